This design comes from an exercise in tuning for small area on the open sky130 flow, not from production work. Function was checked by simulation only, so behaviour that the tests miss may differ from the original. Runs are listed by start time; runs that overlapped did not see each other's results, and the first one shown may already differ from the original design. Some runs may be left out. An edit can pass the tests and still lose a function that they never use. No driver is modelled on the clock port, so clocking that relies on it looks cheaper here than on a real chip. Power is estimated from default activity; no workload was simulated.

[flow/run.sh]
#!/bin/bash
# synth_recipe.tcl (not shown) runs the flow's synth.tcl, then flattens the netlist and writes it again
# the make line also repeats each setting of config.mk as NAME=value (left out here)
make -C /OpenROAD-flow-scripts/flow DESIGN_CONFIG=/design/flow/config.mk WORK_HOME=/design/flow/orfs CLKGATE_MAP_FILE= SYNTH_SCRIPT=/design/flow/synth_recipe.tcl finish
[flow/config.mk]
export PLATFORM = sky130hd
export DESIGN_NAME = session_stat_counters
export DESIGN_NICKNAME = session_stat_counters
export VERILOG_FILES = /design/flow/design.v
export SDC_FILE = /design/flow/constraint.sdc
export NUM_CORES = 4
export LEC_CHECK = 0
export CAP_MARGIN = 20
export CORE_MARGIN = 2
export CORE_UTILIZATION = 40
export SLEW_MARGIN = 20
[flow/constraint.sdc]
create_clock -name core_clock -period 7.0 [get_ports {clk_i}]
set_input_delay 1.4000 -clock core_clock [delete_from_list [all_inputs] [get_ports {clk_i}]]
set_output_delay 1.4000 -clock core_clock [all_outputs]
set_load 0.01 [all_outputs]
[flow/design.v]
`timescale 1ns / 1ps
package ssc_pkg;
  localparam int MaxSessions = 1024;
  localparam int NumTotals   = 10;
  localparam int ModeW       = 4;
  localparam int AmountW     = 64;
  localparam int ActiveW     = 11;
  localparam int GaugeW      = $clog2(MaxSessions + 1);
  localparam int AddrW       = $clog2(NumTotals);
  typedef enum logic [ModeW-1:0] {
    MODE_CREATED   = 4'd0,
    MODE_CLOSED    = 4'd1,
    MODE_BYTES_C2B = 4'd2,
    MODE_BYTES_B2C = 4'd3,
    MODE_DGRAM_C2B = 4'd4,
    MODE_DGRAM_B2C = 4'd5,
    MODE_REJECTED  = 4'd6,
    MODE_DROPPED   = 4'd7,
    MODE_ERROR     = 4'd8,
    MODE_TIMEOUT   = 4'd9
  } ssc_mode_e;
  typedef struct packed {
    logic               en;
    logic [AddrW-1:0]   addr;
    logic [AmountW-1:0] data;
  } ssc_wr_t;
endpackage
`timescale 1ns / 1ps
module ssc_total_ram (
  input  logic                           clk_i,
  input  logic                           rst_ni,
  input  logic                           rd_en_i,
  input  logic [ssc_pkg::ModeW-1:0]      rd_addr_i,
  output logic [ssc_pkg::AmountW-1:0]    rd_data_o,
  input  ssc_pkg::ssc_wr_t               wr_i
);
  logic [ssc_pkg::AmountW-1:0]   mem [ssc_pkg::NumTotals];
  logic [ssc_pkg::NumTotals-1:0] vld_q;
  logic [ssc_pkg::AmountW-1:0]   rd_data_q;
  logic [ssc_pkg::AddrW-1:0]     rd_idx;
  logic                          rd_in_range;
  logic                          rd_hit_wr;
  assign rd_idx      = rd_addr_i[ssc_pkg::AddrW-1:0];
  assign rd_in_range = (rd_addr_i < ssc_pkg::ModeW'(ssc_pkg::NumTotals));
  assign rd_hit_wr   = wr_i.en && (wr_i.addr == rd_idx);
  always_ff @(posedge clk_i or negedge rst_ni) begin
    if (!rst_ni) begin
      vld_q <= '0;
    end else if (wr_i.en) begin
      vld_q[wr_i.addr] <= 1'b1;
    end
  end
  always_ff @(posedge clk_i) begin
    if (wr_i.en) begin
      mem[wr_i.addr] <= wr_i.data;
    end
    if (rd_en_i) begin
      if (!rd_in_range) begin
        rd_data_q <= '0;
      end else if (rd_hit_wr) begin
        rd_data_q <= wr_i.data;
      end else if (vld_q[rd_idx]) begin
        rd_data_q <= mem[rd_idx];
      end else begin
        rd_data_q <= '0;
      end
    end
  end
  assign rd_data_o = rd_data_q;
endmodule
`timescale 1ns / 1ps
module session_stat_counters (
  input  logic                             clk_i,
  input  logic                             rst_ni,
  input  logic                             start,
  output logic                             busy,
  input  logic [ssc_pkg::ModeW-1:0]        mode_i,
  input  logic [ssc_pkg::AmountW-1:0]      amount_i,
  output logic                             valid_o,
  output logic                             accepted_o,
  output logic [ssc_pkg::AmountW-1:0]      total_value_o,
  output logic [ssc_pkg::ActiveW-1:0]      active_sessions_o,
  output logic                             saturated_o,
  input  logic                             cfg_valid_i,
  output logic                             cfg_ready_o,
  input  logic                             cfg_data_i
);
  localparam logic [ssc_pkg::GaugeW-1:0] MaxGauge = ssc_pkg::GaugeW'(ssc_pkg::MaxSessions);
  logic                          accept;
  logic                          udp_q;
  logic                          s1_valid_q;
  logic [ssc_pkg::ModeW-1:0]     s1_mode_q;
  logic [ssc_pkg::AmountW-1:0]   s1_amount_q;
  logic [ssc_pkg::AmountW-1:0]   cur_total;
  logic [ssc_pkg::AmountW-1:0]   new_total;
  logic                          hits_top;
  logic                          ok;
  logic                          amount_is_one;
  ssc_pkg::ssc_wr_t              wr;
  logic [ssc_pkg::GaugeW-1:0]    gauge_q, gauge_d;
  logic                          sat_q, sat_d;
  logic                          valid_q;
  logic                          accepted_q;
  logic [ssc_pkg::AmountW-1:0]   total_q;
  assign busy        = 1'b0;
  assign accept      = start && !busy;
  assign cfg_ready_o = 1'b1;
  always_ff @(posedge clk_i or negedge rst_ni) begin
    if (!rst_ni) begin
      udp_q <= 1'b0;
    end else if (cfg_valid_i && cfg_ready_o) begin
      udp_q <= cfg_data_i;
    end
  end
  ssc_total_ram u_ram (
    .clk_i     (clk_i),
    .rst_ni    (rst_ni),
    .rd_en_i   (accept),
    .rd_addr_i (mode_i),
    .rd_data_o (cur_total),
    .wr_i      (wr)
  );
  always_ff @(posedge clk_i or negedge rst_ni) begin
    if (!rst_ni) begin
      s1_valid_q <= 1'b0;
    end else begin
      s1_valid_q <= accept;
    end
  end
  always_ff @(posedge clk_i) begin
    if (accept) begin
      s1_mode_q   <= mode_i;
      s1_amount_q <= amount_i;
    end
  end
  assign amount_is_one = (s1_amount_q == ssc_pkg::AmountW'(1));
  always_comb begin
    case (s1_mode_q)
      ssc_pkg::MODE_CREATED:
        ok = amount_is_one && (gauge_q < MaxGauge);
      ssc_pkg::MODE_CLOSED:
        ok = amount_is_one && (gauge_q != '0);
      ssc_pkg::MODE_DGRAM_C2B, ssc_pkg::MODE_DGRAM_B2C, ssc_pkg::MODE_DROPPED:
        ok = udp_q;
      ssc_pkg::MODE_BYTES_C2B, ssc_pkg::MODE_BYTES_B2C, ssc_pkg::MODE_REJECTED,
      ssc_pkg::MODE_ERROR, ssc_pkg::MODE_TIMEOUT:
        ok = 1'b1;
      default:
        ok = 1'b0;
    endcase
  end
  assign hits_top  = (s1_amount_q >= ~cur_total);
  assign new_total = hits_top ? '1 : (cur_total + s1_amount_q);
  assign wr.en   = s1_valid_q && ok;
  assign wr.addr = s1_mode_q[ssc_pkg::AddrW-1:0];
  assign wr.data = new_total;
  always_comb begin
    gauge_d = gauge_q;
    sat_d   = sat_q;
    if (wr.en) begin
      if (s1_mode_q == ssc_pkg::MODE_CREATED) begin
        gauge_d = gauge_q + ssc_pkg::GaugeW'(1);
      end else if (s1_mode_q == ssc_pkg::MODE_CLOSED) begin
        gauge_d = gauge_q - ssc_pkg::GaugeW'(1);
      end
      if (hits_top) begin
        sat_d = 1'b1;
      end
    end
  end
  always_ff @(posedge clk_i or negedge rst_ni) begin
    if (!rst_ni) begin
      gauge_q <= '0;
      sat_q   <= 1'b0;
      valid_q <= 1'b0;
    end else begin
      gauge_q <= gauge_d;
      sat_q   <= sat_d;
      valid_q <= s1_valid_q;
    end
  end
  always_ff @(posedge clk_i) begin
    if (s1_valid_q) begin
      accepted_q <= ok;
      total_q    <= ok ? new_total : '0;
    end
  end
  assign valid_o           = valid_q;
  assign accepted_o        = accepted_q;
  assign total_value_o     = total_q;
  assign active_sessions_o = gauge_q[ssc_pkg::ActiveW-1:0];
  assign saturated_o       = sat_q;
endmodule
==> results_dict.tcl, run 1 <==
set metrics [dict create \
    fp.dieH_um 311 \
    crit_path_max_fanout 54 \
    clk_pin_slew_ps 60 \
    num-nets-final 2746 \
    cts_tree "built" \
    via_per_inst 5.83 \
    drt-initial-drc-count 2566 \
    final-instance-count-excl-fill 3924 \
    slew_headroom 0.222 \
    grt_pass1_wl_um 158000 \
    dr.pass1.iters 5 \
    max_freq_mhz 202 \
    die_w_um 311 \
    rsz0062_at_grt "no" \
    totalWireLength_um 108000 \
    clockBufferDepth 3 \
    combPwrFrac 0.165 \
    power_density_nw_per_um2 319 \
    power_frac_clock 0.380 \
    grt_usage 0.221 \
    area_growth_pct 16.5 \
    die-area_sq_um 96800 \
    critical_path_arrival_ps 5320 \
    yosysWarnings 2 \
    setup_tns_ps 0 \
    seq_area_sq_um 25800 \
    clk_latency_ps 700 \
    finalSetupViolCount 0 \
    grt_pass1_vias 22800 \
    p_sw_mw 3.86 \
    syn_nets 2595 \
    cts.sinks 862 \
    fp-row-count 112 \
    status "finished clean" \
    leakage_nw 15.0 \
    worstHoldPathType "flip-flop to flip-flop" \
    hpwl_um 70700 \
    hold_violations 0 \
    wl_per_cell_um 27.5 \
    yosysSeqAreaShare 0.683 \
    nFillCells 8068 \
    post_cts_buffers 0 \
    maxCapViolCount 0 \
    htreeDepth 3 \
    place_area_sq_um 40600 \
    endpoint_kind "flip-flop" \
    drive_above_1_share 0.142 \
    whs_path_depth 1 \
    syn_area_per_cell_sq_um 15.5 \
    antenna_found_initial 4 \
    n_antenna_cell 0 \
    netlist_instances 2439 \
    skew_ps 39.5 \
    io_buffers 150 \
    numCtsBuffers 92 \
    io_pins 153 \
    worst_r2r_path_depth 11 \
    gp_congestion 0.961 \
    period_minus_slack_ps 4950 \
    switching_share 0.275 \
    seqPwrFrac 0.456 \
    ant_nets 0 \
    tightest_slew_ps 1150 \
    synthArstFlopShare 0.0290 \
    post-place-cells 3750 \
    clockRootBuffer "clkbuf_16" \
    cp.required_ps 7370 \
    cp-start-kind "flip-flop" \
    ys_ff_latch 862 \
    synth_edf_count 837 \
    ys_types 81 \
    ir_worst_vdd_v 0.000201 \
    grt_max_degree 106 \
    remaining_drc_errors 0 \
    slew_viol_final 0 \
    min_period_over_period 0.707 \
    hold_buffers 0 \
    netlist_area_sq_um 37700 \
    start_util 0.404 \
    stdcell_area_sq_um 44000 \
    synth_ff_type "edfxtp_1" \
    coreArea_sq_um 93500 \
    worstSetupPathType "flip-flop to flip-flop" \
    internal_power_mw 10.2 \
    grt_overflow 0 \
    cts.repair.resized 0 \
    via_count 22900 \
    multiInputGateArea_sq_um 11300 \
]
synthesized netlist by cell type, types with 10 or more instances:
library cell / number / area, sq um
a211oi_1: 73 / 548
a21o_1: 32 / 240
a21oi_1: 199 / 996
a22oi_1: 26 / 195
and2_1: 26 / 163
and3_1: 18 / 113
buf_1: 10 / 37.5
buf_2: 43 / 215
clkbuf_1: 79 / 297
dfrtp_1: 25 / 626
edfxtp_1: 837 / 25100
ha_1: 81 / 1010
inv_1: 33 / 124
mux2i_1: 68 / 681
mux4_2: 130 / 2930
nand2_1: 173 / 649
nand2b_1: 10 / 62.6
nand3_1: 20 / 100
nand4_1: 28 / 175
nor2_1: 115 / 432
nor2b_1: 69 / 432
nor3_1: 16 / 80.1
nor4_1: 20 / 125
o211ai_1: 20 / 150
o21a_1: 11 / 82.6
o21ai_0: 75 / 375
o21bai_1: 16 / 120
xnor2_1: 31 / 272
xor2_1: 40 / 350
critical path, stage by stage, from the launching register on:
cell	delay [ps]
edfxtp_1	530
inv_1	170
ha_1	340
or3b_1	730
nor2_1	200
a21oi_1	130
o21a_2	300
inv_6	280
nand2_1	300
nor2_1	280
and3_4	960
buf_4	350
final timing paths:
| check | start | slack [ps] | end |
|---|---|---|---|
| min in group asynchronous | rst_ni | 720 | gauge_q[4] |
| worst min register to register | u_ram.vld_q[3] | 450 | u_ram.vld_q[3] |
| worst max register to register | s1_mode_q[0] | 2050 | u_ram.mem[8][29] |
| worst min-delay path | u_ram.vld_q[3] | 450 | u_ram.vld_q[3] |
| max in group asynchronous | rst_ni | 5840 | s1_valid_q |
| worst max-delay path | s1_mode_q[0] | 2050 | u_ram.mem[8][29] |
power by group through the flow:
stage	registers [mW]	logic, mW	clock network [mW]
2_1_floorplan	6.48	1.27	0
3_3_place_gp	6.49	2.21	0
4_1_cts	6.39	2.28	5.40
6_report	6.39	2.31	5.32
5_1_grt	6.41	2.48	5.61
3_5_place_dp	6.49	2.27	0
stage by stage:
step	total power, mW	utilization	worst slack, ps	hold WS [ps]
floorplan	7.75	-	1570	423
global placement	8.70	0.435	2250	438
detailed placement	8.76	0.435	2080	442
CTS	14.1	0.470	2090	458
global route	14.5	0.470	1760	465
finish	14.0	0.470	2050	454
layer usage:
layer | vias up | share of wire | track usage
li1 | 9894 | - | -
met1 | 11800 | 0.44 | 0.322
met2 | 1051 | 0.45 | 0.336
met3 | 147 | 0.085 | 0.0435
met4 | 2 | 0.025 | 0.0654
met5 | - | 0.00012 | 0
layout make-up:
class / instances / area share
clock buffers: 105 / 0.0542
clock inverters: 69 / 0.0215
inverters: 34 / 0.00302
multi-input cells: 1404 / 0.257
flip-flops and latches: 862 / 0.586
well taps: 1254 / 0.0357
repair buffers: 196 / 0.0425
state kept, by name, summed over array words and instances, names as in the netlist:
register / cells
s1_mode_q: 4
s1_amount_q: 64
u_ram.vld_q: 10
u_ram.rd_data_q: 64
valid_q: 1
udp_q: 1
total_q: 64
u_ram.mem: 640
s1_valid_q: 1
gauge_q: 11
accepted_q: 1
sat_q: 1
cell families after synthesis:
| group | Yosys count | synth area share |
|---|---|---|
| flip-flops | 862 | 0.683 |
| AND/OR/NAND/NOR | 528 | 0.0685 |
| AO/OA/AOI/OAI | 520 | 0.0883 |
| multiplexers | 200 | 0.0962 |
| buffers and inverters | 173 | 0.0197 |
| adder cells (fa/ha/maj) | 83 | 0.0279 |
| XOR/XNOR | 71 | 0.0165 |
| other | 2 | 0.000199 |
cells in the final DEF (no fill, tap or decap), types with 16 or more instances in the layout:
cell type | Yosys | layout
edfxtp_1 | 837 | 837
a21oi_1 | 199 | 199
nand2_1 | 173 | 173
clkdlybuf4s50_1 | 0 | 144
mux4_2 | 130 | 130
nor2_1 | 115 | 111
clkbuf_16 | 0 | 93
ha_1 | 81 | 81
o21ai_0 | 75 | 75
a211oi_1 | 73 | 73
nor2b_1 | 69 | 69
mux2i_1 | 68 | 68
buf_4 | 5 | 46
xor2_1 | 40 | 40
inv_1 | 33 | 33
a21o_1 | 32 | 32
xnor2_1 | 31 | 31
nand4_1 | 28 | 28
and2_1 | 26 | 26
a22oi_1 | 26 | 26
dfrtp_1 | 25 | 24
nand3_1 | 20 | 20
o211ai_1 | 20 | 20
nor4_1 | 20 | 20
bufinv_16 | 0 | 19
o21bai_1 | 16 | 16
nor3_1 | 16 | 16
clkinv_2 | 0 | 16
==> run 2, diff against run 1 <==
==> flow/design.v (replaced) <==
`timescale 1ns / 1ps
package ssc_pkg;
  localparam int MaxSessions = 1024;
  localparam int NumTotals   = 10;
  localparam int ModeW       = 4;
  localparam int AmountW     = 64;
  localparam int ActiveW     = 11;
  localparam int GaugeW      = $clog2(MaxSessions + 1);
  localparam int AddrW       = $clog2(NumTotals);
  typedef enum logic [ModeW-1:0] {
    MODE_CREATED   = 4'd0,
    MODE_CLOSED    = 4'd1,
    MODE_BYTES_C2B = 4'd2,
    MODE_BYTES_B2C = 4'd3,
    MODE_DGRAM_C2B = 4'd4,
    MODE_DGRAM_B2C = 4'd5,
    MODE_REJECTED  = 4'd6,
    MODE_DROPPED   = 4'd7,
    MODE_ERROR     = 4'd8,
    MODE_TIMEOUT   = 4'd9
  } ssc_mode_e;
  typedef struct packed {
    logic               en;
    logic [AddrW-1:0]   addr;
    logic [AmountW-1:0] data;
  } ssc_wr_t;
endpackage
`timescale 1ns / 1ps
module session_stat_counters (
  input  logic                             clk_i,
  input  logic                             rst_ni,
  input  logic                             start,
  output logic                             busy,
  input  logic [ssc_pkg::ModeW-1:0]        mode_i,
  input  logic [ssc_pkg::AmountW-1:0]      amount_i,
  output logic                             valid_o,
  output logic                             accepted_o,
  output logic [ssc_pkg::AmountW-1:0]      total_value_o,
  output logic [ssc_pkg::ActiveW-1:0]      active_sessions_o,
  output logic                             saturated_o,
  input  logic                             cfg_valid_i,
  output logic                             cfg_ready_o,
  input  logic                             cfg_data_i
);
  localparam int N = ssc_pkg::NumTotals;
  localparam int W = ssc_pkg::AmountW;
  logic                          udp_q;
  logic                          s1_valid_q;
  logic [ssc_pkg::ModeW-1:0]     s1_mode_q;
  logic [W-1:0]                  s1_amount_q;
  logic [W-1:0]                  mem [N];
  logic [N-1:0]                  vld_q;
  logic [N-1:0]                  sel;
  logic [W-1:0]                  cur_total;
  logic [W-1:0]                  sum;
  logic                          carry;
  logic                          hits_top;
  logic                          ok;
  logic                          amount_is_one;
  logic [W-1:0]                  result;
  logic [ssc_pkg::GaugeW-1:0]    gauge_q;
  logic                          sat_q;
  logic                          valid_q;
  logic                          accepted_q;
  logic [W-1:0]                  total_q;
  assign busy        = 1'b0;
  assign cfg_ready_o = 1'b1;
  always_ff @(posedge clk_i or negedge rst_ni) begin
    if (!rst_ni) begin
      udp_q <= 1'b0;
    end else if (cfg_valid_i) begin
      udp_q <= cfg_data_i;
    end
  end
  always_ff @(posedge clk_i or negedge rst_ni) begin
    if (!rst_ni) begin
      s1_valid_q <= 1'b0;
    end else begin
      s1_valid_q <= start;
    end
  end
  always_ff @(posedge clk_i) begin
    s1_mode_q   <= mode_i;
    s1_amount_q <= amount_i;
  end
  always_comb begin
    for (int k = 0; k < 8; k++) begin
      sel[k] = !s1_mode_q[3] && (s1_mode_q[2:0] == 3'(k)) && vld_q[k];
    end
    sel[8] = s1_mode_q[3] && !s1_mode_q[0] && vld_q[8];
    sel[9] = s1_mode_q[3] &&  s1_mode_q[0] && vld_q[9];
  end
  always_comb begin
    cur_total = '0;
    for (int k = 0; k < N; k++) begin
      cur_total = cur_total | (mem[k] & {W{sel[k]}});
    end
  end
  assign amount_is_one = (s1_amount_q == W'(1));
  always_comb begin
    case (s1_mode_q)
      4'd0:             ok = amount_is_one && !gauge_q[10];
      4'd1:             ok = amount_is_one && (gauge_q != '0);
      4'd4, 4'd5, 4'd7: ok = udp_q;
      4'd2, 4'd3, 4'd6, 4'd8, 4'd9: ok = 1'b1;
      default:          ok = 1'b0;
    endcase
  end
  assign {carry, sum} = {1'b0, cur_total} + {1'b0, s1_amount_q};
  assign hits_top     = carry || (&sum);
  assign result       = (sum | {W{hits_top}}) & {W{ok}};
  logic wr_en;
  assign wr_en = s1_valid_q && ok;
  always_ff @(posedge clk_i or negedge rst_ni) begin
    if (!rst_ni) begin
      vld_q <= '0;
    end else if (wr_en) begin
      vld_q[s1_mode_q] <= 1'b1;
    end
  end
  always_ff @(posedge clk_i) begin
    if (wr_en) begin
      mem[s1_mode_q] <= result;
    end
  end
  always_ff @(posedge clk_i or negedge rst_ni) begin
    if (!rst_ni) begin
      gauge_q <= '0;
      sat_q   <= 1'b0;
      valid_q <= 1'b0;
    end else begin
      valid_q <= s1_valid_q;
      if (wr_en) begin
        if (s1_mode_q == 4'd0) begin
          gauge_q <= gauge_q + 1'b1;
        end else if (s1_mode_q == 4'd1) begin
          gauge_q <= gauge_q - 1'b1;
        end
        if (hits_top) begin
          sat_q <= 1'b1;
        end
      end
    end
  end
  always_ff @(posedge clk_i) begin
    accepted_q <= ok;
    total_q    <= result;
  end
  assign valid_o           = valid_q;
  assign accepted_o        = accepted_q;
  assign total_value_o     = total_q;
  assign active_sessions_o = gauge_q[ssc_pkg::ActiveW-1:0];
  assign saturated_o       = sat_q;
endmodule
==> run 2 against run 1 <==
Net effect:
- cell count down 11%
- largest cell class unchanged
- synthesized cell count down 12%
- highest routed layer is now met4
- global-route usage up 1.9 points
- hold slack better by 1.5 ps
- via count down 7.6%
==> results_dict.tcl, run 2 <==
set metrics [dict create \
    status "finished clean" \
    cts.sinks 798 \
    synth-simple-area-share 0.0711 \
    largest_reg_flops 640 \
    htreeDepth 3 \
    setup_tns_ps 0 \
    path_cells "inv_1 > ha_1 > ha_1 > and3b_2 > buf_4 > a222oi_1 > nand3_1 > ha_1 > and4_1 > and2b_1 > o211ai_4 > a2111oi_4 > nor2_2 > o41ai_4 > a21o_2 > a21oi_2 > buf_12 > a21oi_1" \
    syn_area_per_cell_sq_um 14.8 \
    grt_usage 0.240 \
    ant_nets 0 \
    min_to "vld_q[6]" \
    period_minus_slack_ps 6720 \
    rsz0062_at_grt "no" \
    worstHoldPathType "flip-flop to flip-flop" \
    critical-path-top-delay-family "compound AO/OA/AOI/OAI gates" \
    cts_tree "built" \
    finalSetupViolCount 0 \
    yosys.area.top_type "edfxtp_1" \
    cp-start-kind "flip-flop" \
    drt-initial-drc-count 2600 \
    slew_headroom 0.262 \
    setup_slack_ps 276 \
    start_util 0.403 \
    skew_ps 24.5 \
    yosysTopAreaCellShare 0.607 \
    top_register "mem" \
    yosys-top-cells-count "640 x edfxtp_1, 133 x dfxtp_1, 128 x a222oi_1" \
    critPathMaxStageDelay_ps 820 \
    antenna_found_initial 0 \
    final_common_cell "edfxtp_1" \
    clockRootBuffer "clkbuf_16" \
    power.total_mw 12.3 \
    die-area_sq_um 81400 \
    area_growth_pct 20.2 \
    wl_per_cell_um 28.2 \
    synth_xor_area_frac 0.0166 \
    critical_path_buf_inv_count 3 \
    cp_slowest_cell "a21oi_1" \
    ys_types 89 \
    grt_pass1_vias 20900 \
    worst_hold_slack_ps 455 \
    via_per_inst 6.02 \
    num-nets-final 2554 \
    mostFrequentLayoutCells "640 x edfxtp_1, 150 x clkdlybuf4s50_1, 133 x dfxtp_1" \
    hpwl_um 65500 \
    yosysSeqAreaShare 0.711 \
    remaining_drc_errors 0 \
    reg2reg_from "s1_mode_q[0]" \
    max_freq_mhz 149 \
    cts.repair.resized 0 \
    synth_most_common_cell "edfxtp_1" \
    maxCapViolCount 0 \
    synth_edf_count 640 \
    place_ws_ps 298 \
    clockBufferDepth 3 \
    regToRegSetupSlack_ps 280 \
    netlist_instances 2141 \
    drive_above_1_share 0.130 \
    dr.pass1.iters 9 \
    hold_buffers 0 \
    netlist_area_sq_um 31700 \
    yosysWarnings 1 \
    hold_start "vld_q[6]" \
    io_pins 153 \
    fp-row-count 103 \
    clk_latency_ps 630 \
    post_cts_buffers 0 \
    synth_ff_type "edfxtp_1" \
    worstReg2RegEnd "mem[1][56]" \
    endpoint_kind "flip-flop" \
    worstSetupPathType "flip-flop to flip-flop" \
    numCtsBuffers 81 \
    hold_violations 0 \
    synth_comb_area_leader "compound AO/OA/AOI/OAI gates" \
    worst_r2r_path_depth 18 \
    slew_viol_final 0 \
    nFillCells 6724 \
    io_buffers 150 \
    synthAdderAreaFrac 0.0357 \
    grt_overflow 0 \
    synth.area.mux_share 0.00134 \
    path_common_cell "ha_1" \
    via_count 21100 \
    critical_path_arrival_ps 6990 \
    synthArstFlopShare 0.0313 \
    leakage_nw 13.5 \
    ir_worst_vdd_v 0.000178 \
    power_density_nw_per_um2 322 \
    min_period_over_period 0.961 \
    cp.required_ps 7270 \
    synth-compound-area-share 0.145 \
    ys_ff_latch 798 \
    whs_path_depth 1 \
    gp_congestion 0.956 \
    coreArea_sq_um 78600 \
    fp.dieH_um 285 \
    die_w_um 285 \
    clk_pin_slew_ps 60 \
    synth.top_cells.by_area "edfxtp_1 61%, dfxtp_1 8.4%, a222oi_1 4.0%" \
    crit_path_max_fanout 26 \
    grt_max_degree 66 \
    top_regs "mem x640, s1_amount_q x64, total_q x64" \
    tightest_slew_ps 1100 \
    syn_nets 2303 \
    n_antenna_cell 0 \
    grt_pass1_wl_um 144000 \
    totalWireLength_um 98900 \
]
-- run 2: cell types whose count changed after synthesis, sizes merged, moves of 67 or more --
cell / delta
a21oi: -78
a221oi: +68
a211oi: -67
mux4: -130
nand2: -86
dfxtp: +133
a222oi: +128
edfxtp: -197
-- run 2: worst max path at each step --
| stage | endpoint | from | slack (ps) | cells past startpoint |
|---|---|---|---|---|
| after floorplan | mem[8][0] | s1_mode_q[3] | -430 | 10 |
| after global placement | mem[9][4] | s1_mode_q[0] | 180 | 18 |
| after detailed placement | mem[1][45] | s1_mode_q[0] | 300 | 18 |
| after CTS | mem[5][45] | s1_mode_q[0] | 230 | 18 |
| after global routing | mem[4][15] | s1_mode_q[0] | 20 | 18 |
| final | mem[1][56] | s1_mode_q[0] | 280 | 18 |
-- run 2: report_power, final --
group / total (mW) / internal, mW / leakage, nW / switching, mW
Clock: 4.31 / 2.50 / 1.31 / 1.80
Sequential: 5.59 / 5.45 / 7.30 / 0.132
Combinational: 2.37 / 0.921 / 4.86 / 1.45
Total: 12.3 / 8.88 / 13.5 / 3.38
-- run 2: layout make-up --
cell class / instances / area (sq um) / share of cell area
clock buffer: 112 / 2350 / 0.0618
clock inverter: 37 / 313 / 0.00822
inverter: 31 / 116 / 0.00306
multi-input combinational: 1192 / 8640 / 0.227
sequential: 798 / 22500 / 0.592
tap: 1050 / 1310 / 0.0345
timing repair buffer: 288 / 2800 / 0.0736
-- run 2: cells by family (layout without fill, tap and decap cells) --
| kind of cell | Yosys count | in the layout |
|---|---|---|
| AOI/OAI and AO/OA | 592 | 592 |
| muxes | 4 | 4 |
| adders and majority gates | 89 | 89 |
| buffers and inverters | 151 | 468 |
| DFF | 798 | 798 |
| other | 2 | 2 |
| xor gates and xnor gates | 60 | 60 |
| and+or+nand+nor | 445 | 445 |
-- run 2: layer usage --
layer  track usage  part of all wire
met3        0.0327             0.075
met1         0.342              0.44
met2         0.385              0.47
met4        0.0683             0.022
met5             0                 0
-- run 2: through the flow --
stage                      util  instances  area (sq um)
final                     0.484       3508         38000
after global routing      0.484       3508         38000
after CTS                 0.484       3508         38000
after detailed placement  0.450       3359         35400
after global placement    0.450       3359         35400
after floorplan               -       2141         31700
==> run 3, diff against run 2 <==
--- a/flow/design.v
+++ b/flow/design.v
@@ -49,5 +49,5 @@
   logic [ssc_pkg::ModeW-1:0]     s1_mode_q;
   logic [W-1:0]                  s1_amount_q;
-  logic [W-1:0]                  mem [N];
+  logic [N-1:0][W-1:0]           mem;
   logic [N-1:0]                  vld_q;
   logic [N-1:0]                  sel;
@@ -107,6 +107,30 @@
     endcase
   end
-  assign {carry, sum} = {1'b0, cur_total} + {1'b0, s1_amount_q};
-  assign hits_top     = carry || (&sum);
+  logic [W-1:0] pg_p, pg_g;
+  logic [W-1:0] cg, cp;    
+  always_comb begin
+    logic [W-1:0] gg, pp;
+    pg_p = cur_total ^ s1_amount_q;
+    pg_g = cur_total & s1_amount_q;
+    gg = pg_g;
+    pp = pg_p;
+    for (int l = 1; l < W; l = l * 2) begin
+      for (int i = 2 * l - 1; i < W; i = i + 2 * l) begin
+        gg[i] = gg[i] | (pp[i] & gg[i - l]);
+        pp[i] = pp[i] & pp[i - l];
+      end
+    end
+    for (int l = W / 4; l >= 1; l = l / 2) begin
+      for (int i = 3 * l - 1; i < W; i = i + 2 * l) begin
+        gg[i] = gg[i] | (pp[i] & gg[i - l]);
+        pp[i] = pp[i] & pp[i - l];
+      end
+    end
+    cg = gg;
+    cp = pp;
+  end
+  assign sum      = pg_p ^ {cg[W-2:0], 1'b0};
+  assign carry    = cg[W-1];
+  assign hits_top = cg[W-1] | cp[W-1];
   assign result       = (sum | {W{hits_top}}) & {W{ok}};
   logic wr_en;
@@ -119,7 +143,13 @@
     end
   end
+  logic [N-1:0] we;
+  always_comb begin
+    for (int k = 0; k < N; k++) begin
+      we[k] = wr_en && (s1_mode_q == 4'(k));
+    end
+  end
   always_ff @(posedge clk_i) begin
-    if (wr_en) begin
-      mem[s1_mode_q] <= result;
+    for (int k = 0; k < N; k++) begin
+      mem[k] <= (result & {W{we[k]}}) | (mem[k] & {W{!we[k]}});
     end
   end
==> flow/flow/run.sh (new file) <==
#!/bin/bash
# Standard layout with a lighter clock tree: small clock buffers and no dummy loads.
set -euo pipefail
CTS="-sink_clustering_enable -repair_clock_nets -dont_use_dummy_load -buf_list sky130_fd_sc_hd__clkbuf_4 -root_buf sky130_fd_sc_hd__clkbuf_8"
bash standard.sh "CTS_ARGS=$CTS" finish > flow_make.log 2>&1
==> flow/standard.sh (new file) <==
#!/bin/bash
# synth_recipe.tcl (not shown) runs the flow's synth.tcl, then flattens the netlist and writes it again
# the make line also repeats each setting of config.mk as NAME=value (left out here)
make -C /OpenROAD-flow-scripts/flow DESIGN_CONFIG=/design/flow/config.mk WORK_HOME=/design/flow/orfs CLKGATE_MAP_FILE= SYNTH_SCRIPT=/design/flow/synth_recipe.tcl "${@:-finish}"
--- a/flow/config.mk
+++ b/flow/config.mk
@@ -8,4 +8,4 @@
 export CAP_MARGIN = 20
 export CORE_MARGIN = 2
-export CORE_UTILIZATION = 40
+export CORE_UTILIZATION = 60
 export SLEW_MARGIN = 20
removed: flow/run.sh
==> run 3 against run 2 <==
Net effect:
- still clean on timing, DRC and antenna
- first-iteration DRC count decreased by 17%
- via count down 12%
- clock-buffer cell count rose by 79
- global-route usage rose by 7.5 points
- critical path depth shrank 1
- hold slack lost 1.4 ps
- flip-flop and latch count is the same
- sequential power hardly changed
- clock skew up 64 ps
- utilization rose by 20 points
- cell count fell by 19%
- synthesized cell count is 13% lower
- largest cell class unchanged
==> results_dict.tcl, run 3 <==
set metrics [dict create \
    status "finished clean" \
    cp.required_ps 7470 \
    synth_edf_count 640 \
    remaining_drc_errors 0 \
    synth_ff_type "edfxtp_1" \
    maxCapViolCount 0 \
    antenna_found_initial 1 \
    seqPwrFrac 0.562 \
    hpwl_um 48500 \
    finalSetupViolCount 0 \
    hold_buffers 0 \
    hold_violations 0 \
    p_sw_mw 2.58 \
    skew_ps 88.8 \
    synthArstFlopShare 0.0313 \
    fp.dieH_um 229 \
    numCtsBuffers 191 \
    dr.pass1.iters 6 \
    setup_tns_ps 0 \
    yosysSeqAreaShare 0.744 \
    num-nets-final 2345 \
    totalWireLength_um 80900 \
    netlist_area_sq_um 30300 \
    grt_usage 0.315 \
    via_count 18700 \
    worstHoldPathType "flip-flop to flip-flop" \
    combPwrFrac 0.160 \
    tightest_slew_ps 1080 \
    max_freq_mhz 150 \
    syn_area_per_cell_sq_um 16.3 \
    ys_ff_latch 798 \
    wl_per_cell_um 28.5 \
    cts.sinks 798 \
    cp-start-kind "flip-flop" \
    setup_slack_ps 355 \
    place_area_sq_um 32800 \
    leakage_nw 12.2 \
    synth.top_cells.by_area "edfxtp_1 64%, dfxtp_1 8.8%, a222oi_1 3.7%" \
    ys_types 71 \
    die_w_um 229 \
    cts.repair.resized 0 \
    rsz0062_at_grt "no" \
    nFillCells 3511 \
    gp_congestion 0.853 \
    clk_pin_slew_ps 60 \
    ir_worst_vdd_v 0.000195 \
    power_density_nw_per_um2 289 \
    grt_pass1_wl_um 119000 \
    place_ws_ps 492 \
    yosys.area.top_type "edfxtp_1" \
    final_common_cell "edfxtp_1" \
    seq_area_sq_um 22500 \
    drive_above_1_share 0.139 \
    clockRootBuffer "clkbuf_8" \
    internal_power_mw 7.33 \
    area_growth_pct 13.4 \
    power_frac_clock 0.278 \
    yosys-top-cells-count "640 x edfxtp_1, 133 x dfxtp_1, 112 x a222oi_1" \
    period_minus_slack_ps 6640 \
    critical_path_arrival_ps 7110 \
    io_pins 153 \
    multiInputGateArea_sq_um 7260 \
    worst_hold_slack_ps 454 \
    switching_share 0.260 \
    synth_most_common_cell "edfxtp_1" \
    coreArea_sq_um 50000 \
    start_util 0.605 \
    die-area_sq_um 52200 \
    slew_headroom 0.279 \
    mostFrequentLayoutCells "640 x edfxtp_1, 190 x clkbuf_4, 150 x clkdlybuf4s50_1" \
    regToRegSetupSlack_ps 360 \
    io_buffers 150 \
    yosysWarnings 1 \
    fp-row-count 82 \
    via_per_inst 6.58 \
    htreeDepth 4 \
    clockBufferDepth 3 \
    cts_tree "built" \
    netlist_instances 1852 \
    worstSetupPathType "flip-flop to flip-flop" \
    post_cts_buffers 0 \
    crit_path_max_fanout 26 \
    grt_max_degree 65 \
    yosysTopAreaCellShare 0.635 \
    syn_nets 2037 \
    drt-initial-drc-count 2147 \
    slew_viol_final 0 \
    endpoint_kind "flip-flop" \
    grt_overflow 0 \
    min_period_over_period 0.949 \
    stdcell_area_sq_um 34300 \
    clk_latency_ps 820 \
    ant_nets 0 \
    grt_pass1_vias 18900 \
]
## run 3: cell count changes in the layout (fill, tap and decap cells not counted), moves of 17 or more
cell       delta
clkbuf_4    +190
clkbuf_16    -86
a21oi_1      -83
nor2_1       -75
buf_4        -66
a22oi_1      +47
a31oi_1      +39
fa_1         +31
nand4_1      -24
a221oi_1     -21
a22o_1       -17
## run 3: worst paths after layout
path                       cells after the start   endpoint         start
max                                           17  flip-flop  s1_mode_q[3]
min                                            1   vld_q[6]      vld_q[6]
max reg2reg                                   17  flip-flop  s1_mode_q[3]
min reg2reg                                    1   vld_q[6]      vld_q[6]
max in group asynchronous                      2   vld_q[4]        rst_ni
min in group asynchronous                      2   vld_q[5]        rst_ni
## run 3: cell families (layout without fill, tap and decap cells)
logic type / after synthesis / after routing / share of synthesized area
flops: 798 / 798 / 0.744
buf+inv: 140 / 446 / 0.0196
other cells: 2 / 10 / 0.000248
simple gates: 309 / 309 / 0.0507
mux: 2 / 2 / 0.000744
xor+xnor: 42 / 42 / 0.0122
compound gates: 447 / 447 / 0.118
fa+ha+maj: 112 / 112 / 0.0545
## run 3: power groups by stage
stage          Combinational [mW]  Sequential, mW  Clock [mW]
3_5_place_dp                 1.56            5.66           0
6_report                     1.58            5.57        2.76
4_1_cts                      1.57            5.57        2.83
2_1_floorplan               0.917            5.66           0
5_1_grt                      1.74            5.58        3.07
3_3_place_gp                 1.53            5.66           0
## run 3: critical path, cell delays in order (launching register included)
cell	delay (ps)
dfxtp_1	680
nor2b_1	180
and3_2	570
buf_4	350
a222oi_1	500
nand3_1	170
ha_1	400
nand4_1	170
nor3_1	380
nand2_1	260
a21oi_2	440
nor2_1	190
o21ai_0	410
inv_1	170
o21a_1	230
fa_1	400
xor2_1	150
a31oi_1	680
## run 3: cell type report
class / instances / area share
clock buffer: 191 / 0.0420
tap: 672 / 0.0245
multi-input combinational: 914 / 0.212
inverter: 46 / 0.00504
timing repair buffer: 209 / 0.0598
sequential: 798 / 0.656
antenna: 8 / 0.000584
## run 3: metrics by stage
stage	power, mW	utilization	std cells
floorplan	6.58	-	1852
global placement	7.19	0.656	2637
detailed placement	7.22	0.657	2639
CTS	9.97	0.686	2830
global route	10.4	0.686	2838
finish	9.91	0.686	2838
## run 3: layer usage
metal | vias up | track usage | routed length, um
met3 | 155 | 0.0828 | 8140
met2 | 1074 | 0.495 | 38200
li1 | 8109 | - | -
met4 | 0 | 0.127 | 2190
met1 | 9348 | 0.423 | 32400
met5 | - | 0 | 0
==> run 4, diff against run 3 <==
==> flow/flow/run.sh (replaced) <==
#!/bin/bash
# Standard layout with a lighter clock tree (clkbuf_8 clusters, no dummy loads)
# and minimum-size port buffers. Each step's full log stays under orfs/logs/;
# make's own output goes to flow_make.log.
set -euo pipefail
CTS="-sink_clustering_enable -repair_clock_nets -dont_use_dummy_load -buf_list sky130_fd_sc_hd__clkbuf_8 -root_buf sky130_fd_sc_hd__clkbuf_8 -sink_clustering_size 16 -sink_clustering_max_diameter 60"
bash standard.sh "CTS_ARGS=$CTS" "BUFFER_PORTS_ARGS=-buffer_cell sky130_fd_sc_hd__buf_1" finish > flow_make.log 2>&1
==> run 4 against run 3 <==
Net effect:
- clock-buffer cell count down 132
- flip-flop and latch count unchanged
- sequential share of layout area up 3.2 points
- worst setup slack better by 99 ps
- critical path type unchanged
- largest cell class unchanged
- largest power group unchanged
==> results_dict.tcl, run 4 <==
set metrics [dict create \
    maxCapViolCount 0 \
    io_buffers 150 \
    post_cts_buffers 0 \
    regToRegSetupSlack_ps 450 \
    io_pins 153 \
    leakage_nw 11.3 \
    grt_usage 0.307 \
    final_common_cell "edfxtp_1" \
    worstSetupPathType "flip-flop to flip-flop" \
    yosysSeqAreaShare 0.744 \
    grt_pass1_wl_um 118000 \
    syn_area_per_cell_sq_um 16.3 \
    cts.repair.resized 0 \
    antenna_found_initial 1 \
    place_area_sq_um 31900 \
    ant_nets 0 \
    ir_worst_vdd_v 0.000203 \
    reg2reg_from "s1_mode_q[0]" \
    via_count 17800 \
    hold_start "vld_q[7]" \
    n_antenna_cell 0 \
    totalWireLength_um 79500 \
    grt_overflow 0 \
    num-nets-final 2201 \
    netlist_instances 1852 \
    synth_edf_count 640 \
    hold_buffers 0 \
    ys_types 71 \
    worst_r2r_path_depth 19 \
    critical_path_arrival_ps 6890 \
    critPathMaxStageDelay_ps 990 \
    fp-row-count 82 \
    wl_per_cell_um 29.6 \
    worstHoldPathType "flip-flop to flip-flop" \
    yosys-top-cells-count "640 x edfxtp_1, 133 x dfxtp_1, 112 x a222oi_1" \
    synth.top_cells.by_area "edfxtp_1 64%, dfxtp_1 8.8%, a222oi_1 3.7%" \
    cp.required_ps 7340 \
    synth_most_common_cell "edfxtp_1" \
    min_period_over_period 0.935 \
    coreArea_sq_um 50000 \
    clk_pin_slew_ps 100 \
    area_growth_pct 8.09 \
    hpwl_um 46800 \
    netlist_area_sq_um 30300 \
    drive_above_1_share 0.0765 \
    max_freq_mhz 153 \
    crit_path_max_fanout 33 \
    slew_viol_final 0 \
    ys_ff_latch 798 \
    grt_max_degree 65 \
    cp_slowest_cell "and3_2" \
    die-area_sq_um 52200 \
    htreeDepth 2 \
    mostFrequentLayoutCells "640 x edfxtp_1, 150 x buf_1, 133 x dfxtp_1" \
    via_per_inst 6.63 \
    cp-startpoint "s1_mode_q[0]" \
    grt_pass1_vias 17900 \
    clk_latency_ps 720 \
    clockRootBuffer "clkbuf_8" \
    syn_nets 2037 \
    yosys.area.top_type "edfxtp_1" \
    skew_ps 88.3 \
    slew_headroom 0.237 \
    stdcell_area_sq_um 32700 \
    period_minus_slack_ps 6550 \
    status "finished clean" \
    die_w_um 229 \
    tightest_slew_ps 1140 \
    whs_path_depth 1 \
    synthArstFlopShare 0.0313 \
    setup_tns_ps 0 \
    nFillCells 3615 \
    dr.pass1.iters 7 \
    cts.sinks 798 \
    endpoint_kind "flip-flop" \
    cp-start-kind "flip-flop" \
    cts_tree "built" \
    synth_ff_type "edfxtp_1" \
    numCtsBuffers 59 \
    fp.dieH_um 229 \
    clockBufferDepth 3 \
    remaining_drc_errors 0 \
    hold_violations 0 \
    drt-initial-drc-count 2360 \
    rsz0062_at_grt "no" \
    path_cells "ha_1 > nor2b_1 > and3_2 > a22o_1 > a221oi_1 > nand3_1 > ha_1 > inv_1 > fa_1 > nand3b_1 > a21oi_1 > o31ai_2 > a21oi_2 > nor2_1 > o21ai_0 > inv_1 > o21a_1 > fa_1 > a31oi_1" \
    gp_congestion 0.881 \
    power_density_nw_per_um2 279 \
    finalSetupViolCount 0 \
    min_to "vld_q[7]" \
    yosysWarnings 1 \
    start_util 0.605 \
    yosysTopAreaCellShare 0.635 \
]
## run 4: per-stage QoR
| step | utilization | total power [mW] | hold WS, ps | worst slack (ps) | std cells |
|---|---|---|---|---|---|
| floorplan | - | 6.58 | 420 | 1970 | 1852 |
| global placement | 0.638 | 7.06 | 432 | 662 | 2626 |
| detailed placement | 0.638 | 7.08 | 435 | 553 | 2626 |
| CTS | 0.654 | 9.13 | 464 | 506 | 2685 |
| global route | 0.654 | 9.49 | 483 | 72.1 | 2686 |
| finish | 0.654 | 9.11 | 460 | 454 | 2686 |
## run 4: kinds of logic after synthesis
family	count (synthesis)	synth area share
adders and majority gates	112	0.0545
AOI/OAI and AO/OA	447	0.118
muxes	2	0.000744
DFF	798	0.744
buffers and inverters	140	0.0196
and+or+nand+nor	309	0.0507
other	2	0.000248
xor gates and xnor gates	42	0.0122
## run 4: routing by layer
layer | global-route usage | vias up | wire (um)
li1 | - | 7753 | -
met1 | 0.439 | 9166 | 32900
met2 | 0.500 | 776 | 38200
met3 | 0.0498 | 111 | 6510
met4 | 0.0739 | 0 | 1890
met5 | 0 | - | 0
## run 4: power by group
part | internal, mW | switching [mW] | leakage, nW
Combinational | 0.506 | 0.931 | 3.57
Sequential | 5.43 | 0.126 | 7.31
Clock | 0.750 | 1.37 | 0.424
## run 4: layout make-up
cell class              count  area, sq um  share of cell area
inverters                  46          173             0.00528
repair buffers            197         1120              0.0341
flip-flops and latches    798        22500               0.688
well taps                 672          841              0.0257
multi-input cells         914         7250               0.222
clock buffers              59          812              0.0248
## run 4: worst max-delay path: cells and delay by family (launching register included)
| kind | cells | cell delay, ps |
|---|---|---|
| AOI/OAI and AO/OA | 8 | 2490 |
| buffers and inverters | 2 | 210 |
| DFF | 1 | 470 |
| and+or+nand+nor | 5 | 1720 |
| adders and majority gates | 4 | 1270 |
## run 4: worst max-delay path by stage
stage               depth (start not counted)  slack, ps         to
global route                               19         70  flip-flop
global placement                           19        660  flip-flop
detailed placement                         18        550  flip-flop
CTS                                        18        510  flip-flop
floorplan                                  23       1970  flip-flop
finish                                     19        450  flip-flop
==> run 5, diff against run 4 <==
--- a/flow/design.v
+++ b/flow/design.v
@@ -26,4 +26,16 @@
   } ssc_wr_t;
 endpackage
+`timescale 1ns / 1ps
+module ssc_total_ram (
+  input  logic                        clk_i,
+  input  logic                        we_i,     
+  input  logic                        hold_i,   
+  input  logic [ssc_pkg::AmountW-1:0] d_i,
+  output logic [ssc_pkg::AmountW-1:0] q_o
+);
+  always_ff @(posedge clk_i) begin
+    q_o <= (d_i & {ssc_pkg::AmountW{we_i}}) | (q_o & {ssc_pkg::AmountW{hold_i}});
+  end
+endmodule
 `timescale 1ns / 1ps
 module session_stat_counters (
@@ -149,8 +161,12 @@
     end
   end
-  always_ff @(posedge clk_i) begin
-    for (int k = 0; k < N; k++) begin
-      mem[k] <= (result & {W{we[k]}}) | (mem[k] & {W{!we[k]}});
-    end
+  for (genvar k = 0; k < N; k++) begin : g_total
+    ssc_total_ram u_total (
+      .clk_i  (clk_i),
+      .we_i   (we[k]),
+      .hold_i (!we[k]),
+      .d_i    (result),
+      .q_o    (mem[k])
+    );
   end
   always_ff @(posedge clk_i or negedge rst_ni) begin
==> flow/flow/run.sh (replaced) <==
#!/bin/bash
# Standard layout (standard synthesis) with a lighter clock tree: clkbuf_8
# clusters without dummy loads, slow leaves upsized after CTS (post_cts.tcl),
# and minimum-size port buffers. Each step's full log stays under orfs/logs/;
# make's own output goes to flow_make.log.
set -euo pipefail
HERE=$(pwd)
CTS="-sink_clustering_enable -repair_clock_nets -dont_use_dummy_load -buf_list sky130_fd_sc_hd__clkbuf_8 -root_buf sky130_fd_sc_hd__clkbuf_8 -sink_clustering_size 16 -sink_clustering_max_diameter 60"
bash standard.sh "CTS_ARGS=$CTS" "POST_CTS_TCL=$HERE/flow/post_cts.tcl" \
  "BUFFER_PORTS_ARGS=-buffer_cell sky130_fd_sc_hd__buf_1" finish > flow_make.log 2>&1
==> flow/flow/post_cts.tcl (new file) <==
# Post-CTS hook: upsize the clock buffers whose sinks see a slow clock edge,
# then legalize again.
set clk_slew_lim 0.100
set clk_sizes {sky130_fd_sc_hd__clkbuf_4 sky130_fd_sc_hd__clkbuf_8 sky130_fd_sc_hd__clkbuf_16}
estimate_parasitics -placement
for {set it 0} {$it < 3} {incr it} {
  set changed 0
  foreach inst [get_cells -hierarchical clkbuf*] {
    set m [get_property $inst ref_name]
    set i [lsearch $clk_sizes $m]
    if {$i < 0 || $i >= [expr [llength $clk_sizes] - 1]} { continue }
    set opin [get_pins -of_objects $inst -filter "direction == output"]
    set worst 0
    foreach p [get_pins -of_objects [get_nets -of_objects $opin] -filter "direction == input"] {
      set s [get_property $p slew_max]
      if {$s > $worst} { set worst $s }
    }
    if {$worst > $clk_slew_lim} {
      replace_cell $inst [lindex $clk_sizes [expr $i + 1]]
      incr changed
    }
  }
  estimate_parasitics -placement
  puts "post_cts: pass $it upsized $changed clock buffers"
  if {$changed == 0} { break }
}
detailed_placement
check_placement -verbose
estimate_parasitics -placement
--- a/flow/config.mk
+++ b/flow/config.mk
@@ -10,2 +10,4 @@
 export CORE_UTILIZATION = 60
 export SLEW_MARGIN = 20
+export SYNTH_HIERARCHICAL = 1
+export SYNTH_MINIMUM_KEEP_SIZE = 0
==> run 5 against run 4 <==
Net effect:
- highest routed layer is now met5
- flip-flop and latch count did not move
- maximum frequency is 2.6% lower
- clock skew is 8.1 ps lower
- utilization fell by 2.5 points
- largest power group unchanged
- first-iteration DRC count increased by 34%
- critical path depth down 2
- still clean on timing, DRC and antenna
- non-clock buffer count grew 14
==> results_dict.tcl, run 5 <==
set metrics [dict create \
    ys_types 71 \
    synth_comb_area_leader "compound AO/OA/AOI/OAI gates" \
    status "finished clean" \
    critical_path_arrival_ps 7250 \
    synth-simple-area-share 0.0447 \
    synth.area.mux_share 0.000721 \
    fp-row-count 83 \
    maxCapViolCount 0 \
    power_density_nw_per_um2 276 \
    top_regs "g_total.u_total.q_o x640, s1_amount_q x64, total_q x64" \
    top_register "g_total.u_total.q_o" \
    gp_congestion 0.866 \
    die_w_um 232 \
    worst_r2r_path_depth 17 \
    dr.pass1.iters 7 \
    synth-compound-area-share 0.302 \
    cts.sinks 798 \
    num-nets-final 2838 \
    setup_tns_ps 0 \
    finalSetupViolCount 0 \
    skew_ps 80.2 \
    yosys.area.top_type "dfxtp_1" \
    cts_tree "built" \
    synth_xor_area_frac 0.0118 \
    setup_slack_ps 278 \
    tightest_slew_ps 1180 \
    yosysSeqAreaShare 0.515 \
    grt_pass1_wl_um 151000 \
    synth.top_cells.by_area "dfxtp_1 50%, a22o_1 18%, buf_6 5.3%" \
    netlist_area_sq_um 31200 \
    synthAdderAreaFrac 0.0528 \
    rsz0062_at_grt "no" \
    clk_pin_slew_ps 100 \
    yosysTopAreaCellShare 0.495 \
    io_pins 153 \
    n_antenna_cell 0 \
    yosys-top-cells-count "773 x dfxtp_1, 658 x a22o_1, 146 x buf_6" \
    netlist_instances 2616 \
    place_ws_ps 501 \
    ys_ff_latch 798 \
    synth_edf_count 0 \
    io_buffers 150 \
    syn_area_per_cell_sq_um 11.9 \
    period_minus_slack_ps 6720 \
    ant_nets 0 \
    min_to "vld_q[7]" \
    hpwl_um 57600 \
    remaining_drc_errors 0 \
    drive_above_1_share 0.0886 \
    cp.required_ps 7530 \
    synth_most_common_cell "dfxtp_1" \
    whs_path_depth 1 \
    coreArea_sq_um 51400 \
    via_count 24200 \
    final_common_cell "dfxtp_1" \
    clk_latency_ps 620 \
    via_per_inst 7.27 \
    synthArstFlopShare 0.0313 \
    mostFrequentLayoutCells "773 x dfxtp_1, 658 x a22o_1, 150 x buf_1" \
    area_growth_pct 3.55 \
    regToRegSetupSlack_ps 280 \
    slew_viol_final 0 \
    endpoint_kind "flip-flop" \
    synth_ff_type "dfxtp_1" \
    cp-start-kind "flip-flop" \
    worstHoldPathType "flip-flop to flip-flop" \
    max_freq_mhz 149 \
    grt_max_degree 65 \
    min_period_over_period 0.960 \
    die-area_sq_um 53900 \
    start_util 0.608 \
    worstReg2RegEnd "g_total[6].u_total.q_o[54]" \
    leakage_nw 12.9 \
    syn_nets 2801 \
    crit_path_max_fanout 34 \
    grt_pass1_vias 24000 \
    ir_worst_vdd_v 0.000217 \
    fp.dieH_um 232 \
    totalWireLength_um 102000 \
    hold_violations 0 \
    antenna_found_initial 2 \
    wl_per_cell_um 30.5 \
    drt-initial-drc-count 3155 \
    reg2reg_from "s1_mode_q[0]" \
    grt_overflow 0 \
    grt_usage 0.368 \
    slew_headroom 0.210 \
    largest_reg_flops 640 \
    hold_start "vld_q[7]" \
    worstSetupPathType "flip-flop to flip-flop" \
    yosysWarnings 8 \
]
run 5: cell count changes in the layout (fill, tap and decap cells not counted), moves of 16 or more:
cell / before / now
nand3_1: 72 / 53
inv_1: 44 / 60
a31oi_2: 0 / 33
nand2_1: 93 / 56
buf_4: 30 / 50
a22o_2: 0 / 30
edfxtp_1: 640 / 0
dfxtp_1: 133 / 773
a22o_1: 48 / 658
run 5: area by class of cell:
| class | count | area [sq um] |
|---|---|---|
| multi-input combinational | 1513 | 13000 |
| fill | 4127 | 19100 |
| clock buffer | 58 | 933 |
| timing repair buffer | 211 | 1140 |
| sequential | 798 | 16100 |
| tap | 680 | 851 |
| inverter | 71 | 267 |
run 5: metrics by stage:
| step | std cells | power, mW | util | hold WS, ps | cell area, sq um |
|---|---|---|---|---|---|
| floorplan | 2616 | 6.21 | - | 414 | 31200 |
| global placement | 3272 | 6.59 | 0.610 | 436 | 31400 |
| detailed placement | 3273 | 6.64 | 0.611 | 439 | 31400 |
| global route | 3331 | 9.25 | 0.629 | 469 | 32300 |
| finish | 3331 | 8.92 | 0.629 | 459 | 32300 |
run 5: critical path, stage by stage (launching register included):
cell and delay, ps:
dfxtp_1 450, ha_1 580, and3_2 1040, buf_4 410, a22oi_1 90, and3_1 210
nand2_1 110, ha_1 170, nand4_1 130, nand2b_1 230, nor3_1 450, o41ai_4 320
a21boi_2 410, o21bai_1 130, a311o_1 420, fa_1 460, a31oi_1 710, a22o_1 270
run 5: per-module statistics from Yosys, one instance, submodules excluded:
module / times used / cell area, sq um
session_stat_counters: 1 / 11200
ssc_total_ram: 10 / 2000
run 5: cell families (layout without fill, tap and decap cells):
family / count (synthesis) / after routing
xor+xnor: 42 / 42
flops: 798 / 798
other cells: 2 / 2
simple gates: 267 / 267
compound gates: 1088 / 1088
mux: 2 / 2
fa+ha+maj: 112 / 112
buf+inv: 305 / 340
run 5: routing by layer:
metal / global-route usage / vias to the layer above / part of all wire
li1: - / 10300 / -
met1: 0.496 / 12100 / 0.41
met2: 0.578 / 1492 / 0.45
met3: 0.0781 / 295 / 0.10
met4: 0.143 / 2 / 0.039
met5: 0 / - / 0.00013
run 5: worst max-delay path by stage:
| stage | startpoint | to | slack, ps | depth (start not counted) |
|---|---|---|---|---|
| 2_1_floorplan | s1_mode_q[0] | g_total[0].u_total.q_o[30] | 1630 | 20 |
| 3_5_place_dp | s1_mode_q[0] | g_total[7].u_total.q_o[46] | 500 | 16 |
| 3_3_place_gp | s1_mode_q[0] | g_total[4].u_total.q_o[54] | 640 | 17 |
| 5_1_grt | s1_mode_q[0] | g_total[8].u_total.q_o[46] | 50 | 16 |
| 6_report | s1_mode_q[0] | g_total[6].u_total.q_o[54] | 280 | 17 |
run 5: where the power goes:
| part | internal, mW | switching, mW |
|---|---|---|
| Sequential | 5.01 | 0.297 |
| Combinational | 0.540 | 0.733 |
| Clock | 0.897 | 1.45 |
==> run 6, diff against run 5 <==
--- a/flow/design.v
+++ b/flow/design.v
@@ -63,5 +63,5 @@
   logic [N-1:0][W-1:0]           mem;
   logic [N-1:0]                  vld_q;
-  logic [N-1:0]                  sel;
+  logic [N-1:0]                  sel_q;    
   logic [W-1:0]                  cur_total;
   logic [W-1:0]                  sum;
@@ -76,4 +76,6 @@
   logic                          accepted_q;
   logic [W-1:0]                  total_q;
+  logic                          wr_en;
+  logic [N-1:0]                  we;
   assign busy        = 1'b0;
   assign cfg_ready_o = 1'b1;
@@ -96,15 +98,13 @@
     s1_amount_q <= amount_i;
   end
-  always_comb begin
-    for (int k = 0; k < 8; k++) begin
-      sel[k] = !s1_mode_q[3] && (s1_mode_q[2:0] == 3'(k)) && vld_q[k];
+  always_ff @(posedge clk_i) begin
+    for (int k = 0; k < N; k++) begin
+      sel_q[k] <= (mode_i == 4'(k)) && (vld_q[k] || we[k]);
     end
-    sel[8] = s1_mode_q[3] && !s1_mode_q[0] && vld_q[8];
-    sel[9] = s1_mode_q[3] &&  s1_mode_q[0] && vld_q[9];
   end
   always_comb begin
     cur_total = '0;
     for (int k = 0; k < N; k++) begin
-      cur_total = cur_total | (mem[k] & {W{sel[k]}});
+      cur_total = cur_total | (mem[k] & {W{sel_q[k]}});
     end
   end
@@ -146,5 +146,4 @@
   assign hits_top = cg[W-1] | cp[W-1];
   assign result       = (sum | {W{hits_top}}) & {W{ok}};
-  logic wr_en;
   assign wr_en = s1_valid_q && ok;
   always_ff @(posedge clk_i or negedge rst_ni) begin
@@ -155,5 +154,4 @@
     end
   end
-  logic [N-1:0] we;
   always_comb begin
     for (int k = 0; k < N; k++) begin
==> flow/flow/run.sh (replaced) <==
#!/bin/bash
# Standard layout with these changes:
#  - synthesis: synth_recipe.tcl with an area-oriented ABC script (flow/synth.tcl,
#    flow/area.abc); registers are untouched;
#  - CTS: clkbuf_8 clusters without dummy loads, slow leaves upsized after CTS
#    (flow/post_cts.tcl);
#  - minimum-size port buffers.
# Each step's full log stays under orfs/logs/; make's own output goes to flow_make.log.
set -euo pipefail
HERE=$(pwd)
export AREA_ABC_SCRIPT=$HERE/flow/area.abc
CTS="-sink_clustering_enable -repair_clock_nets -dont_use_dummy_load -buf_list sky130_fd_sc_hd__clkbuf_8 -root_buf sky130_fd_sc_hd__clkbuf_8 -sink_clustering_size 16 -sink_clustering_max_diameter 60"
bash standard.sh "SYNTH_SCRIPT=$HERE/flow/synth.tcl" "CTS_ARGS=$CTS" "POST_CTS_TCL=$HERE/flow/post_cts.tcl" \
  "BUFFER_PORTS_ARGS=-buffer_cell sky130_fd_sc_hd__buf_1" finish > flow_make.log 2>&1
==> flow/flow/area.abc (new file) <==
strash
dch
amap
topo
stime -c
==> flow/flow/synth.tcl (new file) <==
# synth_recipe.tcl (the standard synthesis) with one change: ABC maps the logic
# with this flow's area-oriented script (flow/area.abc) instead of ORFS's
# speed script. ABC never sees the registers, so they are the standard
# synthesis's, with the same names and cells.
proc synth {args} { yosys synth -nofsm -noshare {*}$args }
proc abc {args} {
  set i [lsearch $args -script]
  if {$i >= 0} { set args [lreplace $args [expr $i + 1] [expr $i + 1] $::env(AREA_ABC_SCRIPT)] }
  yosys abc {*}$args
}
source $::env(SCRIPTS_DIR)/synth.tcl
# left out here: clear keep_hierarchy, flatten, clean up, hide names made inside functions, write 1_2_yosys.v
==> run 6 against run 5 <==
Net effect:
- non-clock buffer count fell by 11
- utilization rose by 3.4 points
- combinational power is 9% lower
- sequential power up 2%
- clock power about the same
- still clean on timing, DRC and antenna
- hold slack worse by 28 ps
- clock skew decreased by 16 ps
- critical path type unchanged
- area after synthesis decreased by 8.3%
- register-to-register slack better by 330 ps
- final area down 2.8%
==> results_dict.tcl, run 6 <==
set metrics [dict create \
    yosys-top-cells-count "783 x dfxtp_1, 641 x a22o_1, 192 x a222oi_1" \
    fp-row-count 80 \
    grt_max_degree 66 \
    netlist_area_sq_um 28700 \
    start_util 0.604 \
    synth.top_cells.by_area "dfxtp_1 55%, a22o_1 20%, a222oi_1 6.7%" \
    max_freq_mhz 156 \
    grt_pass1_wl_um 146000 \
    via_per_inst 7.40 \
    wl_per_cell_um 29.7 \
    min_period_over_period 0.913 \
    synth_most_common_cell "dfxtp_1" \
    synth_comb_area_leader "compound AO/OA/AOI/OAI gates" \
    crit_path_max_fanout 14 \
    clk_pin_slew_ps 100 \
    synthArstFlopShare 0.0309 \
    final-instance-count-excl-fill 3274 \
    yosysWarnings 8 \
    synth-compound-area-share 0.302 \
    endpoint_kind "flip-flop" \
    synth_ff_type "dfxtp_1" \
    tightest_slew_ps 1230 \
    maxCapViolCount 0 \
    via_count 24200 \
    cp.required_ps 7470 \
    io_pins 153 \
    synth.area.mux_share 0 \
    coreArea_sq_um 47400 \
    synth_xor_area_frac 0.000306 \
    yosysTopAreaCellShare 0.547 \
    finalSetupViolCount 0 \
    ys_ff_latch 808 \
    grt_pass1_vias 23700 \
    area_growth_pct 9.77 \
    top_register "g_total.u_total.q_o" \
    status "finished clean" \
    n_antenna_cell 0 \
    drt-initial-drc-count 3317 \
    ys_types 42 \
    worstSetupPathType "flip-flop to flip-flop" \
    period_minus_slack_ps 6390 \
    reg2reg_from "sel_q[9]" \
    die-area_sq_um 49500 \
    synth-simple-area-share 0.0598 \
    slew_viol_final 0 \
    whs_path_depth 0 \
    leakage_nw 12.0 \
    io_buffers 150 \
    top_regs "g_total.u_total.q_o x640, s1_amount_q x64, total_q x64" \
    setup_tns_ps 0 \
    rsz0062_at_grt "no" \
    fp.dieH_um 223 \
    hpwl_um 53300 \
    nFillCells 3795 \
    final_common_cell "dfxtp_1" \
    grt_overflow 0 \
    hold_violations 0 \
    totalWireLength_um 97100 \
    ant_nets 0 \
    power_density_nw_per_um2 282 \
    dr.pass1.iters 10 \
    cts_tree "built" \
    die_w_um 223 \
    seq_area_sq_um 16300 \
    multiInputGateArea_sq_um 12200 \
    gp_congestion 0.882 \
    synthAdderAreaFrac 0.0567 \
    clk_latency_ps 620 \
    synth_edf_count 0 \
    hold_start "s1_valid_q" \
    largest_reg_flops 640 \
    cp-start-kind "flip-flop" \
    worstReg2RegEnd "g_total[3].u_total.q_o[62]" \
    critical_path_arrival_ps 6860 \
    cp-startpoint "sel_q[9]" \
    skew_ps 63.8 \
    slew_headroom 0.179 \
    remaining_drc_errors 0 \
    antenna_found_initial 1 \
    min_to "valid_q" \
    worst_r2r_path_depth 21 \
    post-place-cells 3217 \
    netlist_instances 2404 \
    ir_worst_vdd_v 0.000222 \
    regToRegSetupSlack_ps 610 \
    yosys.area.top_type "dfxtp_1" \
    cts.sinks 808 \
    grt_usage 0.382 \
    mostFrequentLayoutCells "773 x dfxtp_1, 641 x a22o_1, 192 x a222oi_1" \
    syn_nets 2587 \
    num-nets-final 2844 \
    yosysSeqAreaShare 0.569 \
    worstHoldPathType "flip-flop to flip-flop" \
    drive_above_1_share 0.0575 \
    syn_area_per_cell_sq_um 11.9 \
]
[run 6: power breakdown]
| part | switching [mW] | total [mW] | internal [mW] | leakage, nW |
|---|---|---|---|---|
| registers | 0.306 | 5.38 | 5.08 | 6.71 |
| logic | 0.626 | 1.16 | 0.532 | 4.80 |
| clock network | 1.45 | 2.32 | 0.873 | 0.466 |
| total | 2.38 | 8.86 | 6.48 | 12.0 |
[run 6: Yosys stat by module (local to each module, per instance)]
module,cells inside,copies in the design,cell area [sq um]
ssc_total_ram,128,10,1840
session_stat_counters,1124,1,10200
[run 6: per-stage QoR]
stage	utilization	area [sq um]	hold slack, ps	power (mW)	worst slack [ps]
global placement	0.643	30500	387	6.55	388
detailed placement	0.643	30500	381	6.60	170
global route	0.663	31500	435	9.18	110
floorplan	-	28700	354	6.22	-113
finish	0.663	31500	431	8.86	609
[run 6: metal layers]
metal,vias up,wire length (um),GRT usage
met3,288,11200,0.0819
li1,10300,-,-
met2,1597,43100,0.584
met4,2,3900,0.157
met1,12000,39000,0.529
met5,-,13,0
[run 6: worst max path at each step]
stage                            endpoint  slack [ps]  cells past startpoint
2_1_floorplan  g_total[0].u_total.q_o[61]        -110                     14
3_3_place_gp   g_total[3].u_total.q_o[55]         390                     22
3_5_place_dp   g_total[1].u_total.q_o[63]         170                     23
5_1_grt        g_total[6].u_total.q_o[62]         110                     21
6_report       g_total[3].u_total.q_o[62]         610                     21
[run 6: area by class of cell]
| cell class | instances | share of cell area |
|---|---|---|
| inverter | 92 | 0.0110 |
| clock buffer | 57 | 0.0289 |
| multi-input combinational | 1502 | 0.387 |
| timing repair buffer | 200 | 0.0302 |
| tap | 615 | 0.0245 |
| sequential | 808 | 0.519 |
[run 6: worst max-delay path, cell delays in order (launching register included)]
cell and delay (ps):
dfxtp_2 540, buf_4 320, a222oi_1 100, nand4_1 160
clkinv_1 90, fa_1 420, o21ai_0 350, clkinv_1 170
o221ai_1 370, clkinv_1 200, o221ai_1 370, clkinv_1 300
o221ai_2 330, clkinv_1 250, o221ai_2 340, a21oi_1 240
o21a_1 260, o31ai_1 350, fa_1 490, nor2_1 110
nor2_1 170, a22o_1 310
[run 6: cell families (layout without fill, tap and decap cells)]
kind of cell,Yosys count,count (layout)
xor gates and xnor gates,1,1
other,2,2
buffers and inverters,94,349
adders and majority gates,110,110
DFF,808,808
AOI/OAI and AO/OA,1018,1018
and+or+nand+nor,371,371
==> run 7, diff against run 6 <==
--- a/flow/config.mk
+++ b/flow/config.mk
@@ -8,5 +8,5 @@
 export CAP_MARGIN = 20
 export CORE_MARGIN = 2
-export CORE_UTILIZATION = 60
+export CORE_UTILIZATION = 70
 export SLEW_MARGIN = 20
 export SYNTH_HIERARCHICAL = 1
==> run 7 against run 6 <==
Net effect:
- still clean on timing, DRC and antenna
- wire length fell by 4.8%
- critical path depth did not move
- clock-buffer cell count stayed put
- die area shrank 14%
- utilization grew 11 points
- sequential share of layout area rose by 0.27 points
- clock power is 3% lower
- area after synthesis unchanged
- worst setup slack got worse by 99 ps
==> results_dict.tcl, run 7 <==
set metrics [dict create \
    status "finished clean" \
    clk_latency_ps 610 \
    power_frac_clock 0.256 \
    synth_comb_area_leader "compound AO/OA/AOI/OAI gates" \
    netlist_instances 2404 \
    stdcell_area_sq_um 31300 \
    max_freq_mhz 154 \
    leakage_nw 11.9 \
    yosysWarnings 8 \
    place_ws_ps 296 \
    syn_area_per_cell_sq_um 11.9 \
    drt-initial-drc-count 4403 \
    hold_violations 0 \
    area_growth_pct 9.17 \
    power_density_nw_per_um2 282 \
    worstHoldPathType "flip-flop to flip-flop" \
    place_area_sq_um 30300 \
    cts_tree "built" \
    slew_headroom 0.155 \
    synth.area.mux_share 0 \
    setup_tns_ps 0 \
    endpoint_kind "flip-flop" \
    combPwrFrac 0.132 \
    cp-start-kind "flip-flop" \
    synthAdderAreaFrac 0.0567 \
    die_w_um 206 \
    synth_ff_type "dfxtp_1" \
    cts.sinks 808 \
    die-area_sq_um 42600 \
    yosysTopAreaCellShare 0.547 \
    syn_nets 2587 \
    final_common_cell "dfxtp_1" \
    switching_share 0.267 \
    fp-row-count 74 \
    dr.pass1.iters 10 \
    ant_nets 0 \
    io_pins 153 \
    n_antenna_cell 0 \
    totalWireLength_um 92500 \
    netlist_area_sq_um 28700 \
    fp.dieH_um 206 \
    remaining_drc_errors 0 \
    synth-compound-area-share 0.302 \
    via_count 24300 \
    synth_edf_count 0 \
    ys_ff_latch 808 \
    synth-simple-area-share 0.0598 \
    finalSetupViolCount 0 \
    hpwl_um 50700 \
    seqPwrFrac 0.612 \
    rsz0062_at_grt "no" \
    drive_above_1_share 0.0573 \
    yosys-top-cells-count "783 x dfxtp_1, 641 x a22o_1, 192 x a222oi_1" \
    cp_slowest_cell "dfxtp_2" \
    maxCapViolCount 0 \
    wl_per_cell_um 29.0 \
    p_sw_mw 2.36 \
    tightest_slew_ps 1260 \
    worst_r2r_path_depth 21 \
    cp.required_ps 7520 \
    io_buffers 150 \
    ys_types 42 \
    coreArea_sq_um 40600 \
    yosysSeqAreaShare 0.569 \
    internal_power_mw 6.46 \
    critPathMaxStageDelay_ps 730 \
    num-nets-final 2840 \
    critical_path_arrival_ps 7010 \
    start_util 0.705 \
    skew_ps 61.3 \
    clk_pin_slew_ps 100 \
    grt_max_degree 66 \
    synth_xor_area_frac 0.000306 \
    largest_reg_flops 640 \
    synth.top_cells.by_area "dfxtp_1 55%, a22o_1 20%, a222oi_1 6.7%" \
    antenna_found_initial 1 \
    top_regs "g_total.u_total.q_o x640, s1_amount_q x64, total_q x64" \
    worstSetupPathType "flip-flop to flip-flop" \
    grt_usage 0.428 \
    crit_path_max_fanout 20 \
    path_cells "a222oi_1 > nand4_1 > ha_1 > clkinv_1 > fa_1 > o21ai_0 > clkinv_1 > o221ai_1 > clkinv_1 > o221ai_1 > clkinv_1 > o221ai_1 > clkinv_1 > o221ai_2 > o21a_1 > o32ai_4 > clkinv_1 > buf_4 > nor2_1 > nor2_1 > a22o_1" \
    via_per_inst 7.63 \
    setup_slack_ps 509 \
    synthArstFlopShare 0.0309 \
    min_period_over_period 0.927 \
    mostFrequentLayoutCells "773 x dfxtp_1, 641 x a22o_1, 192 x a222oi_1" \
    period_minus_slack_ps 6490 \
    top_register "g_total.u_total.q_o" \
    path_common_cell "clkinv_1" \
    gp_congestion 0.920 \
    whs_path_depth 0 \
    yosys.area.top_type "dfxtp_1" \
    grt_pass1_wl_um 139000 \
    grt_pass1_vias 23900 \
    nFillCells 2729 \
    grt_overflow 0 \
    synth_most_common_cell "dfxtp_1" \
    ir_worst_vdd_v 0.000242 \
    slew_viol_final 0 \
]
[run 7: cell counts after synthesis]
Identical to the previous run, type by type.
[run 7: metrics by stage]
stage | hold WS, ps | util | instances | power (mW)
floorplan | 354 | - | 2404 | 6.22
global placement | 378 | 0.746 | 3130 | 6.53
detailed placement | 376 | 0.746 | 3130 | 6.61
global route | 408 | 0.770 | 3187 | 9.13
finish | 397 | 0.770 | 3187 | 8.82
[run 7: modules after synthesis (local to each module, per instance)]
module,copies in the design,flops+latches,cells inside,cell area [sq um]
session_stat_counters,1,168,1124,10200
ssc_total_ram,10,64,128,1840
[run 7: critical path, delay by kind of cell, from the launching register on]
kind | cells | cell delay (ps)
DFF | 1 | 730
adders and majority gates | 2 | 600
AOI/OAI and AO/OA | 9 | 2620
buffers and inverters | 7 | 1600
and+or+nand+nor | 3 | 850
[run 7: kinds of logic after synthesis]
kind of cell | after synthesis
AO/OA/AOI/OAI | 1018
XOR/XNOR | 1
flip-flops | 808
buffers and inverters | 94
adder cells (fa/ha/maj) | 110
other | 2
AND/OR/NAND/NOR | 371
[run 7: path summary, 6_finish.rpt]
check                                 from                        end  slack, ps
worst min register to register  s1_valid_q                    valid_q        400
worst max-delay path              sel_q[0]  g_total[7].u_total.q_o[9]        510
min in group asynchronous           rst_ni                 s1_valid_q        770
worst min-delay path            s1_valid_q                    valid_q        400
max in group asynchronous           rst_ni                 gauge_q[5]       5900
worst max register to register    sel_q[0]  g_total[7].u_total.q_o[9]        510
[run 7: metal layers]
layer | part of all wire | global-route usage
met1 | 0.37 | 0.572
met3 | 0.14 | 0.0960
met5 | 0 | 0
met4 | 0.045 | 0.186
met2 | 0.44 | 0.671
[run 7: area by class of cell]
type                            count  area [sq um]  share of cell area
Inverter                           92           345              0.0110
Clock buffer                       57           886              0.0283
Multi-Input combinational cell   1502         12200               0.389
Sequential cell                   808         16300               0.521
Timing Repair Buffer              196           908              0.0290
Tap cell                          532           666              0.0213
[run 7: power groups by stage]
stage	logic, mW	clock network (mW)	registers (mW)
6_report	1.16	2.26	5.40
3_5_place_dp	1.13	0	5.48
5_1_grt	1.27	2.42	5.44
2_1_floorplan	0.796	0	5.43
3_3_place_gp	1.07	0	5.46
==> run 8, diff against run 7 <==
--- a/flow/config.mk
+++ b/flow/config.mk
@@ -8,5 +8,5 @@
 export CAP_MARGIN = 20
 export CORE_MARGIN = 2
-export CORE_UTILIZATION = 70
+export CORE_UTILIZATION = 75
 export SLEW_MARGIN = 20
 export SYNTH_HIERARCHICAL = 1
==> run 8 against run 7 <==
Net effect:
- still clean on timing, DRC and antenna
- total power decreased by 0.72%
- combinational power about the same
- sequential share of layout area increased by 0.11 points
- die area decreased by 6.5%
- global-route usage increased by 3.1 points
- cell count decreased by 0.56%
- utilization increased by 5.9 points
- register-to-register slack got worse by 200 ps
- wire length increased by 0.22%
- clock power decreased by 3%
- critical path type unchanged
- largest power group unchanged
==> results_dict.tcl, run 8 <==
set metrics [dict create \
    reg2reg_from "sel_q[0]" \
    grt_overflow 0 \
    top_register "g_total.u_total.q_o" \
    worst_r2r_path_depth 22 \
    yosysSeqAreaShare 0.569 \
    place_ws_ps 313 \
    p_sw_mw 2.34 \
    worstHoldPathType "flip-flop to flip-flop" \
    via_per_inst 7.85 \
    worstSetupPathType "flip-flop to flip-flop" \
    antenna_found_initial 1 \
    yosysTopAreaCellShare 0.547 \
    yosysWarnings 8 \
    ys_ff_latch 808 \
    power_density_nw_per_um2 280 \
    critPathMaxStageDelay_ps 700 \
    coreArea_sq_um 37700 \
    leakage_nw 11.9 \
    num-nets-final 2843 \
    critical_path_arrival_ps 7220 \
    dr.pass1.iters 13 \
    power_frac_clock 0.252 \
    synth_ff_type "dfxtp_1" \
    ant_nets 0 \
    cp-start-kind "flip-flop" \
    die-area_sq_um 39800 \
    grt_usage 0.460 \
    min_to "valid_q" \
    area_growth_pct 8.96 \
    grt_pass1_vias 24500 \
    path_common_cell "clkinv_1" \
    hold_violations 0 \
    switching_share 0.268 \
    wl_per_cell_um 29.2 \
    post-place-cells 3112 \
    combPwrFrac 0.133 \
    mostFrequentLayoutCells "773 x dfxtp_1, 641 x a22o_1, 192 x a222oi_1" \
    min_period_over_period 0.956 \
    ir_worst_vdd_v 0.000271 \
    yosys-top-cells-count "783 x dfxtp_1, 641 x a22o_1, 192 x a222oi_1" \
    cp.required_ps 7530 \
    final-instance-count-excl-fill 3169 \
    fp-row-count 71 \
    gp_congestion 0.888 \
    remaining_drc_errors 0 \
    worstReg2RegEnd "g_total[4].u_total.q_o[59]" \
    path_cells "buf_4 > a222oi_1 > nand4_1 > clkinv_1 > fa_1 > o21ai_0 > clkinv_1 > o221ai_1 > clkinv_1 > o221ai_1 > clkinv_1 > o221ai_1 > clkinv_1 > o221ai_1 > a21oi_1 > clkinv_1 > a31oi_1 > fa_1 > nor2_1 > a21oi_1 > a21oi_1 > a22o_1" \
    grt_pass1_wl_um 139000 \
    io_buffers 150 \
    critical-path-top-delay-family "compound AO/OA/AOI/OAI gates" \
    syn_nets 2587 \
    setup_slack_ps 309 \
    synthArstFlopShare 0.0309 \
    path_depth 22 \
    clk_latency_ps 600 \
    top_regs "g_total.u_total.q_o x640, s1_amount_q x64, total_q x64" \
    totalWireLength_um 92700 \
    cts_tree "built" \
    cts.sinks 808 \
    endpoint_kind "flip-flop" \
    start_util 0.761 \
    seq_area_sq_um 16300 \
    netlist_instances 2404 \
    via_count 24900 \
    slew_viol_final 0 \
    whs_path_depth 0 \
    status "finished clean" \
    seqPwrFrac 0.616 \
    max_freq_mhz 149 \
    nFillCells 2229 \
    grt_max_degree 66 \
    synth.top_cells.by_area "dfxtp_1 55%, a22o_1 20%, a222oi_1 6.7%" \
    clk_pin_slew_ps 100 \
    rsz0062_at_grt "no" \
    slew_headroom 0.180 \
    internal_power_mw 6.41 \
    skew_ps 34.1 \
    netlist_area_sq_um 28700 \
    ys_types 42 \
    finalSetupViolCount 0 \
    tightest_slew_ps 1230 \
    hpwl_um 50100 \
    maxCapViolCount 0 \
    regToRegSetupSlack_ps 310 \
    die_w_um 199 \
    yosys.area.top_type "dfxtp_1" \
    io_pins 153 \
    setup_tns_ps 0 \
    fin_util 0.829 \
    cp_slowest_cell "a21oi_1" \
    crit_path_max_fanout 26 \
    critical_path_buf_inv_count 7 \
    syn_area_per_cell_sq_um 11.9 \
    final_common_cell "dfxtp_1" \
    drt-initial-drc-count 3732 \
    fp.dieH_um 199 \
    drive_above_1_share 0.0553 \
    largest_reg_flops 640 \
    synth_edf_count 0 \
    multiInputGateArea_sq_um 12100 \
    n_antenna_cell 0 \
    synth_most_common_cell "dfxtp_1" \
    hold_start "s1_valid_q" \
    period_minus_slack_ps 6690 \
]
==> run 8: area by class of cell <==
type / instances / share of cell area
Sequential cell: 808 / 0.523
Clock buffer: 56 / 0.0268
Tap cell: 511 / 0.0205
Multi-Input combinational cell: 1502 / 0.389
Inverter: 92 / 0.0111
Timing Repair Buffer: 200 / 0.0305
==> run 8: power groups by stage <==
| stage | Sequential [mW] | Clock (mW) | Combinational (mW) |
|---|---|---|---|
| detailed placement | 5.47 | 0 | 1.13 |
| global placement | 5.45 | 0 | 1.07 |
| global route | 5.43 | 2.35 | 1.26 |
| floorplan | 5.43 | 0 | 0.796 |
| finish | 5.39 | 2.20 | 1.16 |
==> run 8: worst max path at each step <==
stage	from	endpoint	slack, ps
detailed placement	sel_q[4]	g_total[0].u_total.q_o[53]	310
global placement	sel_q[4]	g_total[9].u_total.q_o[55]	460
finish	sel_q[0]	g_total[4].u_total.q_o[59]	310
floorplan	s1_mode_q[0]	g_total[0].u_total.q_o[61]	-110
global route	sel_q[7]	g_total[3].u_total.q_o[30]	6
==> run 8: logic make-up after synthesis <==
| kind of cell | synth area share |
|---|---|
| compound gates | 0.302 |
| xor+xnor | 0.000306 |
| fa+ha+maj | 0.0567 |
| buf+inv | 0.0126 |
| flops | 0.569 |
| other cells | 0.000262 |
| simple gates | 0.0598 |
==> run 8: modules after synthesis (local to each module, per instance) <==
module / area, sq um / flip-flops and latches
ssc_total_ram: 1840 / 64
session_stat_counters: 10200 / 168
==> run 8: stage by stage <==
step                      power [mW]  instance area [sq um]  hold WS (ps)
after global placement          6.51                  30300           365
after detailed placement        6.60                  30300           372
final                           8.75                  31200           400
after floorplan                 6.22                  28700           354
after global routing            9.04                  31200           415
==> run 8: per-layer routing <==
layer	up-vias	wire [um]	GRT usage
met4	0	5750	0.263
met5	-	0	0
met2	2227	40000	0.691
li1	10300	-	-
met3	528	14500	0.135
met1	11800	32500	0.594
==> run 9, diff against run 8 <==
==> flow/flow/area.abc (replaced) <==
strash
dc2
dch -f
amap -m
topo
stime -c
--- a/flow/config.mk
+++ b/flow/config.mk
@@ -8,5 +8,5 @@
 export CAP_MARGIN = 20
 export CORE_MARGIN = 2
-export CORE_UTILIZATION = 75
+export CORE_UTILIZATION = 70
 export SLEW_MARGIN = 20
 export SYNTH_HIERARCHICAL = 1
==> run 9 against run 8 <==
Net effect:
- cell count rose by 0.88%
- maximum frequency increased by 3.1%
- combinational power shrank 3%
- first-iteration DRC count rose by 9.4%
- the layout now fails its checks (capacitance limit, slew limit)
- final area is 1.4% higher
- clock-buffer cell count up 1
- largest cell class unchanged
- clock skew rose by 6.3 ps
- worst setup slack gained 200 ps
- hold slack worse by 18 ps
- wire length grew 2.8%
- critical path depth rose by 6
- register-to-register slack improved by 200 ps
==> results_dict.tcl, run 9 <==
set metrics [dict create \
    slew_headroom -0.0194 \
    status "failed layout checks" \
    synth_xor_area_frac 0 \
    coreArea_sq_um 40600 \
    yosys.area.top_type "dfxtp_1" \
    switching_share 0.267 \
    cts.sinks 808 \
    ir_worst_vdd_v 0.000247 \
    worstHoldPathType "flip-flop to flip-flop" \
    setup_tns_ps 0 \
    synth.area.mux_share 0.000394 \
    netlist_instances 2394 \
    internal_power_mw 6.34 \
    io_buffers 150 \
    ys_types 39 \
    remaining_drc_errors 0 \
    rsz0062_at_grt "no" \
    die_w_um 206 \
    maxCapViolCount 1 \
    syn_nets 2577 \
    yosysTopAreaCellShare 0.548 \
    gp_congestion 0.929 \
    endpoint_kind "flip-flop" \
    synth_most_common_cell "dfxtp_1" \
    path_common_cell "nor2_1" \
    grt_pass1_wl_um 141000 \
    die-area_sq_um 42500 \
    yosysWarnings 8 \
    ant_nets 0 \
    synth-simple-area-share 0.0592 \
    yosysSeqAreaShare 0.570 \
    dr.pass1.iters 10 \
    tightest_slew_ps 1530 \
    worst_hold_slack_ps 383 \
    finalSetupViolCount 0 \
    leakage_nw 12.1 \
    ys_ff_latch 808 \
    max_freq_mhz 154 \
    grt_usage 0.436 \
    clk_pin_slew_ps 100 \
    largest_reg_flops 640 \
    crit_path_max_fanout 48 \
    area_growth_pct 10.7 \
    top_regs "g_total.u_total.q_o x640, s1_amount_q x64, total_q x64" \
    critical_path_buf_inv_count 7 \
    synth.top_cells.by_area "dfxtp_1 55%, a22o_1 20%, a222oi_1 6.7%" \
    num-nets-final 2848 \
    grt_pass1_vias 23800 \
    fp-row-count 74 \
    wl_per_cell_um 29.8 \
    drive_above_1_share 0.0826 \
    skew_ps 40.4 \
    worst_r2r_path_depth 28 \
    worstReg2RegEnd "g_total[1].u_total.q_o[18]" \
    via_per_inst 7.67 \
    reg2reg_from "sel_q[7]" \
    cp_slowest_cell "buf_4" \
    power_frac_clock 0.257 \
    cts_tree "built" \
    critPathMaxStageDelay_ps 690 \
    via_count 24500 \
    final_common_cell "dfxtp_1" \
    netlist_area_sq_um 28600 \
    critical-path-top-delay-family "compound AO/OA/AOI/OAI gates" \
    io_pins 153 \
    synthAdderAreaFrac 0.0568 \
    top_register "g_total.u_total.q_o" \
    start_util 0.705 \
    hpwl_um 52800 \
    yosys-top-cells-count "783 x dfxtp_1, 641 x a22o_1, 192 x a222oi_1" \
    hold_violations 0 \
    hold_start "s1_valid_q" \
    drt-initial-drc-count 4084 \
    critical_path_arrival_ps 6990 \
    worstSetupPathType "flip-flop to flip-flop" \
    grt_overflow 0 \
    clk_latency_ps 600 \
    min_to "valid_q" \
    cp.required_ps 7500 \
    cp-start-kind "flip-flop" \
    period_minus_slack_ps 6490 \
    synth_comb_area_leader "compound AO/OA/AOI/OAI gates" \
    power_density_nw_per_um2 273 \
    p_sw_mw 2.30 \
    combPwrFrac 0.130 \
    seqPwrFrac 0.612 \
    mostFrequentLayoutCells "773 x dfxtp_1, 641 x a22o_1, 192 x a222oi_1" \
    slew_viol_final 65 \
    fp.dieH_um 206 \
    totalWireLength_um 95300 \
    regToRegSetupSlack_ps 510 \
    synth-compound-area-share 0.301 \
    whs_path_depth 0 \
    synth_edf_count 0 \
    grt_max_degree 67 \
    syn_area_per_cell_sq_um 11.9 \
    synthArstFlopShare 0.0309 \
    synth_ff_type "dfxtp_1" \
    antenna_found_initial 1 \
    violatedChecks "capacitance limit, slew limit" \
    min_period_over_period 0.927 \
]
==> run 9: cell families after synthesis <==
family,Yosys count
AOI/OAI and AO/OA,1013
adders and majority gates,110
DFF,808
and+or+nand+nor,371
buffers and inverters,89
muxes,1
other,2
==> run 9: Yosys stat by module, one instance, submodules excluded <==
module                 cells inside  times used
ssc_total_ram                   128          10
session_stat_counters          1114           1
==> run 9: power groups by stage <==
stage,sequential [mW],combinational [mW],clock (mW)
6_report,5.29,1.12,2.22
5_1_grt,5.33,1.22,2.38
3_3_place_gp,5.36,1.01,0
2_1_floorplan,5.35,0.731,0
3_5_place_dp,5.38,1.06,0
==> run 9: cell type report <==
class                   count  area [sq um]
flip-flops and latches    808         16300
multi-input cells        1497         12400
fillers                  2664          8910
repair buffers            214          1100
clock buffers              57           852
well taps                 532           666
inverters                  87           328
diodes                      2          5.00
==> run 9: worst max-delay path by stage <==
stage                       from                         end  slack (ps)  cells after the start
detailed placement      sel_q[0]   g_total[2].u_total.q_o[9]         -50                     29
global placement        sel_q[0]  g_total[0].u_total.q_o[13]         100                     27
floorplan           s1_mode_q[0]  g_total[0].u_total.q_o[61]        -310                     12
finish                  sel_q[7]  g_total[1].u_total.q_o[18]         510                     28
global route            sel_q[3]   g_total[9].u_total.q_o[3]          90                     27
==> run 9: per-stage QoR <==
step | util | total power, mW | area [sq um] | std cells | worst slack [ps]
5_1_grt | 0.780 | 8.93 | 31600 | 3195 | 88.3
3_3_place_gp | 0.751 | 6.37 | 30500 | 3138 | 102
2_1_floorplan | - | 6.08 | 28600 | 2394 | -314
3_5_place_dp | 0.751 | 6.44 | 30500 | 3138 | -49.0
6_report | 0.780 | 8.64 | 31600 | 3197 | 508
==> run 9: per-layer routing <==
| metal | wire length, um | vias up | GRT usage | share of wire |
|---|---|---|---|---|
| met3 | 12800 | 378 | 0.0902 | 0.13 |
| met4 | 4980 | 0 | 0.226 | 0.052 |
| met5 | 0 | - | 0 | 0 |
| met1 | 35500 | 11900 | 0.580 | 0.37 |
| met2 | 42000 | 1964 | 0.676 | 0.44 |
| li1 | - | 10300 | - | - |
==> run 10, diff against run 9 <==
--- a/flow/design.v
+++ b/flow/design.v
@@ -62,5 +62,4 @@
   logic [W-1:0]                  s1_amount_q;
   logic [N-1:0][W-1:0]           mem;
-  logic [N-1:0]                  vld_q;
   logic [N-1:0]                  sel_q;    
   logic [W-1:0]                  cur_total;
@@ -100,5 +99,5 @@
   always_ff @(posedge clk_i) begin
     for (int k = 0; k < N; k++) begin
-      sel_q[k] <= (mode_i == 4'(k)) && (vld_q[k] || we[k]);
+      sel_q[k] <= (mode_i == 4'(k));
     end
   end
@@ -147,11 +146,4 @@
   assign result       = (sum | {W{hits_top}}) & {W{ok}};
   assign wr_en = s1_valid_q && ok;
-  always_ff @(posedge clk_i or negedge rst_ni) begin
-    if (!rst_ni) begin
-      vld_q <= '0;
-    end else if (wr_en) begin
-      vld_q[s1_mode_q] <= 1'b1;
-    end
-  end
   always_comb begin
     for (int k = 0; k < N; k++) begin
@@ -163,5 +155,5 @@
       .clk_i  (clk_i),
       .we_i   (we[k]),
-      .hold_i (!we[k]),
+      .hold_i (rst_ni && !we[k]),    
       .d_i    (result),
       .q_o    (mem[k])
--- a/flow/flow/run.sh
+++ b/flow/flow/run.sh
@@ -5,4 +5,6 @@
 #  - CTS: clkbuf_8 clusters without dummy loads, slow leaves upsized after CTS
 #    (flow/post_cts.tcl);
+#  - after global routing, repair_design once more (flow/post_grt.tcl), since the
+#    timing repair may have upsized loads of nets that were already buffered;
 #  - minimum-size port buffers.
 # Each step's full log stays under orfs/logs/; make's own output goes to flow_make.log.
@@ -12,3 +14,4 @@
 CTS="-sink_clustering_enable -repair_clock_nets -dont_use_dummy_load -buf_list sky130_fd_sc_hd__clkbuf_8 -root_buf sky130_fd_sc_hd__clkbuf_8 -sink_clustering_size 16 -sink_clustering_max_diameter 60"
 bash standard.sh "SYNTH_SCRIPT=$HERE/flow/synth.tcl" "CTS_ARGS=$CTS" "POST_CTS_TCL=$HERE/flow/post_cts.tcl" \
+  "POST_GLOBAL_ROUTE_TCL=$HERE/flow/post_grt.tcl" \
   "BUFFER_PORTS_ARGS=-buffer_cell sky130_fd_sc_hd__buf_1" finish > flow_make.log 2>&1
==> flow/flow/area.abc (replaced) <==
strash
dch
amap
topo
stime -c
==> flow/flow/post_grt.tcl (new file) <==
# Post-global-route hook: the timing repair above may have upsized loads on
# nets that repair_design had already buffered, so run repair_design once
# more with global-route parasitics, legalize, reroute the changed nets and
# rewrite the route guides.
estimate_parasitics -global_routing
global_route -start_incremental
repair_design -slew_margin 20 -cap_margin 20 -verbose
detailed_placement
global_route -end_incremental
check_placement -verbose
estimate_parasitics -global_routing
write_guides $::env(RESULTS_DIR)/route.guide
--- a/flow/config.mk
+++ b/flow/config.mk
@@ -8,5 +8,5 @@
 export CAP_MARGIN = 20
 export CORE_MARGIN = 2
-export CORE_UTILIZATION = 70
+export CORE_UTILIZATION = 75
 export SLEW_MARGIN = 20
 export SYNTH_HIERARCHICAL = 1
==> run 10 against run 9 <==
Net effect:
- the run now finishes clean
- worst setup slack got worse by 180 ps
- global-route usage rose by 2.3 points
- clock skew fell by 4.3 ps
- clock-buffer cell count fell by 2
- synthesized cell count fell by 1.7%
- wire length fell by 4.5%
- flip-flop and latch count fell by 10
- via count barely moved
- utilization rose by 5.5 points
- sequential share of layout area rose by 0.75 points
==> results_dict.tcl, run 10 <==
set metrics [dict create \
    synth_ff_type "dfxtp_1" \
    io_pins 153 \
    num-nets-final 2788 \
    wl_per_cell_um 29.6 \
    worstSetupPathType "flip-flop to flip-flop" \
    grt_overflow 0 \
    yosysWarnings 8 \
    top_regs "g_total.u_total.q_o x640, s1_amount_q x64, total_q x64" \
    yosys-top-cells-count "783 x dfxtp_1, 640 x a22o_1, 192 x a222oi_1" \
    drive_above_1_share 0.0529 \
    netlist_area_sq_um 28100 \
    antenna_found_initial 2 \
    cts_tree "built" \
    tightest_slew_ps 1230 \
    max_freq_mhz 150 \
    grt_pass1_wl_um 138000 \
    syn_nets 2533 \
    dr.pass1.iters 14 \
    post-place-cells 3019 \
    crit_path_max_fanout 27 \
    netlist_instances 2354 \
    skew_ps 36.1 \
    ant_nets 0 \
    maxCapViolCount 0 \
    via_per_inst 7.97 \
    syn_area_per_cell_sq_um 12.0 \
    critical_path_arrival_ps 7210 \
    worstReg2RegEnd "g_total[2].u_total.q_o[61]" \
    cp.required_ps 7530 \
    final_common_cell "dfxtp_1" \
    min_period_over_period 0.954 \
    io_buffers 150 \
    fin_util 0.835 \
    hold_violations 0 \
    grt_pass1_vias 24400 \
    power.total_mw 7.73 \
    top_register "g_total.u_total.q_o" \
    remaining_drc_errors 0 \
    whs_path_depth 0 \
    path_cells "buf_4 > buf_4 > a222oi_1 > nand4_1 > ha_1 > nand4_1 > or2_0 > o221ai_1 > a211oi_2 > o221ai_1 > clkinv_1 > o21ai_0 > clkinv_1 > o21a_1 > fa_1 > nand2_1 > o21ai_0 > a21oi_1 > a22o_1" \
    slew_headroom 0.181 \
    hold_start "s1_valid_q" \
    hpwl_um 50500 \
    yosysSeqAreaShare 0.570 \
    synth_most_common_cell "dfxtp_1" \
    ys_types 38 \
    gp_congestion 0.934 \
    clk_latency_ps 600 \
    grt_usage 0.459 \
    synth.top_cells.by_area "dfxtp_1 56%, a22o_1 20%, a222oi_1 6.8%" \
    die-area_sq_um 39100 \
    finalSetupViolCount 0 \
    regToRegSetupSlack_ps 330 \
    leakage_nw 11.6 \
    ir_worst_vdd_v 0.000324 \
    critical-path-top-delay-family "compound AO/OA/AOI/OAI gates" \
    reg2reg_from "sel_q[4]" \
    die_w_um 198 \
    endpoint_kind "flip-flop" \
    fp-row-count 70 \
    coreArea_sq_um 36800 \
    yosysTopAreaCellShare 0.557 \
    mostFrequentLayoutCells "773 x dfxtp_1, 640 x a22o_1, 192 x a222oi_1" \
    min_to "valid_q" \
    period_minus_slack_ps 6670 \
    slew_viol_final 0 \
    area_growth_pct 9.11 \
    cp_slowest_cell "dfxtp_2" \
    worstHoldPathType "flip-flop to flip-flop" \
    clk_pin_slew_ps 90 \
    start_util 0.765 \
    synthArstFlopShare 0.0188 \
    via_count 24500 \
    yosys.area.top_type "dfxtp_1" \
    final-instance-count-excl-fill 3076 \
    grt_max_degree 65 \
    synth_edf_count 0 \
    critical_path_buf_inv_count 4 \
    cp-start-kind "flip-flop" \
    critPathMaxStageDelay_ps 700 \
    ys_ff_latch 798 \
    totalWireLength_um 91100 \
    status "finished clean" \
    largest_reg_flops 640 \
    power_density_nw_per_um2 252 \
    cts.sinks 798 \
    drt-initial-drc-count 4433 \
    fp.dieH_um 198 \
    worst_r2r_path_depth 19 \
]
run 10: layer usage:
layer	part of all wire	routed length, um	global-route usage	up-vias
li1	-	-	-	10100
met1	0.35	31700	0.595	11700
met2	0.44	39900	0.698	2229
met3	0.16	14200	0.122	489
met4	0.057	5170	0.268	0
met5	0	0	0	-
run 10: report_power, final:
| part | internal (mW) | leakage [nW] | switching [mW] |
|---|---|---|---|
| combinational | 0.215 | 4.66 | 0.541 |
| sequential | 4.66 | 6.54 | 0.105 |
| clock | 0.824 | 0.442 | 1.38 |
run 10: per-stage QoR:
step | worst slack (ps) | instance area [sq um] | TNS, ps | hold slack [ps]
final | 325 | 30700 | 0 | 488
after global placement | 727 | 29800 | 0 | 430
after detailed placement | 567 | 29800 | 0 | 449
after floorplan | -1270 | 28200 | -233230 | 394
run 10: final cells by class:
class / count / area (sq um)
Antenna cell: 1 / 2.50
Multi-Input combinational cell: 1480 / 12000
Timing Repair Buffer: 200 / 951
Clock buffer: 55 / 858
Inverter: 74 / 278
Sequential cell: 798 / 16100
Fill cell: 2187 / 6070
Tap cell: 468 / 586
run 10: worst reg2reg max path, delay by kind of cell (launching register included):
family | cells | cell delay, ps
compound gates | 9 | 3110
fa+ha+maj | 2 | 580
buf+inv | 4 | 1540
flops | 1 | 700
simple gates | 4 | 720
run 10: cells by family (layout without fill, tap and decap cells):
| group | count (synthesis) | in the layout | synth area share |
|---|---|---|---|
| AOI/OAI and AO/OA | 999 | 999 | 0.302 |
| DFF | 798 | 798 | 0.570 |
| and+or+nand+nor | 372 | 372 | 0.0608 |
| adders and majority gates | 106 | 106 | 0.0559 |
| buffers and inverters | 76 | 329 | 0.0104 |
| other | 2 | 3 | 0.000267 |
| xor gates and xnor gates | 1 | 1 | 0.000311 |
run 10: Yosys stat by module, one instance, submodules excluded:
| module | cells | flip-flops and latches | times used | cell area [sq um] |
|---|---|---|---|---|
| session_stat_counters | 1074 | 158 | 1 | 9730 |
| ssc_total_ram | 128 | 64 | 10 | 1840 |
run 10: worst max-delay path by stage:
stage / slack, ps / cells past startpoint / from / end
2_1_floorplan: -1270 / 11 / s1_mode_q[2] / g_total[4].u_total.q_o[61]
6_report: 330 / 19 / sel_q[4] / g_total[2].u_total.q_o[61]
3_5_place_dp: 570 / 21 / sel_q[8] / g_total[7].u_total.q_o[62]
3_3_place_gp: 730 / 22 / sel_q[0] / g_total[1].u_total.q_o[62]
==> run 11, diff against run 10 <==
--- a/flow/design.v
+++ b/flow/design.v
@@ -59,5 +59,4 @@
   logic                          udp_q;
   logic                          s1_valid_q;
-  logic [ssc_pkg::ModeW-1:0]     s1_mode_q;
   logic [W-1:0]                  s1_amount_q;
   logic [N-1:0][W-1:0]           mem;
@@ -94,5 +93,4 @@
   end
   always_ff @(posedge clk_i) begin
-    s1_mode_q   <= mode_i;
     s1_amount_q <= amount_i;
   end
@@ -109,13 +107,8 @@
   end
   assign amount_is_one = (s1_amount_q == W'(1));
-  always_comb begin
-    case (s1_mode_q)
-      4'd0:             ok = amount_is_one && !gauge_q[10];
-      4'd1:             ok = amount_is_one && (gauge_q != '0);
-      4'd4, 4'd5, 4'd7: ok = udp_q;
-      4'd2, 4'd3, 4'd6, 4'd8, 4'd9: ok = 1'b1;
-      default:          ok = 1'b0;
-    endcase
-  end
+  assign ok = (sel_q[0] && amount_is_one && !gauge_q[10]) ||
+              (sel_q[1] && amount_is_one && (gauge_q != '0)) ||
+              ((sel_q[4] || sel_q[5] || sel_q[7]) && udp_q) ||
+              sel_q[2] || sel_q[3] || sel_q[6] || sel_q[8] || sel_q[9];
   logic [W-1:0] pg_p, pg_g;
   logic [W-1:0] cg, cp;    
@@ -148,5 +141,5 @@
   always_comb begin
     for (int k = 0; k < N; k++) begin
-      we[k] = wr_en && (s1_mode_q == 4'(k));
+      we[k] = wr_en && sel_q[k];
     end
   end
@@ -168,7 +161,7 @@
       valid_q <= s1_valid_q;
       if (wr_en) begin
-        if (s1_mode_q == 4'd0) begin
+        if (sel_q[0]) begin
           gauge_q <= gauge_q + 1'b1;
-        end else if (s1_mode_q == 4'd1) begin
+        end else if (sel_q[1]) begin
           gauge_q <= gauge_q - 1'b1;
         end
==> run 11 against run 10 <==
Net effect:
- highest routed layer is now met5
- register-to-register slack improved by 40 ps
- clock-buffer cell count grew 1
- global-route usage up 0.63 points
- critical path type unchanged
- clock skew grew 22 ps
- still clean on timing, DRC and antenna
- largest power group unchanged
- critical endpoint is now g_total[1].u_total.q_o[63]
- flip-flop and latch count down 4
- area after synthesis is 0.37% lower
==> results_dict.tcl, run 11 <==
set metrics [dict create \
    status "finished clean" \
    slew_viol_final 0 \
    area_growth_pct 9.24 \
    remaining_drc_errors 0 \
    final_common_cell "dfxtp_1" \
    via_count 24400 \
    max_freq_mhz 151 \
    cp-start-kind "flip-flop" \
    worstHoldPathType "flip-flop to flip-flop" \
    crit_path_max_fanout 33 \
    cp.required_ps 7530 \
    endpoint_kind "flip-flop" \
    cp_slowest_cell "a221oi_1" \
    yosysWarnings 8 \
    worstReg2RegEnd "g_total[1].u_total.q_o[63]" \
    critical_path_buf_inv_count 5 \
    yosysTopAreaCellShare 0.556 \
    netlist_area_sq_um 28000 \
    fp-row-count 70 \
    critPathMaxStageDelay_ps 690 \
    worstSetupPathType "flip-flop to flip-flop" \
    min_to "valid_q" \
    post-place-cells 3013 \
    die_w_um 197 \
    path_cells "buf_4 > a222oi_1 > nand4_1 > ha_1 > a21oi_1 > clkinv_1 > a221oi_1 > nor2_1 > a2111oi_1 > o2111a_1 > nand2_1 > clkinv_1 > o21ai_0 > clkinv_1 > o21ai_1 > clkinv_1 > o21a_1 > o21ai_0 > fa_1 > a21oi_1 > nor2_1 > nor2_2 > a22o_1" \
    final-instance-count-excl-fill 3070 \
    grt_pass1_wl_um 140000 \
    yosys-top-cells-count "779 x dfxtp_1, 640 x a22o_1, 192 x a222oi_1" \
    regToRegSetupSlack_ps 360 \
    gp_congestion 0.912 \
    leakage_nw 11.6 \
    whs_path_depth 0 \
    coreArea_sq_um 36700 \
    grt_usage 0.466 \
    antenna_found_initial 2 \
    syn_nets 2524 \
    ys_types 39 \
    cts_tree "built" \
    grt_overflow 0 \
    hpwl_um 50800 \
    netlist_instances 2345 \
    synthArstFlopShare 0.0189 \
    drt-initial-drc-count 4319 \
    min_period_over_period 0.948 \
    reg2reg_from "sel_q[6]" \
    path_common_cell "clkinv_1" \
    io_buffers 150 \
    maxCapViolCount 0 \
    hold_start "s1_valid_q" \
    clk_pin_slew_ps 100 \
    setup_tns_ps 0 \
    top_regs "g_total.u_total.q_o x640, s1_amount_q x64, total_q x64" \
    tightest_slew_ps 1180 \
    fp.dieH_um 197 \
    finalSetupViolCount 0 \
    drive_above_1_share 0.0550 \
    via_per_inst 7.93 \
    grt_pass1_vias 24400 \
    synth_edf_count 0 \
    worst_r2r_path_depth 23 \
    power_density_nw_per_um2 249 \
    skew_ps 58.3 \
    start_util 0.764 \
    io_pins 153 \
    yosysSeqAreaShare 0.569 \
    hold_violations 0 \
    wl_per_cell_um 29.9 \
    largest_reg_flops 640 \
    critical_path_arrival_ps 7170 \
    top_register "g_total.u_total.q_o" \
    dr.pass1.iters 12 \
    yosys.area.top_type "dfxtp_1" \
    grt_max_degree 67 \
    die-area_sq_um 39000 \
    clk_latency_ps 600 \
    ir_worst_vdd_v 0.000250 \
    ant_nets 0 \
    synth_most_common_cell "dfxtp_1" \
    syn_area_per_cell_sq_um 12.0 \
    critical-path-top-delay-family "compound AO/OA/AOI/OAI gates" \
    synth_ff_type "dfxtp_1" \
    slew_headroom 0.210 \
    mostFrequentLayoutCells "769 x dfxtp_1, 640 x a22o_1, 192 x a222oi_1" \
    num-nets-final 2782 \
    totalWireLength_um 91900 \
    cts.sinks 794 \
    synth.top_cells.by_area "dfxtp_1 56%, a22o_1 20%, a222oi_1 6.9%" \
    ys_ff_latch 794 \
    period_minus_slack_ps 6640 \
]
==> run 11: kinds of logic (layout without fill, tap and decap cells) <==
kind of cell	count (synthesis)	count (layout)	share of synthesized area
compound gates	1000	1000	0.303
fa+ha+maj	106	106	0.0561
buf+inv	75	331	0.0103
flops	794	794	0.569
other cells	2	3	0.000268
simple gates	368	368	0.0608
==> run 11: stage by stage <==
step | hold slack [ps] | util | setup WS [ps] | instance area (sq um) | total power [mW]
6_report | 472 | 0.835 | 361 | 30600 | 7.63
3_5_place_dp | 441 | 0.811 | 351 | 29800 | 5.51
3_3_place_gp | 431 | 0.810 | 602 | 29700 | 5.47
2_1_floorplan | 391 | - | 283 | 28100 | 5.21
==> run 11: metal layers <==
layer	up-vias	GRT usage	wire [um]
li1	10100	-	-
met1	11600	0.580	32100
met2	2179	0.706	39800
met3	527	0.132	13700
met4	2	0.318	6290
met5	-	0	13
==> run 11: power by group <==
group	switching [mW]	internal, mW
logic	0.529	0.197
registers	0.0985	4.62
clock network	1.38	0.811
total	2.01	5.63
==> run 11: how the worst max path moves through the flow <==
stage | startpoint | endpoint | slack [ps] | cells after the start
after floorplan | sel_q[5] | g_total[0].u_total.q_o[61] | 280 | 8
after global placement | sel_q[6] | g_total[0].u_total.q_o[63] | 600 | 23
after detailed placement | sel_q[5] | g_total[1].u_total.q_o[63] | 350 | 26
final | sel_q[6] | g_total[1].u_total.q_o[63] | 360 | 23
==> run 11: area by class of cell <==
type | count | area (sq um)
antenna | 1 | 2.50
clock buffer | 56 | 850
fill | 2155 | 6060
inverter | 73 | 274
multi-input combinational | 1476 | 11900
sequential | 794 | 16000
tap | 468 | 586
timing repair buffer | 202 | 991
==> run 11: worst register-to-register path, cell delays in order, from the launching register on <==
cell,delay (ps)
dfxtp_2,660
buf_4,650
a222oi_1,220
nand4_1,170
ha_1,290
a21oi_1,190
clkinv_1,80
a221oi_1,690
nor2_1,110
a2111oi_1,550
o2111a_1,370
nand2_1,120
clkinv_1,270
o21ai_0,230
clkinv_1,140
o21ai_1,150
clkinv_1,120
o21a_1,180
o21ai_0,130
fa_1,430
a21oi_1,150
nor2_1,70
nor2_2,400
a22o_1,210
==> run 11: per-module statistics from Yosys (local to each module, per instance) <==
module / flip-flops and latches / area (sq um) / cells inside
session_stat_counters: 154 / 9630 / 1065
ssc_total_ram: 64 / 1840 / 128

## what the ideal ports hide
Ports are ideal in the flow. The routed layouts listed here were re-timed in OpenROAD.
Step 1, drivers: a clkbuf_16 drives clk_i and a buf_2 each remaining input, both assumed.
Step 2 adds t to the input delays and takes it off the output delays; t is the mean of the earliest and latest rising clock arrival at the registers after step 1. Input paths then give back, and output paths get back, about the clock's delay inside the block.
Slacks: ideal ports / drivers / drivers and shift; pairs: ideal ports / drivers.
| run | t, ns | setup WS [ns] | clock arrival spread, ns | worst register clock-pin slew, ns | worst slew at a driven data input, ns |
|---|---|---|---|---|---|
| run 1 | 0.742 | 2.049 / 2.049 / 2.049 | 0.040 / 0.039 | 0.07 / 0.07 | 0.06 |
| run 2 | 0.684 | 0.276 / 0.276 / 0.276 | 0.024 / 0.024 | 0.07 / 0.07 | 0.06 |
| run 3 | 0.832 | 0.355 / 0.355 / 0.355 | 0.089 / 0.089 | 0.07 / 0.07 | 0.04 |
| run 4 | 0.732 | 0.454 / 0.454 / 0.454 | 0.088 / 0.089 | 0.10 / 0.10 | 0.04 |
| run 5 | 0.647 | 0.278 / 0.278 / 0.278 | 0.081 / 0.081 | 0.11 / 0.11 | 0.04 |
| run 6 | 0.653 | 0.609 / 0.609 / 0.609 | 0.064 / 0.063 | 0.11 / 0.11 | 0.05 |
| run 7 | 0.635 | 0.509 / 0.509 / 0.509 | 0.062 / 0.061 | 0.10 / 0.10 | 0.04 |
| run 8 | 0.641 | 0.309 / 0.309 / 0.309 | 0.034 / 0.035 | 0.11 / 0.11 | 0.04 |
| run 9 | 0.639 | 0.508 / 0.508 / 0.508 | 0.041 / 0.041 | 0.10 / 0.10 | 0.04 |
| run 10 | 0.639 | 0.325 / 0.325 / 0.325 | 0.036 / 0.036 | 0.11 / 0.11 | 0.04 |
| run 11 | 0.637 | 0.361 / 0.361 / 0.361 | 0.059 / 0.059 | 0.10 / 0.10 | 0.14 |
